What follows belongs to an exercise in optimizing a design on an open flow for small area; a production flow would make more cautious choices. At most, simulation tests tie the RTL to the original design; equivalence was not proved. Runs are listed by start time; runs that overlapped did not see each other's results, and the first one shown may already differ from the original design. The series may have gaps, and a smaller design here may also do less where the tests do not look. Function not checked in run 5: the RTL went through the layout flow alone.

==> design.v <==
package fpau_pkg;
	typedef logic [32-1:0] fp_word_t;
	typedef enum logic [3:0] {
		OP_SGNJ  = 4'd2,
		OP_SGNJN = 4'd3,
		OP_SGNJX = 4'd4,
		OP_MAX   = 4'd5,
		OP_MIN   = 4'd6,
		OP_EQ    = 4'd7,
		OP_LT    = 4'd8,
		OP_LE    = 4'd9,
		OP_MOV   = 4'd10,
		OP_F2I   = 4'd11,
		OP_I2F   = 4'd12
	} fp_op_e;
endpackage
`timescale 1ns/1ps
module fpau_top
(
	input  logic                    pclk,
	input  logic                    rst_n,
	input  logic                    psel,
	input  logic                    penable,
	input  logic                    pwrite,
	input  logic [5-1:0] paddr,
	input  fpau_pkg::fp_word_t      pwdata,
	output fpau_pkg::fp_word_t      prdata,
	output logic                    pready,
	output logic                    pslverr
);
	logic [31:0] opa_q;
	logic [31:0] opb_q;
	logic [3:0]  op_q;
	logic        uns_q;
	logic [31:0] res_q;
	logic        done_q;
	logic access, wr, wr_a, wr_b, launch;
	assign access = psel && penable;
	assign wr     = access && pwrite;
	assign wr_a   = wr && paddr == 5'h00;
	assign wr_b   = wr && paddr == 5'h04;
	assign launch = wr && paddr == 5'h08;
	assign pready  = 1'b1;
	assign pslverr = access && ((paddr[4] && paddr[3:0] != 4'd0)
		|| (pwrite && (paddr == 5'h0C || paddr == 5'h10)));
	always_comb
	begin
		case (paddr)
		5'h00:    prdata = opa_q;
		5'h04:    prdata = opb_q;
		5'h08:   prdata = {27'b0, uns_q, op_q};
		5'h0C: prdata = res_q;
		5'h10: prdata = {31'b0, done_q};
		default:          prdata = '0;
		endcase
	end
	logic [3:0] op;
	logic       uns;
	assign op  = pwdata[3:0];
	assign uns = pwdata[4];
	logic sa, sb;
	assign sa = opa_q[31];
	assign sb = opb_q[31];
	logic lt31, eq, sdiff, klt, ult, pick_b;
	assign lt31  = opa_q[30:0] < opb_q[30:0];
	assign eq    = opa_q == opb_q;
	assign sdiff = sa ^ sb;
	assign klt   = sdiff ? sa : lt31;
	assign ult   = sdiff ? sb : lt31;
	assign pick_b = (op == 4'd5 && klt) || (op == 4'd6 && !klt);
	logic        is_f2i;
	logic        neg;
	logic [7:0]  e;
	logic        f2i_zero;
	logic [4:0]  r;
	logic [31:0] rev_x;
	logic [31:0] x;
	logic [4:0]  lz;
	logic [31:0] shin;
	logic [4:0]  amt;
	logic [31:0] sh;
	logic [31:0] negin;
	logic [31:0] nout;
	logic [31:0] f2i_res;
	logic [31:0] i2f_res;
	logic [7:0]  i2f_exp;
	assign is_f2i = op == 4'd11;
	assign neg = !uns && sa;
	assign e = opa_q[30:23];
	assign f2i_zero = (e < 8'd127) || (uns && (sa || e > 8'd158)) || (!uns && e > 8'd157);
	assign r = (~e[4:0]) - 5'd1;
	assign x = opa_q ^ {32{neg}};
	always_comb
	begin
		for (int i = 0; i < 32; i++)
			rev_x[i] = (i == 0) ? 1'b1 : (i <= 23) ? opa_q[23 - i] : 1'b0;
		lz = 5'd31;
		for (int i = 1; i < 32; i++)
			if (x[i])
				lz = 5'(31 - i);
	end
	assign shin = is_f2i ? rev_x : opa_q;
	assign amt  = is_f2i ? r : lz;
	assign sh   = shin << amt;
	always_comb
		for (int i = 0; i < 32; i++)
			negin[i] = is_f2i ? sh[31 - i] : sh[i];
	assign nout = neg ? -negin : negin;
	assign f2i_res = f2i_zero ? 32'd0 : nout;
	assign i2f_exp = 8'd158 - {3'd0, lz} + {7'd0, !nout[31]};
	assign i2f_res = (!neg && !nout[31]) ? 32'd0 : {neg, i2f_exp, nout[30:8]};
	logic [31:0] result;
	always_comb
	begin
		case (op)
		4'd2:  result = {sb, opa_q[30:0]};
		4'd3:  result = {~sb, opa_q[30:0]};
		4'd4:  result = {sa ^ sb, opa_q[30:0]};
		4'd5, 4'd6, 4'd10:
			result = pick_b ? opb_q : opa_q;
		4'd7:  result = {31'd0, eq};
		4'd8:  result = {31'd0, ult};
		4'd9:  result = {31'd0, ult || eq};
		4'd11: result = f2i_res;
		4'd12: result = i2f_res;
		default: result = '0;
		endcase
	end
	always_ff @(posedge pclk)
	begin
		if (!rst_n)
		begin
			opa_q  <= '0;
			opb_q  <= '0;
			op_q   <= '0;
			uns_q  <= 1'b0;
			res_q  <= '0;
			done_q <= 1'b0;
		end
		else
		begin
			if (wr_a)
				opa_q <= pwdata;
			if (wr_b)
				opb_q <= pwdata;
			if (launch)
			begin
				op_q   <= op;
				uns_q  <= uns;
				res_q  <= result;
				done_q <= 1'b1;
			end
		end
	end
endmodule
==> run.sh <==
#!/bin/bash
# synth_recipe.tcl (not shown) runs the flow's synth.tcl, then flattens the netlist and writes it again
# the make line also repeats each setting of config.mk as NAME=value (left out here)
make -C /OpenROAD-flow-scripts/flow DESIGN_CONFIG=/design/flow/config.mk WORK_HOME=/design/flow/orfs CLKGATE_MAP_FILE= SYNTH_SCRIPT=/design/flow/synth_recipe.tcl finish
==> config.mk <==
export PLATFORM = sky130hd
export DESIGN_NAME = fpau_top
export DESIGN_NICKNAME = fpau_top
export VERILOG_FILES = /design/flow/design.v
export SDC_FILE = /design/flow/constraint.sdc
export NUM_CORES = 4
export LEC_CHECK = 0
export ABC_AREA = 1
export CAP_MARGIN = 20
export CORE_MARGIN = 2
export CORE_UTILIZATION = 40
export SLEW_MARGIN = 20
==> constraint.sdc <==
create_clock -name core_clock -period 10.0 [get_ports {pclk}]
set_input_delay 2.0000 -clock core_clock [delete_from_list [all_inputs] [get_ports {pclk}]]
set_output_delay 2.0000 -clock core_clock [all_outputs]
set_load 0.01 [all_outputs]
==> flow_summary.ini, run 1 <==
[timing]
fin_crit_sh_pct = 84.92
slew_viol_final = 0
whs_ps = 473.2
rsz0062_at_grt = false
worst_slew_pin_slew_ps = 1083
hold_violations = 0
fmaxAchievable_ghz = 0.1178
post-route-min-period_ps = 8492
slew_headroom_pct = 27.53
setup_violations = 0
fin_skew_ps = 20.81
finalSetupTns_ps = 0

[setup_path]
path_buf_inv = 4
critical_path.slowest_cell = clkdlybuf4s50_1
r2r-end = res_q[27]
rrSetupSlack_ps = 3240
critical_path_class = in2reg
critPathRequiredTime_ps = 10300
rr_startpoint = opa_q[31]
worstPathArrival_ps = 8790
critPathMaxStageDelay_ps = 530
critPathMaxFanout = 34
startpoint_type = input port
crit_top_cell = nand2_1
endpoint_kind = flop
timing.critical_path.max_delay_family = simple AND/OR/NAND/NOR gates
ff2ff_path_depth = 56

[floorplan]
die_w_um = 172.8
die_h_um = 172.8
die-area_sq_um = 29860
initial_core_util_pct = 40.80
row_count = 61
io_pins = 76
coreArea_sq_um = 27930

[global_routing]
grt_pass1_wl_um = 77240
grt_use_total_pct = 33.32
grt_overflow = 0
antenna_found_initial = 0
grt_start_max_net_pins = 71
grt_pass1_vias = 12790

[layout]
final_common_cell = nand2_1
area_delta_synth_final_pct = 10.66
layout_common_cells = nand2_1 (552), nand3_1 (357), o21ai_0 (171)
drive_gt1_share_pct = 7.236
finalNetCount = 2066
post-route-util_pct = 45.15
diodes = 0

[synth]
synth-edff-count = 0
ys_ff_latch = 102
syn-num-nets = 2074
synthFlopType = dfxtp_1
ys_types = 52
yosysSeqAreaShare_pct = 17.92
syn_avg_cell_area_sq_um = 5.719
yosysWarnings = 1
syn_inst = 1993
syn-cell-area_sq_um = 11400
synthArstFlopShare_pct = 0

[detailed_routing]
dr.pass1.iters = 5
drc = 0
avgViaCountPerCell = 5.897
drt-total-wl_um = 50930
vias = 13960
wl_per_cell_um = 21.51
ant_nets = 0
drt_iter0_drc = 1860

[cts]
clkTransAtPathRegs_ps = 90
cts_hold_buffers = 0
cts-buffers-inserted = 9
post_cts_resized = 0
cts_tree = built
cts_root_buf = clkbuf_16
postCtsSetupRepairBufs = 0
insertion_delay_ps = 370
h-tree-depth = 3
clockBufferDepth = 2
clock_sinks = 102

[outcome]
status = finished clean

[hold_path]
hp-class = reg2reg
worstHoldStart = res_q[17]
whs_endpoint = res_q[17]
hold-path-cell-count = 2

[run]
max_cap_viol_count = 0

[placed_design]
portBuffers = 74
place_hpwl_um = 39720
gp_congestion = 0.9844
## worst min-delay path: stages (launching register included)
cell	delay, ps
dfxtp_1	320
nand2_1	60
a21oi_1	50
## per-layer routing
metal	global-route usage (%)	up-vias	routed length, um
met5	0	-	0
met4	10.56	0	1767
met3	4.573	110	4100
met2	54.27	646	23310
met1	45.49	6492	21760
li1	-	6715	-
## cell usage after synthesis, types with 11 or more instances
library cell | n | share of area, %
a21oi_1 | 157 | 6.9
buf_1 | 13 | 0.43
buf_2 | 29 | 1.3
clkbuf_1 | 66 | 2.2
dfxtp_1 | 102 | 18
ha_1 | 39 | 4.3
inv_1 | 143 | 4.7
inv_2 | 11 | 0.36
nand2_1 | 553 | 18
nand2_2 | 33 | 1.8
nand3_1 | 357 | 16
nand3_2 | 28 | 2.5
nand4_1 | 34 | 1.9
nor2_1 | 102 | 3.4
o21ai_0 | 172 | 7.6
o221ai_1 | 27 | 2.1
xor2_1 | 32 | 2.5
## flip-flops by register name, summed over array words and instances, names as in the netlist
register,count
opb_q,32
done_q,1
uns_q,1
opa_q,32
op_q,4
res_q,32
## metrics by stage
stage	cell area (sq um)	cells	setup WS, ps
CTS	12600	2367	1606
finish	12610	2368	1508
global route	12610	2368	637.7
global placement	12270	2351	1242
detailed placement	12270	2351	1244
floorplan	11400	1993	3672
## worst max path at each step
| stage | startpoint | endpoint | slack [ps] | depth (start not counted) |
|---|---|---|---|---|
| global route | pwdata[4] | res_q[27] | 640 | 58 |
| finish | pwdata[4] | res_q[27] | 1510 | 58 |
| CTS | pwdata[4] | res_q[24] | 1610 | 56 |
| floorplan | pwdata[4] | res_q[24] | 3670 | 57 |
| global placement | pwdata[4] | res_q[27] | 1240 | 58 |
| detailed placement | pwdata[4] | res_q[27] | 1240 | 58 |
## cell type report
class                      count  area, sq um
sequential                   102         2042
timing repair buffer         102        953.4
clock inverter                 6        86.33
inverter                     160        603.1
fill                        3096        15320
tap                          378        473.0
multi-input combinational   1610         8215
clock buffer                  10        239.0
## cell families after synthesis
| kind of cell | after synthesis | synth area share, % |
|---|---|---|
| simple gates | 1145 | 45.86 |
| compound gates | 389 | 18.86 |
| buf+inv | 281 | 10.22 |
| flops | 102 | 17.92 |
| fa+ha+maj | 39 | 4.281 |
| xor+xnor | 36 | 2.832 |
| other cells | 1 | 0.03290 |
Power of run 1 is not shown: the default activity estimate is doubtful for this run.
==> run 2, diff against run 1 <==
==> design.v (replaced) <==
package fpau_pkg;
	typedef logic [32-1:0] fp_word_t;
	typedef enum logic [3:0] {
		OP_SGNJ  = 4'd2,
		OP_SGNJN = 4'd3,
		OP_SGNJX = 4'd4,
		OP_MAX   = 4'd5,
		OP_MIN   = 4'd6,
		OP_EQ    = 4'd7,
		OP_LT    = 4'd8,
		OP_LE    = 4'd9,
		OP_MOV   = 4'd10,
		OP_F2I   = 4'd11,
		OP_I2F   = 4'd12
	} fp_op_e;
endpackage
`timescale 1ns/1ps
module fpau_unit
(
	input  logic [31:0] a,
	input  logic [31:0] b,
	input  logic [3:0]  op,
	input  logic        uns,
	output logic [31:0] y
);
	logic sa, sb;
	assign sa = a[31];
	assign sb = b[31];
	logic lt31, eq, sdiff, klt, ult;
	always_comb
	begin
		lt31 = 1'b0;
		for (int i = 0; i < 31; i++)
			lt31 = (!a[i] && b[i]) || (!(a[i] ^ b[i]) && lt31);
	end
	assign eq    = &(a ~^ b);
	assign sdiff = sa ^ sb;
	assign klt   = sdiff ? sa : lt31;
	assign ult   = sdiff ? sb : lt31;
	logic d_sgnj, d_sgnjn, d_sgnjx, d_max, d_min, d_eq, d_lt, d_le, d_mov, d_f2i, d_i2f;
	assign d_sgnj  = op == 4'd2;
	assign d_sgnjn = op == 4'd3;
	assign d_sgnjx = op == 4'd4;
	assign d_max   = op == 4'd5;
	assign d_min   = op == 4'd6;
	assign d_eq    = op == 4'd7;
	assign d_lt    = op == 4'd8;
	assign d_le    = op == 4'd9;
	assign d_mov   = op == 4'd10;
	assign d_f2i   = op == 4'd11;
	assign d_i2f   = op == 4'd12;
	logic       neg;
	logic [7:0] e;
	logic       e_lt127, e_ge158, e_ge159, f2i_zero;
	logic [4:0] r;
	assign neg = !uns && sa;
	assign e = a[30:23];
	assign e_lt127 = !e[7] && !(&e[6:0]);
	assign e_ge158 = e[7] && (e[6] || e[5] || (&e[4:1]));
	assign e_ge159 = e[7] && (e[6] || e[5] || (&e[4:0]));
	assign f2i_zero = e_lt127 || (uns ? (sa || e_ge159) : e_ge158);
	always_comb
	begin
		logic bw;
		bw = 1'b1;
		for (int k = 0; k < 5; k++)
		begin
			r[k] = !e[k] ^ bw;
			bw = bw && e[k];
		end
	end
	logic [31:0] shin;
	always_comb
		for (int i = 0; i < 32; i++)
			if (i == 0)
				shin[i] = d_f2i || a[0];
			else if (i <= 23)
				shin[i] = d_f2i ? a[23 - i] : a[i];
			else
				shin[i] = !d_f2i && a[i];
	logic [31:0] s4, s3, s2, s1, s0;
	logic [4:0]  lz;
	assign lz[4] = d_f2i ? r[4] : (neg ? &shin[31:16] : ~|shin[31:16]);
	assign s4 = lz[4] ? {shin[15:0], 16'd0} : shin;
	assign lz[3] = d_f2i ? r[3] : (neg ? &s4[31:24] : ~|s4[31:24]);
	assign s3 = lz[3] ? {s4[23:0], 8'd0} : s4;
	assign lz[2] = d_f2i ? r[2] : (neg ? &s3[31:28] : ~|s3[31:28]);
	assign s2 = lz[2] ? {s3[27:0], 4'd0} : s3;
	assign lz[1] = d_f2i ? r[1] : (neg ? &s2[31:30] : ~|s2[31:30]);
	assign s1 = lz[1] ? {s2[29:0], 2'd0} : s2;
	assign lz[0] = d_f2i ? r[0] : (neg ? s1[31] : !s1[31]);
	assign s0 = lz[0] ? {s1[30:0], 1'd0} : s1;
	logic [31:0] nin, nout;
	always_comb
	begin
		logic any;
		for (int i = 0; i < 32; i++)
			nin[i] = d_f2i ? s0[31 - i] : s0[i];
		any = 1'b0;
		for (int i = 0; i < 32; i++)
		begin
			nout[i] = nin[i] ^ (neg && any);
			any = any || nin[i];
		end
	end
	logic       ovf, i2f_zero;
	logic [4:0] lzp1;
	logic [7:0] i2f_exp;
	assign ovf = !nout[31];
	assign i2f_zero = !neg && !nout[31];
	always_comb
	begin
		logic c;
		c = 1'b1;
		for (int k = 0; k < 5; k++)
		begin
			lzp1[k] = lz[k] ^ c;
			c = c && lz[k];
		end
	end
	assign i2f_exp = (&lz && !ovf) ? 8'h7F : {3'b100, ovf ? ~lz : ~lzp1};
	logic pick_b, sel_a, sel_b, sel_f, sel_i;
	assign pick_b = (d_max && klt) || (d_min && !klt);
	assign sel_b = pick_b;
	assign sel_a = d_sgnj || d_sgnjn || d_sgnjx || d_mov || ((d_max || d_min) && !pick_b);
	assign sel_f = d_f2i && !f2i_zero;
	assign sel_i = d_i2f && !i2f_zero;
	always_comb
	begin
		for (int i = 0; i < 31; i++)
			y[i] = (sel_a && a[i]) || (sel_b && b[i]) || (sel_f && nout[i])
				|| (sel_i && (i < 23 ? nout[i + 8] : i2f_exp[i - 23]));
		y[0] = y[0] || (d_eq && eq) || (d_lt && ult) || (d_le && (ult || eq));
		y[31] = (d_sgnj && sb) || (d_sgnjn && !sb) || (d_sgnjx && sdiff)
			|| (((d_max || d_min) && !pick_b || d_mov) && sa) || (sel_b && sb)
			|| (sel_f && nout[31]) || (sel_i && neg);
	end
endmodule
`timescale 1ns/1ps
module fpau_top
(
	input  logic                    pclk,
	input  logic                    rst_n,
	input  logic                    psel,
	input  logic                    penable,
	input  logic                    pwrite,
	input  logic [5-1:0] paddr,
	input  fpau_pkg::fp_word_t      pwdata,
	output fpau_pkg::fp_word_t      prdata,
	output logic                    pready,
	output logic                    pslverr
);
	logic [31:0] opa_q;
	logic [31:0] opb_q;
	logic [3:0]  op_q;
	logic        uns_q;
	logic [31:0] res_q;
	logic        done_q;
	logic access, wr, wr_a, wr_b, launch;
	assign access = psel && penable;
	assign wr     = access && pwrite;
	assign wr_a   = wr && paddr == 5'h00;
	assign wr_b   = wr && paddr == 5'h04;
	assign launch = wr && paddr == 5'h08;
	assign pready  = 1'b1;
	assign pslverr = access && ((paddr[4] && paddr[3:0] != 4'd0)
		|| (pwrite && (paddr == 5'h0C || paddr == 5'h10)));
	logic rd_a, rd_b, rd_c, rd_r, rd_s;
	assign rd_a = paddr == 5'h00;
	assign rd_b = paddr == 5'h04;
	assign rd_c = paddr == 5'h08;
	assign rd_r = paddr == 5'h0C;
	assign rd_s = paddr == 5'h10;
	always_comb
	begin
		prdata = ({32{rd_a}} & opa_q) | ({32{rd_b}} & opb_q) | ({32{rd_r}} & res_q);
		prdata[3:0] = prdata[3:0] | ({4{rd_c}} & op_q);
		prdata[4] = prdata[4] | (rd_c && uns_q);
		prdata[0] = prdata[0] | (rd_s && done_q);
	end
	logic [31:0] result;
	fpau_unit u_unit (
		.a   (opa_q),
		.b   (opb_q),
		.op  (pwdata[3:0]),
		.uns (pwdata[4]),
		.y   (result)
	);
	logic ld_a, hd_a, ld_b, hd_b, ld_r, hd_r;
	assign ld_a = rst_n && wr_a;
	assign hd_a = rst_n && !wr_a;
	assign ld_b = rst_n && wr_b;
	assign hd_b = rst_n && !wr_b;
	assign ld_r = rst_n && launch;
	assign hd_r = rst_n && !launch;
	always_ff @(posedge pclk)
	begin
		opa_q  <= ({32{ld_a}} & pwdata) | ({32{hd_a}} & opa_q);
		opb_q  <= ({32{ld_b}} & pwdata) | ({32{hd_b}} & opb_q);
		res_q  <= ({32{ld_r}} & result) | ({32{hd_r}} & res_q);
		op_q   <= ({4{ld_r}} & pwdata[3:0]) | ({4{hd_r}} & op_q);
		uns_q  <= (ld_r && pwdata[4]) || (hd_r && uns_q);
		done_q <= ld_r || (hd_r && done_q);
	end
endmodule
==> flow_summary.ini, run 2 <==
[outcome]
status = finished clean

[timing]
slew_headroom_pct = 34.42
worst_slew_pin_slew_ps = 977.6
rsz0062_at_grt = false
setup_violations = 0
post-route-min-period_ps = 9163
finalSetupTns_ps = 0
hold_violations = 0
fin_skew_ps = 16.97
fmaxAchievable_ghz = 0.1091
slew_viol_final = 0
fin_crit_sh_pct = 91.63

[detailed_routing]
ant_nets = 0
drc = 0
dr.pass1.iters = 5
drt_iter0_drc = 996
avgViaCountPerCell = 5.536
drt-total-wl_um = 37650
wl_per_cell_um = 19.57
vias = 10650

[layout]
fillCellCount = 2500
seq_area_sq_um = 2042
finalNetCount = 1678
drive_gt1_share_pct = 6.608
layout_common_cells = nand2_1 (437), inv_1 (225), o21ai_0 (204)
final_common_cell = nand2_1
largest_registers = opa_q (32), opb_q (32), res_q (32)
multi_input_area_sq_um = 6183
area_delta_synth_final_pct = 14.23

[setup_path]
rrSetupSlack_ps = 2540
critPathMaxStageDelay_ps = 610
critical_path.slowest_cell = clkdlybuf4s50_1
critPathRequiredTime_ps = 10260
crit_start = pwdata[3]
rr_startpoint = opa_q[31]
worstPathArrival_ps = 9430
critical_path_class = in2reg
critPathMaxFanout = 29
endpoint_kind = flop
startpoint_type = input port
crit_top_cell = nand2_1

[synth]
ys_ff_latch = 102
yosysWarnings = 2
synth_common_cells = nand2_1 (438), inv_1 (225), o21ai_0 (204)
synth.most_common_cell = nand2_1
synth-edff-count = 0
synth-simple-area-share_pct = 31.25
synth_top_cell_area_share_pct = 21.56
syn_avg_cell_area_sq_um = 6.037
synthArstFlopShare_pct = 0
yosys-top-cells-area = dfxtp_1 (22%), nand2_1 (17%), o21ai_0 (11%)
muxShareOfSynthArea_pct = 0
yosysSeqAreaShare_pct = 21.56
synth_largest_area_cell = dfxtp_1
synth_comb_area_leader = simple AND/OR/NAND/NOR gates
syn-num-nets = 1648
synthFlopType = dfxtp_1
ys_types = 48
synth-xor-area-share_pct = 2.959
synth_compound_area_share_pct = 25.83
syn_inst = 1569
synthAdderAreaFrac_pct = 4.888
syn-cell-area_sq_um = 9472

[floorplan]
die-area_sq_um = 24930
die_w_um = 157.9
initial_core_util_pct = 40.59
row_count = 56
io_pins = 76
die_h_um = 157.9
coreArea_sq_um = 23330

[cts]
postCtsSetupRepairBufs = 0
post_cts_resized = 0
cts_hold_buffers = 0
cts_tree = built
insertion_delay_ps = 370
clkTransAtPathRegs_ps = 90
cts_root_buf = clkbuf_16
clock_sinks = 102
h-tree-depth = 3
cts-buffers-inserted = 9
clockBufferDepth = 2

[placed_design]
place_hpwl_um = 29070
gp_congestion = 1.020
portBuffers = 74

[global_routing]
grt_use_total_pct = 30.15
grt_start_max_net_pins = 51
grt_pass1_wl_um = 57060
antenna_found_initial = 1
grt_pass1_vias = 9942
grt_overflow = 0

[hold_path]
worstHoldStart = res_q[21]
hp-class = reg2reg

[run]
max_cap_viol_count = 0
[run 2: path summary, 6_finish.rpt]
path               end  cells after the start
min reg2reg  res_q[21]                      2
min          res_q[21]                      2
max reg2reg  res_q[30]                     52
max          res_q[30]                     53
[run 2: cell type report]
| cell class | count | share of cell area [%] |
|---|---|---|
| antenna | 1 | 0.02313 |
| clock buffer | 10 | 2.209 |
| clock inverter | 6 | 0.8442 |
| inverter | 235 | 8.153 |
| multi-input combinational | 1146 | 57.15 |
| sequential | 102 | 18.87 |
| tap | 319 | 3.689 |
| timing repair buffer | 105 | 9.055 |
[run 2: through the flow]
step           cell area (sq um)  setup WS [ps]  util [%]  cells  hold slack, ps
3_5_place_dp               10460          455.9     44.85   1907           440.1
3_3_place_gp               10460          570.1     44.85   1907           439.7
5_1_grt                    10820          14.47     46.36   1923           467.3
2_1_floorplan               9472           2216         -   1569           419.5
4_1_cts                    10790          827.8     46.26   1923           458.9
6_report                   10820          836.8     46.37   1924           460.9
[run 2: kinds of logic after synthesis]
| logic type | Yosys count |
|---|---|
| buffers and inverters | 321 |
| other | 1 |
| XOR/XNOR | 32 |
| AND/OR/NAND/NOR | 668 |
| flip-flops | 102 |
| AO/OA/AOI/OAI | 408 |
| adder cells (fa/ha/maj) | 37 |
[run 2: routing by layer]
layer	vias to the layer above	routed length (um)	global-route usage (%)
met4	0	1446	11.90
met1	4859	16880	40.80
met2	432	16150	46.23
met5	-	0	0
met3	70	3171	6.926
li1	5291	-	-
[run 2: worst max-delay path: cells and delay by family]
| family | cells | cell delay (ps) |
|---|---|---|
| and+or+nand+nor | 42 | 4990 |
| buffers and inverters | 5 | 1320 |
| AOI/OAI and AO/OA | 5 | 790 |
| xor gates and xnor gates | 1 | 320 |
Power of run 2 is not shown: the default activity estimate is doubtful for this run.
==> run 3, diff against run 2 <==
--- a/design.v
+++ b/design.v
@@ -156,6 +156,7 @@
 	logic        uns_q;
 	logic [31:0] res_q;
 	logic        done_q;
+	logic        pend_q;    
 	logic access, wr, wr_a, wr_b, launch;
 	assign access = psel && penable;
 	assign wr     = access && pwrite;
@@ -182,8 +183,8 @@
 	fpau_unit u_unit (
 		.a   (opa_q),
 		.b   (opb_q),
-		.op  (pwdata[3:0]),
-		.uns (pwdata[4]),
+		.op  (op_q),
+		.uns (uns_q),
 		.y   (result)
 	);
 	logic ld_a, hd_a, ld_b, hd_b, ld_r, hd_r;
@@ -191,15 +192,19 @@
 	assign hd_a = rst_n && !wr_a;
 	assign ld_b = rst_n && wr_b;
 	assign hd_b = rst_n && !wr_b;
-	assign ld_r = rst_n && launch;
-	assign hd_r = rst_n && !launch;
+	logic ld_c, hd_c;
+	assign ld_c = rst_n && launch;
+	assign hd_c = rst_n && !launch;
+	assign ld_r = rst_n && pend_q;
+	assign hd_r = rst_n && !pend_q;
 	always_ff @(posedge pclk)
 	begin
 		opa_q  <= ({32{ld_a}} & pwdata) | ({32{hd_a}} & opa_q);
 		opb_q  <= ({32{ld_b}} & pwdata) | ({32{hd_b}} & opb_q);
 		res_q  <= ({32{ld_r}} & result) | ({32{hd_r}} & res_q);
-		op_q   <= ({4{ld_r}} & pwdata[3:0]) | ({4{hd_r}} & op_q);
-		uns_q  <= (ld_r && pwdata[4]) || (hd_r && uns_q);
-		done_q <= ld_r || (hd_r && done_q);
+		op_q   <= ({4{ld_c}} & pwdata[3:0]) | ({4{hd_c}} & op_q);
+		uns_q  <= (ld_c && pwdata[4]) || (hd_c && uns_q);
+		done_q <= ld_c || (hd_c && done_q);
+		pend_q <= ld_c;
 	end
 endmodule
==> flow_summary.ini, run 3 <==
[outcome]
status = finished clean

[synth]
yosys-top-cells-area = dfxtp_1 (22%), nand2_1 (17%), o21ai_0 (9.9%)
synth.most_common_cell = nand2_1
yosysSeqAreaShare_pct = 21.50
synth_largest_area_cell = dfxtp_1
ys_ff_latch = 103
synth-edff-count = 0
synthArstFlopShare_pct = 0
yosysWarnings = 2
synthFlopType = dfxtp_1
syn-cell-area_sq_um = 9590
ys_types = 51
synth_common_cells = nand2_1 (439), inv_1 (242), o21ai_0 (190)
syn_avg_cell_area_sq_um = 6.039
synth_top_cell_area_share_pct = 21.50
syn_inst = 1588
syn-num-nets = 1667

[global_routing]
grt_pass1_wl_um = 58650
grt_start_max_net_pins = 61
antenna_found_initial = 2
grt_overflow = 0
grt_use_total_pct = 29.92
grt_pass1_vias = 9731

[layout]
seq_area_sq_um = 2062
fillCellCount = 2546
multi_input_area_sq_um = 6198
final_common_cell = nand2_1
finalNetCount = 1683
post-route-util_pct = 45.98
drive_gt1_share_pct = 6.029
area_delta_synth_final_pct = 12.54
layout_common_cells = nand2_1 (439), inv_1 (242), o21ai_0 (190)
largest_registers = opa_q (32), opb_q (32), res_q (32)

[timing]
fin_crit_sh_pct = 88.52
slew_headroom_pct = 29.40
finalSetupTns_ps = 0
setup_violations = 0
worst_slew_pin_slew_ps = 1056
finalWorstSetupSlack_ps = 1148
slew_viol_final = 0
rsz0062_at_grt = false
fmaxAchievable_ghz = 0.1130
fin_skew_ps = 17.46
whs_ps = 457.9
hold_violations = 0
post-route-min-period_ps = 8852

[placed_design]
pre_cts_slack_ps = 1306
place_hpwl_um = 29650
portBuffers = 74
gp_congestion = 0.9684

[floorplan]
die_w_um = 158.8
die-area_sq_um = 25230
initial_core_util_pct = 40.86
io_pins = 76
row_count = 56
die_h_um = 158.8
coreArea_sq_um = 23470

[setup_path]
critical_path.slowest_cell = nand2_4
worstPathArrival_ps = 9150
r2r-end = res_q[29]
critPathMaxFanout = 60
rr_startpoint = op_q[3]
endpoint = res_q[29]
rrSetupSlack_ps = 1150
crit_top_cell = nand2_1
endpoint_kind = flop
ff2ff_path_depth = 53
critPathMaxStageDelay_ps = 470
critPathRequiredTime_ps = 10300
critical_path_class = reg2reg
crit_start = op_q[3]
startpoint_type = flop

[detailed_routing]
drt_iter0_drc = 1241
ant_nets = 0
wl_per_cell_um = 20.14
drt-total-wl_um = 38860
dr.pass1.iters = 5
drc = 0
vias = 10760
avgViaCountPerCell = 5.579

[cts]
clock_sinks = 103
postCtsSetupRepairBufs = 0
cts_root_buf = clkbuf_16
h-tree-depth = 3
cts_tree = built
insertion_delay_ps = 360
cts-buffers-inserted = 9
clkTransAtPathRegs_ps = 80
clockBufferDepth = 2
cts_hold_buffers = 0
post_cts_resized = 0

[hold_path]
worstHoldStart = res_q[20]
hp-class = reg2reg
hold-path-cell-count = 2

[run]
max_cap_viol_count = 0
[run 3: changes by cell type in the layout (fill, tap and decap cells not counted), moves of 4 or more]
cell and delta:
buf_4 -14, o221ai_1 -4, o22ai_1 +5, o21ai_0 -14, nor2_1 +4, a22oi_1 -6
o21ai_1 +6, inv_1 +17, xor2_1 -4
[run 3: per-layer routing]
layer,track usage (%),wire length (um),up-vias
met4,8.716,1056,0
met3,4.807,3254,57
met5,0,0,-
met1,42.69,17590,4956
met2,46.27,16960,458
li1,-,-,5291
[run 3: worst min path at each step]
stage / endpoint
floorplan: res_q[27]
global placement: res_q[20]
detailed placement: res_q[30]
CTS: res_q[30]
global route: res_q[20]
finish: res_q[20]
[run 3: layout make-up]
class	count	area share, %
Antenna cell	1	0.02319
Clock buffer	9	2.087
Clock inverter	7	0.8811
Inverter	253	8.799
Multi-Input combinational cell	1147	57.43
Sequential cell	103	19.10
Tap cell	319	3.698
Timing Repair Buffer	90	7.976
[run 3: logic make-up after synthesis]
family	share of synthesized area, %
AOI/OAI and AO/OA	24.98
xor gates and xnor gates	2.648
adders and majority gates	4.827
buffers and inverters	14.09
DFF	21.50
and+or+nand+nor	31.91
other	0.03910
[run 3: per-stage QoR]
| stage | instance area (sq um) | std cells |
|---|---|---|
| after detailed placement | 10470 | 1912 |
| after CTS | 10790 | 1928 |
| final | 10790 | 1929 |
| after global placement | 10470 | 1912 |
| after floorplan | 9590 | 1588 |
| after global routing | 10790 | 1928 |
[run 3: critical path, delay by kind of cell, from the launching register on]
kind | cells | cell delay [ps]
buffers and inverters | 6 | 1020
AND/OR/NAND/NOR | 41 | 6340
AO/OA/AOI/OAI | 6 | 970
flip-flops | 1 | 380
Power of run 3 is not shown: the default activity estimate is doubtful for this run.
==> run 4, diff against run 3 <==
--- a/design.v
+++ b/design.v
@@ -29,9 +29,19 @@
 	logic lt31, eq, sdiff, klt, ult;
 	always_comb
 	begin
+		logic glt, geq;
 		lt31 = 1'b0;
-		for (int i = 0; i < 31; i++)
-			lt31 = (!a[i] && b[i]) || (!(a[i] ^ b[i]) && lt31);
+		for (int g = 0; g < 8; g++)
+		begin
+			glt = 1'b0;
+			geq = 1'b1;
+			for (int i = 4 * g; i < 4 * g + 4 && i < 31; i++)
+			begin
+				glt = (!a[i] && b[i]) || (!(a[i] ^ b[i]) && glt);
+				geq = geq && !(a[i] ^ b[i]);
+			end
+			lt31 = glt || (geq && lt31);
+		end
 	end
 	assign eq    = &(a ~^ b);
 	assign sdiff = sa ^ sb;
@@ -97,10 +107,16 @@
 		for (int i = 0; i < 32; i++)
 			nin[i] = d_f2i ? s0[31 - i] : s0[i];
 		any = 1'b0;
-		for (int i = 0; i < 32; i++)
-		begin
-			nout[i] = nin[i] ^ (neg && any);
-			any = any || nin[i];
+		for (int g = 0; g < 8; g++)
+		begin
+			logic inner;
+			inner = any;
+			for (int j = 0; j < 4; j++)
+			begin
+				nout[4 * g + j] = nin[4 * g + j] ^ (neg && inner);
+				inner = inner || nin[4 * g + j];
+			end
+			any = any || (|nin[4 * g +: 4]);
 		end
 	end
 	logic       ovf, i2f_zero;
==> flow/run.sh (new file) <==
#!/bin/bash
# Own layout flow: the standard ORFS flow, with
#  - combinational logic mapped by ABC with flow/area.abc (registers come
#    from the unchanged synthesis script, so their names and cells match the
#    standard synthesis; checked below against a reference run),
#  - minimum-size port buffers.
set -euo pipefail
W=$(pwd)
F=$W/flow

# reference: the standard synthesis, in its own work folder
sed -e "s#WORK_HOME=[^ ]*#WORK_HOME=$W/orfs_ref#" standard.sh > std_ref.sh
bash std_ref.sh synth > log_ref_synth.log 2>&1

# own synthesis script: synth_recipe.tcl with ABC's script swapped
{
	echo 'proc abc {args} {'
	echo '  set i [lsearch -exact $args -script]'
	echo '  if {$i >= 0} { lset args [expr {$i + 1}] $::env(OWN_ABC_SCRIPT) }'
	echo '  yosys abc {*}$args'
	echo '}'
	cat synth_recipe.tcl
} > own_synth.tcl
export OWN_ABC_SCRIPT=$F/area.abc
sed -e "s#SYNTH_SCRIPT=[^ ]*#SYNTH_SCRIPT=$W/own_synth.tcl#" standard.sh > own.sh

EXTRA=(
	"BUFFER_PORTS_ARGS=-buffer_cell sky130_fd_sc_hd__buf_1"
)
bash own.sh "${EXTRA[@]}" synth > log_own_synth.log 2>&1

R=orfs_ref/results/sky130hd/fpau_top/base/1_2_yosys.v
O=orfs/results/sky130hd/fpau_top/base/1_2_yosys.v
grep -E '^\s*sky130_fd_sc_hd__(df|edf|sdf)' $R | awk '{print $1, $2}' | sort > regs_ref.txt
grep -E '^\s*sky130_fd_sc_hd__(df|edf|sdf)' $O | awk '{print $1, $2}' | sort > regs_own.txt
if ! cmp -s regs_ref.txt regs_own.txt; then
	echo "register mismatch with the standard synthesis" | tee log_regcheck.log
	exit 1
fi
echo "registers match: $(wc -l < regs_own.txt)" > log_regcheck.log

bash own.sh "${EXTRA[@]}" finish > log_own_finish.log 2>&1
==> flow/area.abc (new file) <==
strash
ifraig
balance
 rewrite
 refactor
 balance
 rewrite
 rewrite -z
 balance
 refactor -z
 rewrite -z
 balance
dch -f
map -a
strash
dch -f
amap -F 10 -A 50
topo
==> standard.sh (new file) <==
#!/bin/bash
# synth_recipe.tcl (not shown) runs the flow's synth.tcl, then flattens the netlist and writes it again
# the make line also repeats each setting of config.mk as NAME=value (left out here)
make -C /OpenROAD-flow-scripts/flow DESIGN_CONFIG=/design/flow/config.mk WORK_HOME=/design/flow/orfs CLKGATE_MAP_FILE= SYNTH_SCRIPT=/design/flow/synth_recipe.tcl "${@:-finish}"
removed: run.sh
==> flow_summary.ini, run 4 <==
[outcome]
status = finished clean

[synth]
synthFlopType = dfxtp_1
synth_top_cell_area_share_pct = 27.44
syn-num-nets = 1126
syn_inst = 1047
yosysWarnings = 2
ys_ff_latch = 103
synth-edff-count = 0
synthArstFlopShare_pct = 0
synth.most_common_cell = o22ai_1
syn_avg_cell_area_sq_um = 7.176
syn-cell-area_sq_um = 7513
synth_common_cells = o22ai_1 (252), clkinv_1 (172), dfxtp_1 (103)
ys_types = 47
yosysSeqAreaShare_pct = 27.44
yosys-top-cells-area = dfxtp_1 (27%), o22ai_1 (21%), clkinv_1 (8.6%)
synth_largest_area_cell = dfxtp_1

[timing]
slew_headroom_pct = 28.07
worst_slew_pin_slew_ps = 1079
post-route-min-period_ps = 9621
hold_violations = 0
fin_crit_sh_pct = 96.21
whs_ps = 469.7
rsz0062_at_grt = true
fmaxAchievable_ghz = 0.1039
setup_violations = 0
slew_viol_final = 0
finalWorstSetupSlack_ps = 378.7
fin_skew_ps = 10.80

[detailed_routing]
drt-total-wl_um = 32230
wl_per_cell_um = 22.40
dr.pass1.iters = 6
ant_nets = 0
drt_iter0_drc = 827
drc = 0
avgViaCountPerCell = 6.502
vias = 9357

[cts]
clockBufferDepth = 2
clkTransAtPathRegs_ps = 80
insertion_delay_ps = 370
cts_hold_buffers = 0
cts_tree = built
cts_root_buf = clkbuf_16
cts-buffers-inserted = 9
h-tree-depth = 3
clock_sinks = 103

[setup_path]
worstPathArrival_ps = 9850
endpoint = res_q[23]
critPathMaxFanout = 23
startpoint_type = flop
critPathMaxStageDelay_ps = 540
crit_start = op_q[0]
crit_top_cell = o21ai_2
critical_path_class = reg2reg
rrSetupSlack_ps = 380
critPathRequiredTime_ps = 10230
rr_startpoint = op_q[0]
r2r-end = res_q[23]
ff2ff_path_depth = 50
critical_path.slowest_cell = or4_1
endpoint_kind = flop

[global_routing]
grt_pass1_wl_um = 48380
grt_pass1_vias = 8183
grt_overflow = 0
grt_use_total_pct = 31.47
grt_start_max_net_pins = 39
antenna_found_initial = 1

[layout]
final_cells = 1439
largest_registers = opa_q (32), opb_q (32), res_q (32)
post-route-util_pct = 50.41
layout_common_cells = o22ai_1 (234), clkinv_1 (159), dfxtp_1 (101)
diodes = 0
final_common_cell = o22ai_1
area_delta_synth_final_pct = 24.66
drive_gt1_share_pct = 12.86
finalNetCount = 1279

[floorplan]
row_count = 50
die_w_um = 141.1
initial_core_util_pct = 40.44
coreArea_sq_um = 18580
die-area_sq_um = 19900
die_h_um = 141.1
io_pins = 76

[placed_design]
dp_cells = 1400
place_hpwl_um = 24230
portBuffers = 74
pre_cts_slack_ps = 26.07
gp_congestion = 1.049

[hold_path]
hp-class = reg2reg

[run]
max_cap_viol_count = 0
run 4: worst min-delay path by stage:
stage	from	slack, ps	cells after the start	to
after global placement	res_q[15]	450	2	res_q[15]
after detailed placement	res_q[1]	460	2	res_q[1]
after floorplan	done_q	440	2	done_q
after CTS	res_q[1]	470	2	res_q[1]
final	res_q[11]	470	2	res_q[11]
after global routing	res_q[1]	480	2	res_q[1]
run 4: cells by family after synthesis:
group | count (synthesis) | synth area share [%]
adder cells (fa/ha/maj) | 37 | 6.161
other | 1 | 0.04991
AND/OR/NAND/NOR | 244 | 14.42
AO/OA/AOI/OAI | 489 | 43.23
buffers and inverters | 173 | 8.693
flip-flops | 103 | 27.44
run 4: cell type report:
cell class              count  area (sq um)
flip-flops and latches    103          2067
multi-input cells         773          5166
repair inverters            1         6.256
clock inverters             6         92.59
fillers                  1875          9214
well taps                 234         292.8
clock buffers              10         239.0
repair buffers            140         825.8
inverters                 172         676.9
run 4: through the flow:
stage / instance area (sq um) / setup TNS, ps
floorplan: 7762 / -162960
global placement: 8698 / 0
detailed placement: 8698 / 0
CTS: 9072 / 0
global route: 9366 / -514.6
finish: 9366 / 0
run 4: worst max-delay path: cells and delay by family, from the launching register on:
kind	cells	cell delay, ps
and+or+nand+nor	14	2950
AOI/OAI and AO/OA	28	4920
DFF	1	430
buffers and inverters	8	1190
run 4: layer usage:
metal / GRT usage, % / up-vias / wire length (um)
li1: - / 4450 / -
met1: 45.62 / 4344 / 14180
met2: 47.45 / 490 / 13750
met3: 4.789 / 73 / 3081
met4: 11.16 / 0 / 1221
met5: 0 / - / 0
run 4: repair_timing:
action	CTS	global route
setup buffers	4	15
pin swaps	1	13
endpoints found under the setup margin	4	16
resized for setup	0	33
gates cloned	0	3
hold endpoints to repair	0	0
Power of run 4 is not shown: the default activity estimate is doubtful for this run.
==> run 5, diff against run 4 <==
--- a/design.v
+++ b/design.v
@@ -15,7 +15,7 @@
 	} fp_op_e;
 endpackage
 `timescale 1ns/1ps
-module fpau_unit
+module fpau_unit_a
 (
 	input  logic [31:0] a,
 	input  logic [31:0] b,
@@ -60,23 +60,16 @@
 	assign d_f2i   = op == 4'd11;
 	assign d_i2f   = op == 4'd12;
 	logic       neg;
-	logic [7:0] e;
-	logic       e_lt127, e_ge158, e_ge159, f2i_zero;
 	logic [4:0] r;
 	assign neg = !uns && sa;
-	assign e = a[30:23];
-	assign e_lt127 = !e[7] && !(&e[6:0]);
-	assign e_ge158 = e[7] && (e[6] || e[5] || (&e[4:1]));
-	assign e_ge159 = e[7] && (e[6] || e[5] || (&e[4:0]));
-	assign f2i_zero = e_lt127 || (uns ? (sa || e_ge159) : e_ge158);
 	always_comb
 	begin
 		logic bw;
 		bw = 1'b1;
 		for (int k = 0; k < 5; k++)
 		begin
-			r[k] = !e[k] ^ bw;
-			bw = bw && e[k];
+			r[k] = !a[23 + k] ^ bw;
+			bw = bw && a[23 + k];
 		end
 	end
 	logic [31:0] shin;
@@ -100,12 +93,55 @@
 	assign s1 = lz[1] ? {s2[29:0], 2'd0} : s2;
 	assign lz[0] = d_f2i ? r[0] : (neg ? s1[31] : !s1[31]);
 	assign s0 = lz[0] ? {s1[30:0], 1'd0} : s1;
+	logic pick_b, sel_a, sel_b;
+	assign pick_b = (d_max && klt) || (d_min && !klt);
+	assign sel_b = pick_b;
+	assign sel_a = d_sgnj || d_sgnjn || d_sgnjx || d_mov || ((d_max || d_min) && !pick_b);
+	always_comb
+	begin
+		for (int i = 0; i < 31; i++)
+			y[i] = (sel_a && a[i]) || (sel_b && b[i]) || ((d_f2i || (d_i2f && i >= 8)) && s0[i]);
+		y[7] = y[7] || (d_i2f && (|s0[7:0]));
+		for (int i = 0; i < 5; i++)
+			y[i] = y[i] || (d_i2f && lz[i]);
+		y[0] = y[0] || (d_eq && eq) || (d_lt && ult) || (d_le && (ult || eq));
+		y[31] = (d_sgnj && sb) || (d_sgnjn && !sb) || (d_sgnjx && sdiff)
+			|| (((d_max || d_min) && !pick_b || d_mov) && sa) || (sel_b && sb)
+			|| ((d_f2i || d_i2f) && s0[31]);
+	end
+endmodule
+module fpau_unit_b
+(
+	input  logic [31:0] s,      
+	input  logic [31:0] a,
+	input  logic [3:0]  op,
+	input  logic        uns,
+	output logic        conv,   
+	output logic [31:0] y
+);
+	logic d_f2i, d_i2f;
+	assign d_f2i = op == 4'd11;
+	assign d_i2f = op == 4'd12;
+	assign conv = d_f2i || d_i2f;
+	logic       sa, neg;
+	logic [7:0] e;
+	logic       e_lt127, e_ge158, e_ge159, f2i_zero;
+	assign sa = a[31];
+	assign neg = !uns && sa;
+	assign e = a[30:23];
+	assign e_lt127 = !e[7] && !(&e[6:0]);
+	assign e_ge158 = e[7] && (e[6] || e[5] || (&e[4:1]));
+	assign e_ge159 = e[7] && (e[6] || e[5] || (&e[4:0]));
+	assign f2i_zero = e_lt127 || (uns ? (sa || e_ge159) : e_ge158);
 	logic [31:0] nin, nout;
 	always_comb
 	begin
 		logic any;
 		for (int i = 0; i < 32; i++)
-			nin[i] = d_f2i ? s0[31 - i] : s0[i];
+			if (i < 7)
+				nin[i] = d_f2i && s[31 - i];
+			else
+				nin[i] = d_f2i ? s[31 - i] : s[i];
 		any = 1'b0;
 		for (int g = 0; g < 8; g++)
 		begin
@@ -119,11 +155,13 @@
 			any = any || (|nin[4 * g +: 4]);
 		end
 	end
+	logic [4:0] lz;
 	logic       ovf, i2f_zero;
 	logic [4:0] lzp1;
 	logic [7:0] i2f_exp;
+	assign lz = s[4:0];
 	assign ovf = !nout[31];
-	assign i2f_zero = !neg && !nout[31];
+	assign i2f_zero = !neg && !s[31];
 	always_comb
 	begin
 		logic c;
@@ -135,21 +173,14 @@
 		end
 	end
 	assign i2f_exp = (&lz && !ovf) ? 8'h7F : {3'b100, ovf ? ~lz : ~lzp1};
-	logic pick_b, sel_a, sel_b, sel_f, sel_i;
-	assign pick_b = (d_max && klt) || (d_min && !klt);
-	assign sel_b = pick_b;
-	assign sel_a = d_sgnj || d_sgnjn || d_sgnjx || d_mov || ((d_max || d_min) && !pick_b);
+	logic sel_f, sel_i;
 	assign sel_f = d_f2i && !f2i_zero;
 	assign sel_i = d_i2f && !i2f_zero;
 	always_comb
 	begin
 		for (int i = 0; i < 31; i++)
-			y[i] = (sel_a && a[i]) || (sel_b && b[i]) || (sel_f && nout[i])
-				|| (sel_i && (i < 23 ? nout[i + 8] : i2f_exp[i - 23]));
-		y[0] = y[0] || (d_eq && eq) || (d_lt && ult) || (d_le && (ult || eq));
-		y[31] = (d_sgnj && sb) || (d_sgnjn && !sb) || (d_sgnjx && sdiff)
-			|| (((d_max || d_min) && !pick_b || d_mov) && sa) || (sel_b && sb)
-			|| (sel_f && nout[31]) || (sel_i && neg);
+			y[i] = (sel_f && nout[i]) || (sel_i && (i < 23 ? nout[i + 8] : i2f_exp[i - 23]));
+		y[31] = (sel_f && nout[31]) || (sel_i && neg);
 	end
 endmodule
 `timescale 1ns/1ps
@@ -195,13 +226,23 @@
 		prdata[4] = prdata[4] | (rd_c && uns_q);
 		prdata[0] = prdata[0] | (rd_s && done_q);
 	end
-	logic [31:0] result;
-	fpau_unit u_unit (
+	logic [31:0] res_a;
+	logic [31:0] res_b;
+	logic        conv_b;
+	fpau_unit_a u_unit_a (
 		.a   (opa_q),
 		.b   (opb_q),
-		.op  (op_q),
-		.uns (uns_q),
-		.y   (result)
+		.op  (pwdata[3:0]),
+		.uns (pwdata[4]),
+		.y   (res_a)
+	);
+	fpau_unit_b u_unit_b (
+		.s    (res_q),
+		.a    (opa_q),
+		.op   (op_q),
+		.uns  (uns_q),
+		.conv (conv_b),
+		.y    (res_b)
 	);
 	logic ld_a, hd_a, ld_b, hd_b, ld_r, hd_r;
 	assign ld_a = rst_n && wr_a;
@@ -211,13 +252,15 @@
 	logic ld_c, hd_c;
 	assign ld_c = rst_n && launch;
 	assign hd_c = rst_n && !launch;
-	assign ld_r = rst_n && pend_q;
-	assign hd_r = rst_n && !pend_q;
+	logic fin_r;
+	assign fin_r = rst_n && pend_q && conv_b;
+	assign ld_r = rst_n && launch;
+	assign hd_r = rst_n && !launch && !(pend_q && conv_b);
 	always_ff @(posedge pclk)
 	begin
 		opa_q  <= ({32{ld_a}} & pwdata) | ({32{hd_a}} & opa_q);
 		opb_q  <= ({32{ld_b}} & pwdata) | ({32{hd_b}} & opb_q);
-		res_q  <= ({32{ld_r}} & result) | ({32{hd_r}} & res_q);
+		res_q  <= ({32{ld_r}} & res_a) | ({32{fin_r}} & res_b) | ({32{hd_r}} & res_q);
 		op_q   <= ({4{ld_c}} & pwdata[3:0]) | ({4{hd_c}} & op_q);
 		uns_q  <= (ld_c && pwdata[4]) || (hd_c && uns_q);
 		done_q <= ld_c || (hd_c && done_q);
--- a/flow/run.sh
+++ b/flow/run.sh
@@ -26,6 +26,7 @@
 
 EXTRA=(
 	"BUFFER_PORTS_ARGS=-buffer_cell sky130_fd_sc_hd__buf_1"
+	"CTS_ARGS=-sink_clustering_enable -repair_clock_nets -dont_use_dummy_load -buf_list sky130_fd_sc_hd__clkbuf_8"
 )
 bash own.sh "${EXTRA[@]}" synth > log_own_synth.log 2>&1
 
==> flow_summary.ini, run 5 <==
[setup_path]
worstPathArrival_ps = 9680
critPathRequiredTime_ps = 10280
crit_start = pwdata[3]
timing.critical_path.max_delay_family = compound AO/OA/AOI/OAI gates
startpoint_type = input port
critPathMaxFanout = 29
critPathMaxStageDelay_ps = 370
rr_startpoint = op_q[2]
endpoint_kind = flop
critical_path_class = in2reg
critical_path.slowest_cell = a222oi_1
path_buf_inv = 12

[global_routing]
antenna_found_initial = 0
grt_start_max_net_pins = 35
grtUsageMet3_pct = 5.667
grt_pass1_wl_um = 49670
grt_overflow = 0
grt_pass1_vias = 8409
use_met1_pct = 46.28
grt_use_total_pct = 31.71
grt.busiest_layer = met2
use_met2_pct = 48.65

[cts]
cts_tree = built
cts-buffers-inserted = 9
clockBufferDepth = 2
clock_sinks = 103
cts_root_buf = clkbuf_8
clkTransAtPathRegs_ps = 100
insertion_delay_ps = 400
h-tree-depth = 3

[detailed_routing]
ant_nets = 0
drc = 0
dr.pass1.iters = 10
avgViaCountPerCell = 6.626
drt_iter0_drc = 1128
drt-total-wl_um = 32700
vias = 9422
wl_per_cell_um = 22.99

[layout]
finalNetCount = 1243
largest_registers = opa_q (32), opb_q (32), res_q (32)
drive_gt1_share_pct = 6.627
fin_area_sq_um = 9020
post-route-util_pct = 47.90
multi_input_area_sq_um = 5301
fillCellCount = 1977
area_delta_synth_final_pct = 16.84
seq_area_sq_um = 2062
final_common_cell = o22ai_1
diodes = 0
layout_common_cells = o22ai_1 (181), clkinv_1 (161), dfxtp_1 (103)

[synth]
synth_top_cell_area_share_pct = 26.71
yosysSeqAreaShare_pct = 26.71
synth-edff-count = 0
syn_inst = 1053
ys_ff_latch = 103
synthArstFlopShare_pct = 0
synth.most_common_cell = o22ai_1
yosysWarnings = 3
synth_largest_area_cell = dfxtp_1
synth_common_cells = o22ai_1 (195), clkinv_1 (168), dfxtp_1 (103)
syn-cell-area_sq_um = 7720
syn_avg_cell_area_sq_um = 7.331
ys_types = 43
yosys-top-cells-area = dfxtp_1 (27%), o22ai_1 (16%), clkinv_1 (8.2%)
synthFlopType = dfxtp_1
syn-num-nets = 1132

[placed_design]
gp_congestion = 1.020
pre_cts_slack_ps = 177.4
portBuffers = 74
postPlaceCellArea_sq_um = 8830
place_hpwl_um = 24100

[timing]
fin_skew_ps = 24.41
finalWorstSetupSlack_ps = 598.4
setup_violations = 0
slew_viol_final = 0
worst_slew_pin_slew_ps = 1068
fin_crit_sh_pct = 94.02
rsz0062_at_grt = false
slew_headroom_pct = 28.36
finalSetupTns_ps = 0
hold_violations = 0
post-route-min-period_ps = 9402
fmaxAchievable_ghz = 0.1064

[hold_path]
hp-class = reg2reg
worstHoldStart = done_q

[outcome]
status = finished clean

[floorplan]
initial_core_util_pct = 41.00
io_pins = 76
coreArea_sq_um = 18830
die-area_sq_um = 20430
row_count = 50
die_h_um = 142.9
die_w_um = 142.9

[run]
max_cap_viol_count = 0
==> run 5: cell types whose count changed after synthesis, moves of 6 or more <==
cell / delta
or2_0: +6
a221oi_1: -15
nand2_1: +19
o21ai_0: +17
o221ai_1: +36
a222oi_1: +30
nor2_1: -13
o22a_1: +16
o22ai_1: -57
o21a_1: -7
nor3_1: -8
a211oi_1: -13
a21o_1: +6
==> run 5: metal layers <==
layer  wire length (um)  up-vias
met5                  0        -
met4                441        0
met3               3404       38
met2              14530      497
met1              14320     4446
li1                   -     4441
==> run 5: layout make-up <==
cell class	count	area share [%]
timing repair buffer	101	5.729
tap	260	3.607
multi-input combinational	781	58.77
inverter	168	7.657
sequential	103	22.86
clock buffer	9	1.373
==> run 5: cell families after synthesis <==
logic type | count (synthesis) | share of synthesized area [%]
simple gates | 247 | 14.33
flops | 103 | 26.71
other cells | 1 | 0.04858
compound gates | 496 | 44.65
buf+inv | 169 | 8.266
fa+ha+maj | 37 | 5.997
==> run 5: repair_timing <==
action | CTS | global route
hold buffers | 0 | 0
setup buffers | 0 | 3
gates resized for setup | 0 | 1
endpoints found under the hold margin | 0 | 0
endpoints found under the setup margin | 0 | 11
==> run 5: stage by stage <==
| step | hold WS, ps | cells |
|---|---|---|
| finish | 474.9 | 1422 |
| global route | 503.0 | 1422 |
| CTS | 473.6 | 1418 |
| detailed placement | 458.9 | 1409 |
| global placement | 458.6 | 1409 |
| floorplan | 426.9 | 1053 |
==> run 5: path summary, 6_finish.rpt <==
kind	to	slack, ps	cells past startpoint
setup reg to reg	res_q[23]	1830	40
hold / removal	done_q	470	2
setup / recovery	res_q[7]	600	42
hold reg to reg	done_q	470	2
==> run 5: worst reg2reg max path, delay by kind of cell (launching register included) <==
family	cells	cell delay, ps
AOI/OAI and AO/OA	24	4940
DFF	1	390
and+or+nand+nor	13	2000
buffers and inverters	3	730
Power of run 5 is not shown: the default activity estimate is doubtful for this run.
==> run 6, diff against run 5 <==
--- a/design.v
+++ b/design.v
@@ -100,14 +100,15 @@
 	always_comb
 	begin
 		for (int i = 0; i < 31; i++)
-			y[i] = (sel_a && a[i]) || (sel_b && b[i]) || ((d_f2i || (d_i2f && i >= 8)) && s0[i]);
+			y[i] = (sel_a && a[i]) || (sel_b && b[i]) || (d_f2i && s0[31 - i])
+				|| (d_i2f && i >= 8 && s0[i]);
 		y[7] = y[7] || (d_i2f && (|s0[7:0]));
 		for (int i = 0; i < 5; i++)
 			y[i] = y[i] || (d_i2f && lz[i]);
 		y[0] = y[0] || (d_eq && eq) || (d_lt && ult) || (d_le && (ult || eq));
 		y[31] = (d_sgnj && sb) || (d_sgnjn && !sb) || (d_sgnjx && sdiff)
 			|| (((d_max || d_min) && !pick_b || d_mov) && sa) || (sel_b && sb)
-			|| ((d_f2i || d_i2f) && s0[31]);
+			|| (d_f2i && s0[0]) || (d_i2f && s0[31]);
 	end
 endmodule
 module fpau_unit_b
@@ -138,10 +139,7 @@
 	begin
 		logic any;
 		for (int i = 0; i < 32; i++)
-			if (i < 7)
-				nin[i] = d_f2i && s[31 - i];
-			else
-				nin[i] = d_f2i ? s[31 - i] : s[i];
+			nin[i] = (i >= 7 || d_f2i) && s[i];
 		any = 1'b0;
 		for (int g = 0; g < 8; g++)
 		begin
==> flow/area.abc (replaced) <==
strash
ifraig
dc2
dch -f
map -a
strash
dch -f
map -a
strash
dch -f
amap -F 10 -A 50
topo
==> flow_summary.ini, run 6 <==
[placed_design]
postPlaceCellArea_sq_um = 8572
dp_cells = 1372
portBuffers = 74
gp_congestion = 0.9892
place_hpwl_um = 25100
pre_cts_slack_ps = 233.4

[global_routing]
antenna_found_initial = 0
grt_use_total_pct = 32.81
grt_start_max_net_pins = 47
grt_pass1_vias = 8548
grt_pass1_wl_um = 50650
grt_overflow = 0

[synth]
yosysWarnings = 3
synth_compound_area_share_pct = 44.38
yosysSeqAreaShare_pct = 26.99
synthFlopType = dfxtp_1
synth-simple-area-share_pct = 12.55
yosys-top-cells-area = dfxtp_1 (27%), o22ai_1 (17%), clkinv_1 (9.9%)
synth_common_cells = o22ai_1 (212), clkinv_1 (201), dfxtp_1 (103)
ys_types = 46
synth_largest_area_cell = dfxtp_1
ys_ff_latch = 103
syn_inst = 1041
syn_avg_cell_area_sq_um = 7.339
synth.most_common_cell = o22ai_1
synth-edff-count = 0
syn-num-nets = 1120
synth_top_cell_area_share_pct = 26.99
synthArstFlopShare_pct = 0
muxShareOfSynthArea_pct = 0
synthAdderAreaFrac_pct = 6.060
syn-cell-area_sq_um = 7640
synth_comb_area_leader = compound AO/OA/AOI/OAI gates
synth-xor-area-share_pct = 0

[layout]
area_delta_synth_final_pct = 13.94
drive_gt1_share_pct = 5.580
finalNetCount = 1228
final_common_cell = o22ai_1
layout_common_cells = o22ai_1 (201), clkinv_1 (196), dfxtp_1 (103)
fin_area_sq_um = 8705
diodes = 0
final_cells = 1381
largest_registers = opa_q (32), opb_q (32), res_q (32)
fillCellCount = 1941

[detailed_routing]
avgViaCountPerCell = 6.844
drt-total-wl_um = 33590
drc = 0
wl_per_cell_um = 24.33
drt_iter0_drc = 1910
vias = 9452
dr.pass1.iters = 9
ant_nets = 0

[run]
max_cap_viol_count = 0

[setup_path]
r2r-end = res_q[27]
crit_top_cell = o22ai_1
rrSetupSlack_ps = 1080
worstPathArrival_ps = 9600
rr_startpoint = opa_q[31]
critPathMaxFanout = 44
endpoint_kind = flop
critical_path_class = in2reg
crit_start = pwdata[1]
critical_path.slowest_cell = a222oi_1
ff2ff_path_depth = 57
startpoint_type = input port
critPathMaxStageDelay_ps = 440
critPathRequiredTime_ps = 10280

[timing]
finalSetupTns_ps = 0
post-route-min-period_ps = 9320
slew_headroom_pct = 35.46
fin_skew_ps = 29.04
slew_viol_final = 0
finalWorstSetupSlack_ps = 679.7
fmaxAchievable_ghz = 0.1073
hold_violations = 0
fin_crit_sh_pct = 93.20
setup_violations = 0
worst_slew_pin_slew_ps = 959.3

[floorplan]
initial_core_util_pct = 40.84
die_w_um = 142.2
io_pins = 76
die-area_sq_um = 20220
coreArea_sq_um = 18710
row_count = 50
die_h_um = 142.2

[cts]
h-tree-depth = 3
cts_tree = built
cts-buffers-inserted = 9
postCtsSetupRepairBufs = 0
clockBufferDepth = 2
clock_sinks = 103
cts_hold_buffers = 0
cts_root_buf = clkbuf_8
post_cts_resized = 0
clkTransAtPathRegs_ps = 100
insertion_delay_ps = 400

[hold_path]
hp-class = reg2reg
whs_endpoint = done_q
hold-path-cell-count = 2
worstHoldStart = done_q

[outcome]
status = finished clean
-- run 6: cell count changes after synthesis, sizes merged, moves of 20 or more --
cell	delta
o21ai	+20
o221ai	-47
a222oi	+33
nand2	-28
nor2	-24
clkinv	+33
-- run 6: area by class of cell --
type	instances	area, sq um	share of cell area (%)
multi-input combinational	736	4971	57.11
sequential	103	2062	23.69
inverter	201	792.0	9.099
tap	234	292.8	3.364
timing repair buffer	98	462.9	5.318
clock buffer	9	123.9	1.423
-- run 6: worst max-delay path by stage --
stage           endpoint  slack [ps]  depth (start not counted)
2_1_floorplan  res_q[21]       -7500                         33
3_3_place_gp    res_q[4]         300                         36
3_5_place_dp   res_q[25]         230                         35
4_1_cts        res_q[25]         640                         35
5_1_grt         res_q[4]          -2                         39
6_report        res_q[4]         680                         39
-- run 6: cell families after synthesis --
family,after synthesis
flip-flops,103
other,1
AND/OR/NAND/NOR,202
adder cells (fa/ha/maj),37
buffers and inverters,202
AO/OA/AOI/OAI,496
-- run 6: metrics by stage --
step / hold slack (ps) / util, %
finish: 465.2 / 46.54
global route: 499.4 / 46.54
CTS: 469.4 / 46.49
detailed placement: 453.6 / 45.83
global placement: 447.7 / 45.83
floorplan: 427.0 / -
-- run 6: critical path, delay by kind of cell --
| kind | cells | cell delay, ps |
|---|---|---|
| AO/OA/AOI/OAI | 18 | 3650 |
| buffers and inverters | 10 | 2050 |
| AND/OR/NAND/NOR | 11 | 1830 |
-- run 6: layer usage --
metal | vias to the layer above | global-route usage (%) | wire length [um]
li1 | 4375 | - | -
met1 | 4365 | 45.88 | 14190
met2 | 615 | 49.71 | 14480
met3 | 97 | 6.561 | 3647
met4 | 0 | 12.58 | 1285
met5 | - | 0 | 0
Power of run 6 is not shown: the default activity estimate is doubtful for this run.
==> run 7, diff against run 6 <==
--- a/design.v
+++ b/design.v
@@ -72,26 +72,28 @@
 			bw = bw && a[23 + k];
 		end
 	end
+	logic sh_f2i;
+	assign sh_f2i = !op[2];
 	logic [31:0] shin;
 	always_comb
 		for (int i = 0; i < 32; i++)
 			if (i == 0)
-				shin[i] = d_f2i || a[0];
+				shin[i] = sh_f2i || a[0];
 			else if (i <= 23)
-				shin[i] = d_f2i ? a[23 - i] : a[i];
+				shin[i] = sh_f2i ? a[23 - i] : a[i];
 			else
-				shin[i] = !d_f2i && a[i];
+				shin[i] = !sh_f2i && a[i];
 	logic [31:0] s4, s3, s2, s1, s0;
 	logic [4:0]  lz;
-	assign lz[4] = d_f2i ? r[4] : (neg ? &shin[31:16] : ~|shin[31:16]);
+	assign lz[4] = sh_f2i ? r[4] : (neg ? &shin[31:16] : ~|shin[31:16]);
 	assign s4 = lz[4] ? {shin[15:0], 16'd0} : shin;
-	assign lz[3] = d_f2i ? r[3] : (neg ? &s4[31:24] : ~|s4[31:24]);
+	assign lz[3] = sh_f2i ? r[3] : (neg ? &s4[31:24] : ~|s4[31:24]);
 	assign s3 = lz[3] ? {s4[23:0], 8'd0} : s4;
-	assign lz[2] = d_f2i ? r[2] : (neg ? &s3[31:28] : ~|s3[31:28]);
+	assign lz[2] = sh_f2i ? r[2] : (neg ? &s3[31:28] : ~|s3[31:28]);
 	assign s2 = lz[2] ? {s3[27:0], 4'd0} : s3;
-	assign lz[1] = d_f2i ? r[1] : (neg ? &s2[31:30] : ~|s2[31:30]);
+	assign lz[1] = sh_f2i ? r[1] : (neg ? &s2[31:30] : ~|s2[31:30]);
 	assign s1 = lz[1] ? {s2[29:0], 2'd0} : s2;
-	assign lz[0] = d_f2i ? r[0] : (neg ? s1[31] : !s1[31]);
+	assign lz[0] = sh_f2i ? r[0] : (neg ? s1[31] : !s1[31]);
 	assign s0 = lz[0] ? {s1[30:0], 1'd0} : s1;
 	logic pick_b, sel_a, sel_b;
 	assign pick_b = (d_max && klt) || (d_min && !klt);
@@ -121,9 +123,9 @@
 	output logic [31:0] y
 );
 	logic d_f2i, d_i2f;
-	assign d_f2i = op == 4'd11;
-	assign d_i2f = op == 4'd12;
-	assign conv = d_f2i || d_i2f;
+	assign conv = op == 4'd11 || op == 4'd12;
+	assign d_f2i = !op[2];
+	assign d_i2f = op[2];
 	logic       sa, neg;
 	logic [7:0] e;
 	logic       e_lt127, e_ge158, e_ge159, f2i_zero;
--- a/flow/run.sh
+++ b/flow/run.sh
@@ -3,7 +3,9 @@
 #  - combinational logic mapped by ABC with flow/area.abc (registers come
 #    from the unchanged synthesis script, so their names and cells match the
 #    standard synthesis; checked below against a reference run),
-#  - minimum-size port buffers.
+#  - no half/full adder extraction (ABC maps those gates too),
+#  - minimum-size port buffers,
+#  - clock tree of clkbuf_8 without dummy loads.
 set -euo pipefail
 W=$(pwd)
 F=$W/flow
@@ -26,6 +28,7 @@
 
 EXTRA=(
 	"BUFFER_PORTS_ARGS=-buffer_cell sky130_fd_sc_hd__buf_1"
+	"ADDER_MAP_FILE="
 	"CTS_ARGS=-sink_clustering_enable -repair_clock_nets -dont_use_dummy_load -buf_list sky130_fd_sc_hd__clkbuf_8"
 )
 bash own.sh "${EXTRA[@]}" synth > log_own_synth.log 2>&1
==> flow/area.abc (replaced) <==
strash
ifraig
dc2
&get -n
&deepsyn -T 60
&put
dch -f
map -a
strash
dch -f
map -a
strash
dch -f
amap -F 10 -A 50
topo
==> flow_summary.ini, run 7 <==
[synth]
syn-cell-area_sq_um = 7276
syn_inst = 1021
yosysSeqAreaShare_pct = 28.34
synth_largest_area_cell = dfxtp_1
synth.most_common_cell = clkinv_1
synthFlopType = dfxtp_1
syn-num-nets = 1063
yosysWarnings = 3
synth-edff-count = 0
yosys-top-cells-area = dfxtp_1 (28%), o22ai_1 (12%), clkinv_1 (10%)
synthArstFlopShare_pct = 0
ys_types = 40
synth_top_cell_area_share_pct = 28.34
synth_common_cells = clkinv_1 (196), o22ai_1 (143), dfxtp_1 (103)
syn_avg_cell_area_sq_um = 7.126
ys_ff_latch = 103

[layout]
fillCellCount = 1918
largest_registers = opa_q (32), opb_q (32), res_q (32)
finalNetCount = 1174
drive_gt1_share_pct = 3.894
post-route-util_pct = 45.81
layout_common_cells = clkinv_1 (194), o22ai_1 (141), dfxtp_1 (103)
area_delta_synth_final_pct = 12.71
final_common_cell = clkinv_1
final_cells = 1359
fin_area_sq_um = 8200
diodes = 0

[detailed_routing]
drc = 0
vias = 9984
drt-total-wl_um = 39810
drt_iter0_drc = 2359
avgViaCountPerCell = 7.347
dr.pass1.iters = 12
ant_nets = 0
wl_per_cell_um = 29.29

[cts]
clockBufferDepth = 2
cts_root_buf = clkbuf_8
clock_sinks = 103
h-tree-depth = 3
cts_tree = built
cts-buffers-inserted = 9
cts_hold_buffers = 0
clkTransAtPathRegs_ps = 110
post_cts_resized = 0
postCtsSetupRepairBufs = 0
insertion_delay_ps = 420

[floorplan]
die-area_sq_um = 19280
coreArea_sq_um = 17900
die_h_um = 138.9
io_pins = 76
row_count = 49
initial_core_util_pct = 40.64
die_w_um = 138.9

[setup_path]
critPathRequiredTime_ps = 10330
endpoint_kind = flop
critPathMaxFanout = 26
crit_top_cell = clkinv_1
critical_path.slowest_cell = o41ai_1
critPathMaxStageDelay_ps = 670
critical_path_class = in2reg
startpoint_type = input port
worstPathArrival_ps = 9610

[global_routing]
grtUsageMet3_pct = 10.26
grt_pass1_wl_um = 57350
grt.busiest_layer = met2
use_met1_pct = 55.61
grt_overflow = 0
use_met2_pct = 56.11
grt_use_total_pct = 39.47
grt_pass1_vias = 8823
antenna_found_initial = 0
grt_start_max_net_pins = 34

[timing]
hold_violations = 0
fin_crit_sh_pct = 92.89
fmaxAchievable_ghz = 0.1077
slew_headroom_pct = 24.03
post-route-min-period_ps = 9289
slew_viol_final = 0
finalSetupTns_ps = 0
worst_slew_pin_slew_ps = 1135
rsz0062_at_grt = false
fin_skew_ps = 36.67
setup_violations = 0

[placed_design]
postPlaceCellArea_sq_um = 8077
dp_cells = 1350
gp_congestion = 1.050
place_hpwl_um = 29810
portBuffers = 74

[run]
max_cap_viol_count = 0

[hold_path]
hp-class = reg2reg

[outcome]
status = finished clean
run 7: layout make-up:
cell class | instances | area (sq um) | share of cell area (%)
clock buffers | 9 | 123.9 | 1.511
inverters | 196 | 738.2 | 9.002
multi-input cells | 721 | 4509 | 54.99
flip-flops and latches | 103 | 2062 | 25.14
well taps | 229 | 286.5 | 3.494
repair buffers | 101 | 480.5 | 5.859
run 7: cell families (layout without fill, tap and decap cells):
logic type	after synthesis	in the layout	share of synthesized area [%]
AND/OR/NAND/NOR	226	226	13.55
flip-flops	103	103	28.34
buffers and inverters	197	306	10.22
AO/OA/AOI/OAI	494	494	47.84
other	1	1	0.05154
run 7: path summary, 6_finish.rpt:
path                   from         to  slack, ps  cells after the start
hold / removal       done_q     done_q        460                      2
setup / recovery  pwdata[4]  res_q[30]        710                     38
hold reg to reg      done_q     done_q        460                      2
setup reg to reg  opa_q[23]  res_q[30]       1240                     38
run 7: per-stage QoR:
step | worst slack, ps | hold WS [ps]
6_report | 711.3 | 464.2
2_1_floorplan | 67.56 | 426.7
4_1_cts | 1052 | 466.4
3_5_place_dp | 675.7 | 450.5
5_1_grt | 23.30 | 531.3
3_3_place_gp | 730.7 | 442.4
run 7: metal layers:
layer	vias up	share of wire [%]
met5	-	0
met2	930	40
li1	4279	-
met1	4621	40
met3	154	14
met4	0	5.7
run 7: worst max-delay path: cells and delay by family:
kind / cells / cell delay (ps)
AO/OA/AOI/OAI: 14 / 3180
buffers and inverters: 12 / 2330
AND/OR/NAND/NOR: 12 / 2120
Power of run 7 is not shown: the default activity estimate is doubtful for this run.
==> run 8, diff against run 7 <==
--- a/design.v
+++ b/design.v
@@ -103,14 +103,13 @@
 	begin
 		for (int i = 0; i < 31; i++)
 			y[i] = (sel_a && a[i]) || (sel_b && b[i]) || (d_f2i && s0[31 - i])
-				|| (d_i2f && i >= 8 && s0[i]);
-		y[7] = y[7] || (d_i2f && (|s0[7:0]));
+				|| (d_i2f && i < 24 && s0[i + 8]);
 		for (int i = 0; i < 5; i++)
-			y[i] = y[i] || (d_i2f && lz[i]);
+			y[24 + i] = y[24 + i] || (d_i2f && lz[i]);
 		y[0] = y[0] || (d_eq && eq) || (d_lt && ult) || (d_le && (ult || eq));
 		y[31] = (d_sgnj && sb) || (d_sgnjn && !sb) || (d_sgnjx && sdiff)
 			|| (((d_max || d_min) && !pick_b || d_mov) && sa) || (sel_b && sb)
-			|| (d_f2i && s0[0]) || (d_i2f && s0[31]);
+			|| (d_f2i && s0[0]) || (d_i2f && (|s0[7:0]));
 	end
 endmodule
 module fpau_unit_b
@@ -120,6 +119,7 @@
 	input  logic [3:0]  op,
 	input  logic        uns,
 	output logic        conv,   
+	output logic        kill,   
 	output logic [31:0] y
 );
 	logic d_f2i, d_i2f;
@@ -141,8 +141,8 @@
 	begin
 		logic any;
 		for (int i = 0; i < 32; i++)
-			nin[i] = (i >= 7 || d_f2i) && s[i];
-		any = 1'b0;
+			nin[i] = (i < 24 || d_f2i) && s[i];
+		any = d_i2f && s[31];
 		for (int g = 0; g < 8; g++)
 		begin
 			logic inner;
@@ -159,9 +159,9 @@
 	logic       ovf, i2f_zero;
 	logic [4:0] lzp1;
 	logic [7:0] i2f_exp;
-	assign lz = s[4:0];
-	assign ovf = !nout[31];
-	assign i2f_zero = !neg && !s[31];
+	assign lz = s[28:24];
+	assign ovf = !nout[23];
+	assign i2f_zero = !neg && !s[23];
 	always_comb
 	begin
 		logic c;
@@ -173,15 +173,9 @@
 		end
 	end
 	assign i2f_exp = (&lz && !ovf) ? 8'h7F : {3'b100, ovf ? ~lz : ~lzp1};
-	logic sel_f, sel_i;
-	assign sel_f = d_f2i && !f2i_zero;
-	assign sel_i = d_i2f && !i2f_zero;
-	always_comb
-	begin
-		for (int i = 0; i < 31; i++)
-			y[i] = (sel_f && nout[i]) || (sel_i && (i < 23 ? nout[i + 8] : i2f_exp[i - 23]));
-		y[31] = (sel_f && nout[31]) || (sel_i && neg);
-	end
+	assign kill = d_f2i ? f2i_zero : i2f_zero;
+	assign y[22:0] = nout[22:0];
+	assign y[31:23] = d_f2i ? nout[31:23] : {neg, i2f_exp};
 endmodule
 `timescale 1ns/1ps
 module fpau_top
@@ -229,6 +223,7 @@
 	logic [31:0] res_a;
 	logic [31:0] res_b;
 	logic        conv_b;
+	logic        kill_b;
 	fpau_unit_a u_unit_a (
 		.a   (opa_q),
 		.b   (opb_q),
@@ -242,6 +237,7 @@
 		.op   (op_q),
 		.uns  (uns_q),
 		.conv (conv_b),
+		.kill (kill_b),
 		.y    (res_b)
 	);
 	logic ld_a, hd_a, ld_b, hd_b, ld_r, hd_r;
@@ -253,7 +249,7 @@
 	assign ld_c = rst_n && launch;
 	assign hd_c = rst_n && !launch;
 	logic fin_r;
-	assign fin_r = rst_n && pend_q && conv_b;
+	assign fin_r = rst_n && pend_q && conv_b && !kill_b;    
 	assign ld_r = rst_n && launch;
 	assign hd_r = rst_n && !launch && !(pend_q && conv_b);
 	always_ff @(posedge pclk)
==> flow_summary.ini, run 8 <==
[layout]
drive_gt1_share_pct = 4.376
final_common_cell = clkinv_1
diodes = 0
finalNetCount = 1118
largest_registers = opa_q (32), opb_q (32), res_q (32)
area_delta_synth_final_pct = 13.83
layout_common_cells = clkinv_1 (162), o22ai_1 (160), dfxtp_1 (103)

[outcome]
status = finished clean

[floorplan]
die_h_um = 135.9
coreArea_sq_um = 17180
die_w_um = 135.9
initial_core_util_pct = 40.51
die-area_sq_um = 18470
io_pins = 76
row_count = 48

[detailed_routing]
wl_per_cell_um = 26.07
ant_nets = 0
vias = 9029
drc = 0
dr.pass1.iters = 10
drt-total-wl_um = 33870
avgViaCountPerCell = 6.951
drt_iter0_drc = 1277

[synth]
yosysSeqAreaShare_pct = 29.63
synth-simple-area-share_pct = 15.63
synthFlopType = dfxtp_1
synth_largest_area_cell = dfxtp_1
syn_avg_cell_area_sq_um = 7.195
synthAdderAreaFrac_pct = 0
muxShareOfSynthArea_pct = 0
synth_common_cells = clkinv_1 (165), o22ai_1 (160), dfxtp_1 (103)
ys_ff_latch = 103
yosys-top-cells-area = dfxtp_1 (30%), o22ai_1 (14%), clkinv_1 (8.9%)
synth-xor-area-share_pct = 0
synth-edff-count = 0
synthArstFlopShare_pct = 0
syn_inst = 967
synth_comb_area_leader = compound AO/OA/AOI/OAI gates
synth_compound_area_share_pct = 45.68
ys_types = 47
synth.most_common_cell = clkinv_1
syn-num-nets = 1009
yosysWarnings = 10
synth_top_cell_area_share_pct = 29.63
syn-cell-area_sq_um = 6958

[global_routing]
grt_pass1_wl_um = 49670
grt_overflow = 0
antenna_found_initial = 0
grt_pass1_vias = 8064
grt_use_total_pct = 36.09
grt_start_max_net_pins = 34

[setup_path]
critical_path.slowest_cell = nor2_1
path_buf_inv = 7
critPathMaxStageDelay_ps = 720
critPathMaxFanout = 16
timing.critical_path.max_delay_family = compound AO/OA/AOI/OAI gates
startpoint_type = input port
critical_path_class = in2reg
worstPathArrival_ps = 9750
crit_top_cell = o22ai_1
critPathRequiredTime_ps = 10320
endpoint_kind = flop

[hold_path]
hp-class = reg2reg

[cts]
clock_sinks = 103
cts_root_buf = clkbuf_8
clockBufferDepth = 2
clkTransAtPathRegs_ps = 110
cts_tree = built
h-tree-depth = 3
insertion_delay_ps = 400
cts-buffers-inserted = 9

[run]
max_cap_viol_count = 0

[placed_design]
place_hpwl_um = 25270
gp_congestion = 1.016
portBuffers = 74

[timing]
fin_skew_ps = 24.63
finalSetupTns_ps = 0
fin_crit_sh_pct = 94.26
hold_violations = 0
setup_violations = 0
rsz0062_at_grt = false
slew_viol_final = 0
post-route-min-period_ps = 9426
worst_slew_pin_slew_ps = 1108
fmaxAchievable_ghz = 0.1061
slew_headroom_pct = 25.66
[run 8: cell families (layout without fill, tap and decap cells)]
group	Yosys count	count (layout)
other	1	1
AND/OR/NAND/NOR	248	248
buffers and inverters	166	272
flip-flops	103	103
AO/OA/AOI/OAI	449	450
[run 8: layer usage]
layer	part of all wire, %	global-route usage [%]	routed length, um	vias to the layer above
li1	-	-	-	4076
met1	43	51.67	14690	4349
met2	43	54.12	14480	533
met3	10	6.339	3495	71
met4	3.5	13.19	1199	0
met5	0	0	0	-
[run 8: repair_timing]
action | 4_1_cts | 5_1_grt
resized for setup | 0 | 2
setup buffers | 0 | 0
endpoints found under the setup margin | 0 | 4
hold buffers | 0 | 0
endpoints found under the hold margin | 0 | 0
[run 8: final cells by class]
class,instances,area [sq um]
Timing Repair Buffer,98,457.9
Fill cell,1875,9256
Tap cell,225,281.5
Multi-Input combinational cell,699,4369
Inverter,165,625.6
Clock buffer,9,123.9
Sequential cell,103,2062
[run 8: worst paths after layout]
check,start,end,slack (ps),cells past startpoint
setup / recovery,pwdata[4],res_q[11],570,28
hold / removal,done_q,done_q,470,2
setup reg to reg,opa_q[23],res_q[11],590,30
hold reg to reg,done_q,done_q,470,2
[run 8: stage by stage]
stage | worst slack [ps] | util, % | cells | hold WS, ps | cell area [sq um]
after floorplan | 147.5 | - | 967 | 426.9 | 7030
after global placement | 231.0 | 45.24 | 1289 | 449.2 | 7770
after detailed placement | 247.6 | 45.24 | 1289 | 451.7 | 7770
after CTS | 685.7 | 45.96 | 1298 | 469.3 | 7894
after global routing | 64.54 | 46.11 | 1299 | 513.2 | 7920
final | 573.5 | 46.11 | 1299 | 466.3 | 7920
[run 8: worst min-delay path: cells and delay by family (launching register included)]
kind             cells  cell delay (ps)
AND/OR/NAND/NOR      2              110
flip-flops           1              320
Power of run 8 is not shown: the default activity estimate is doubtful for this run.
==> run 9, diff against run 8 <==
--- a/design.v
+++ b/design.v
@@ -21,16 +21,22 @@
 	input  logic [31:0] b,
 	input  logic [3:0]  op,
 	input  logic        uns,
-	output logic [31:0] y
+	input  logic        op_en,   
+	input  logic        rd_a,    
+	input  logic        rd_b,    
+	output logic [31:0] y,       
+	output logic [31:0] yc       
 );
 	logic sa, sb;
 	assign sa = a[31];
 	assign sb = b[31];
 	logic lt31, eq, sdiff, klt, ult;
+	logic eq31;
 	always_comb
 	begin
 		logic glt, geq;
 		lt31 = 1'b0;
+		eq31 = 1'b1;
 		for (int g = 0; g < 8; g++)
 		begin
 			glt = 1'b0;
@@ -41,22 +47,23 @@
 				geq = geq && !(a[i] ^ b[i]);
 			end
 			lt31 = glt || (geq && lt31);
-		end
-	end
-	assign eq    = &(a ~^ b);
+			eq31 = eq31 && geq;
+		end
+	end
 	assign sdiff = sa ^ sb;
+	assign eq    = eq31 && !sdiff;
 	assign klt   = sdiff ? sa : lt31;
 	assign ult   = sdiff ? sb : lt31;
 	logic d_sgnj, d_sgnjn, d_sgnjx, d_max, d_min, d_eq, d_lt, d_le, d_mov, d_f2i, d_i2f;
-	assign d_sgnj  = op == 4'd2;
-	assign d_sgnjn = op == 4'd3;
-	assign d_sgnjx = op == 4'd4;
-	assign d_max   = op == 4'd5;
-	assign d_min   = op == 4'd6;
-	assign d_eq    = op == 4'd7;
-	assign d_lt    = op == 4'd8;
-	assign d_le    = op == 4'd9;
-	assign d_mov   = op == 4'd10;
+	assign d_sgnj  = op_en && op == 4'd2;
+	assign d_sgnjn = op_en && op == 4'd3;
+	assign d_sgnjx = op_en && op == 4'd4;
+	assign d_max   = op_en && op == 4'd5;
+	assign d_min   = op_en && op == 4'd6;
+	assign d_eq    = op_en && op == 4'd7;
+	assign d_lt    = op_en && op == 4'd8;
+	assign d_le    = op_en && op == 4'd9;
+	assign d_mov   = op_en && op == 4'd10;
 	assign d_f2i   = op == 4'd11;
 	assign d_i2f   = op == 4'd12;
 	logic       neg;
@@ -95,21 +102,26 @@
 	assign s1 = lz[1] ? {s2[29:0], 2'd0} : s2;
 	assign lz[0] = sh_f2i ? r[0] : (neg ? s1[31] : !s1[31]);
 	assign s0 = lz[0] ? {s1[30:0], 1'd0} : s1;
-	logic pick_b, sel_a, sel_b;
+	logic pick_b, sel_a, sel_b, pass_a;
 	assign pick_b = (d_max && klt) || (d_min && !klt);
-	assign sel_b = pick_b;
-	assign sel_a = d_sgnj || d_sgnjn || d_sgnjx || d_mov || ((d_max || d_min) && !pick_b);
+	assign sel_b = pick_b || rd_b;
+	assign pass_a = d_sgnj || d_sgnjn || d_sgnjx || d_mov || ((d_max || d_min) && !pick_b);
+	assign sel_a = pass_a || rd_a;
 	always_comb
 	begin
 		for (int i = 0; i < 31; i++)
-			y[i] = (sel_a && a[i]) || (sel_b && b[i]) || (d_f2i && s0[31 - i])
-				|| (d_i2f && i < 24 && s0[i + 8]);
-		for (int i = 0; i < 5; i++)
-			y[24 + i] = y[24 + i] || (d_i2f && lz[i]);
+			y[i] = (sel_a && a[i]) || (sel_b && b[i]);
 		y[0] = y[0] || (d_eq && eq) || (d_lt && ult) || (d_le && (ult || eq));
 		y[31] = (d_sgnj && sb) || (d_sgnjn && !sb) || (d_sgnjx && sdiff)
-			|| (((d_max || d_min) && !pick_b || d_mov) && sa) || (sel_b && sb)
-			|| (d_f2i && s0[0]) || (d_i2f && (|s0[7:0]));
+			|| (((d_max || d_min) && !pick_b || d_mov || rd_a) && sa) || (sel_b && sb);
+	end
+	always_comb
+	begin
+		for (int i = 0; i < 32; i++)
+			yc[i] = (d_f2i && s0[31 - i]) || (d_i2f && i < 24 && s0[i + 8]);
+		for (int i = 0; i < 5; i++)
+			yc[24 + i] = yc[24 + i] || (d_i2f && lz[i]);
+		yc[31] = yc[31] || (d_i2f && (|s0[7:0]));
 	end
 endmodule
 module fpau_unit_b
@@ -215,12 +227,13 @@
 	assign rd_s = paddr == 5'h10;
 	always_comb
 	begin
-		prdata = ({32{rd_a}} & opa_q) | ({32{rd_b}} & opb_q) | ({32{rd_r}} & res_q);
+		prdata = res_y | ({32{rd_r}} & res_q);
 		prdata[3:0] = prdata[3:0] | ({4{rd_c}} & op_q);
 		prdata[4] = prdata[4] | (rd_c && uns_q);
 		prdata[0] = prdata[0] | (rd_s && done_q);
 	end
-	logic [31:0] res_a;
+	logic [31:0] res_y;
+	logic [31:0] res_c;
 	logic [31:0] res_b;
 	logic        conv_b;
 	logic        kill_b;
@@ -228,8 +241,12 @@
 		.a   (opa_q),
 		.b   (opb_q),
 		.op  (pwdata[3:0]),
-		.uns (pwdata[4]),
-		.y   (res_a)
+		.uns   (pwdata[4]),
+		.op_en (pwrite),
+		.rd_a  (rd_a),
+		.rd_b  (rd_b),
+		.y     (res_y),
+		.yc    (res_c)
 	);
 	fpau_unit_b u_unit_b (
 		.s    (res_q),
@@ -256,7 +273,7 @@
 	begin
 		opa_q  <= ({32{ld_a}} & pwdata) | ({32{hd_a}} & opa_q);
 		opb_q  <= ({32{ld_b}} & pwdata) | ({32{hd_b}} & opb_q);
-		res_q  <= ({32{ld_r}} & res_a) | ({32{fin_r}} & res_b) | ({32{hd_r}} & res_q);
+		res_q  <= ({32{ld_r}} & (res_y | res_c)) | ({32{fin_r}} & res_b) | ({32{hd_r}} & res_q);
 		op_q   <= ({4{ld_c}} & pwdata[3:0]) | ({4{hd_c}} & op_q);
 		uns_q  <= (ld_c && pwdata[4]) || (hd_c && uns_q);
 		done_q <= ld_c || (hd_c && done_q);
--- a/flow/run.sh
+++ b/flow/run.sh
@@ -1,6 +1,7 @@
 #!/bin/bash
 # Own layout flow: the standard ORFS flow, with
-#  - combinational logic mapped by ABC with flow/area.abc (registers come
+#  - combinational logic mapped by ABC with each flow/abc_*.abc script,
+#    keeping the smallest (registers come
 #    from the unchanged synthesis script, so their names and cells match the
 #    standard synthesis; checked below against a reference run),
 #  - no half/full adder extraction (ABC maps those gates too),
@@ -14,16 +15,34 @@
 sed -e "s#WORK_HOME=[^ ]*#WORK_HOME=$W/orfs_ref#" standard.sh > std_ref.sh
 bash std_ref.sh synth > log_ref_synth.log 2>&1
 
-# own synthesis script: synth_recipe.tcl with ABC's script swapped
+# own synthesis script: synth_recipe.tcl with ABC run once per script in
+# flow/abc_*.abc, keeping the smallest mapping
 {
-	echo 'proc abc {args} {'
-	echo '  set i [lsearch -exact $args -script]'
-	echo '  if {$i >= 0} { lset args [expr {$i + 1}] $::env(OWN_ABC_SCRIPT) }'
-	echo '  yosys abc {*}$args'
-	echo '}'
+	cat <<'EOT'
+proc abc {args} {
+  set i [lsearch -exact $args -script]
+  set lib [lindex $args [expr {[lsearch -exact $args -liberty] + 1}]]
+  design -save own_pre_abc
+  set best -1
+  foreach script [lsort [glob $::env(OWN_ABC_DIR)/abc_*.abc]] {
+    design -load own_pre_abc
+    lset args [expr {$i + 1}] $script
+    yosys abc {*}$args
+    set out [tee -q -s result.string stat -liberty $lib]
+    regexp {Chip area for module[^:]*:\s*([0-9.]+)} $out -> area
+    puts "own abc: $script area $area"
+    if {$best < 0 || $area < $best} {
+      set best $area
+      design -save own_best_abc
+    }
+  }
+  design -load own_best_abc
+  puts "own abc: kept area $best"
+}
+EOT
 	cat synth_recipe.tcl
 } > own_synth.tcl
-export OWN_ABC_SCRIPT=$F/area.abc
+export OWN_ABC_DIR=$F
 sed -e "s#SYNTH_SCRIPT=[^ ]*#SYNTH_SCRIPT=$W/own_synth.tcl#" standard.sh > own.sh
 
 EXTRA=(
==> flow/abc_b7.abc (new file) <==
strash
ifraig
balance
 rewrite
 refactor
 balance
 rewrite
 rewrite -z
 balance
 refactor -z
 rewrite -z
 balance
dch -f
map -a
strash
dch -f
amap -F 10 -A 50
topo
==> flow/abc_c3.abc (new file) <==
strash
ifraig
dc2
dch -f
map -a
strash
dch -f
map -a
strash
dch -f
amap -F 10 -A 50
topo
==> flow/abc_d3.abc (new file) <==
strash
ifraig
dc2
&get -n
&deepsyn -T 60
&put
dch -f
map -a
strash
dch -f
map -a
strash
dch -f
amap -F 10 -A 50
topo
==> flow/abc_d3m.abc (new file) <==
strash
ifraig
dc2
&get -n
&deepsyn -T 60
&put
dch -f
map -a
strash
dch -f
map -a
strash
dch -f
amap -F 10 -A 50 -m
topo
removed: flow/area.abc
==> flow_summary.ini, run 9 <==
[synth]
ys_ff_latch = 103
ys_types = 44
syn_inst = 978
synth.most_common_cell = clkinv_1
synthArstFlopShare_pct = 0
yosys-top-cells-area = dfxtp_1 (30%), o22ai_1 (15%), clkinv_1 (10%)
syn-cell-area_sq_um = 6928
yosysWarnings = 11
syn-num-nets = 1020
synth_largest_area_cell = dfxtp_1
yosysSeqAreaShare_pct = 29.76
synth-edff-count = 0
synth_top_cell_area_share_pct = 29.76
synthFlopType = dfxtp_1
syn_avg_cell_area_sq_um = 7.084
synth_common_cells = clkinv_1 (186), o22ai_1 (167), nor2_1 (105)

[setup_path]
endpoint_kind = flop
critPathRequiredTime_ps = 10250
timing.critical_path.max_delay_family = compound AO/OA/AOI/OAI gates
critical_path.slowest_cell = nor2_4
cp.depth = 34
worstPathArrival_ps = 9010
rrSetupSlack_ps = 1800
startpoint_type = input port
crit_top_cell = clkinv_2
path_buf_inv = 10
critPathMaxStageDelay_ps = 380
critical_path_class = in2reg
ff2ff_path_depth = 32
critPathMaxFanout = 31

[detailed_routing]
drc = 0
avgViaCountPerCell = 6.574
drt_iter0_drc = 1079
wl_per_cell_um = 21.81
drt-total-wl_um = 28460
ant_nets = 0
vias = 8579
dr.pass1.iters = 13

[layout]
fillCellCount = 1842
layout_common_cells = clkinv_1 (180), o22ai_1 (161), dfxtp_1 (103)
drive_gt1_share_pct = 5.000
finalNetCount = 1124
largest_registers = opa_q (32), opb_q (32), res_q (32)
diodes = 0
area_delta_synth_final_pct = 14.77
final_common_cell = clkinv_1

[cts]
h-tree-depth = 3
post_cts_resized = 0
cts_root_buf = clkbuf_8
clockBufferDepth = 2
clock_sinks = 103
cts-buffers-inserted = 9
postCtsSetupRepairBufs = 0
clkTransAtPathRegs_ps = 90
cts_hold_buffers = 0
cts_tree = built
insertion_delay_ps = 400

[floorplan]
die_h_um = 135.6
initial_core_util_pct = 40.48
row_count = 48
die-area_sq_um = 18390
io_pins = 76
coreArea_sq_um = 17120
die_w_um = 135.6

[timing]
worst_slew_pin_slew_ps = 915.5
fin_crit_sh_pct = 87.61
hold_violations = 0
post-route-min-period_ps = 8761
setup_violations = 0
rsz0062_at_grt = false
slew_headroom_pct = 38.32
finalSetupTns_ps = 0
slew_viol_final = 0
fin_skew_ps = 21.59
fmaxAchievable_ghz = 0.1141

[global_routing]
grt_overflow = 0
grt_use_total_pct = 30.95
grt_pass1_vias = 7693
grt_pass1_wl_um = 43770
grt_start_max_net_pins = 34
antenna_found_initial = 0

[outcome]
status = finished clean

[run]
max_cap_viol_count = 0

[placed_design]
place_hpwl_um = 21750
gp_congestion = 1.027
portBuffers = 74

[hold_path]
hp-class = reg2reg
hold-path-cell-count = 2
## run 9: cell types whose count changed after synthesis, moves of 8 or more
cell | before | now
a21oi_1 | 38 | 54
a222oi_1 | 36 | 46
clkinv_1 | 165 | 186
nand2_1 | 80 | 52
nor2_1 | 88 | 105
nor3_1 | 26 | 17
o2111ai_1 | 11 | 3
o21bai_1 | 0 | 12
o221ai_1 | 53 | 27
## run 9: stage by stage
stage          util [%]  cell area, sq um  setup slack (ps)  hold slack [ps]  instances
6_report          46.45              7951              1239            485.1       1305
5_1_grt           46.45              7951             623.9            515.8       1305
4_1_cts           46.45              7951              1331            497.6       1305
3_5_place_dp      45.73              7828             925.0            483.1       1296
3_3_place_gp      45.73              7828              1139            443.2       1296
2_1_floorplan         -              7123            -164.2            424.2        978
## run 9: final timing paths
path,start,endpoint
max,pwdata[4],res_q[5]
min,done_q,done_q
max reg2reg,opa_q[26],res_q[5]
min reg2reg,done_q,done_q
## run 9: cells by family after synthesis
group | Yosys count | synth area share, %
AO/OA/AOI/OAI | 470 | 46.45
AND/OR/NAND/NOR | 217 | 13.55
buffers and inverters | 187 | 10.19
flip-flops | 103 | 29.76
other | 1 | 0.05413
## run 9: routing by layer
metal	up-vias	GRT usage [%]	wire length, um
met5	-	0	0
met4	0	19.21	1953
met3	95	4.639	2536
met2	510	45.59	12010
met1	3932	42.32	11960
li1	4042	-	-
## run 9: layout make-up
type	instances	area, sq um	share of cell area, %
multi-input combinational	688	4343	54.62
clock buffer	9	123.9	1.558
tap	225	281.5	3.541
timing repair buffer	94	427.9	5.382
sequential	103	2062	25.93
inverter	186	713.2	8.969
## run 9: worst min-delay path, delay by kind of cell, from the launching register on
kind            cells  cell delay, ps
buf+inv             1              40
compound gates      1              80
flops               1             310
Power of run 9 is not shown: the default activity estimate is doubtful for this run.
==> run 10, diff against run 9 <==
--- a/design.v
+++ b/design.v
@@ -205,6 +205,10 @@
 );
 	logic [31:0] opa_q;
 	logic [31:0] opb_q;
+	logic [31:0] opa_n;    
+	logic [31:0] opb_n;
+	assign opa_q = ~opa_n;
+	assign opb_q = ~opb_n;
 	logic [3:0]  op_q;
 	logic        uns_q;
 	logic [31:0] res_q;
@@ -271,8 +275,8 @@
 	assign hd_r = rst_n && !launch && !(pend_q && conv_b);
 	always_ff @(posedge pclk)
 	begin
-		opa_q  <= ({32{ld_a}} & pwdata) | ({32{hd_a}} & opa_q);
-		opb_q  <= ({32{ld_b}} & pwdata) | ({32{hd_b}} & opb_q);
+		opa_n  <= ~(({32{ld_a}} & pwdata) | ({32{hd_a}} & opa_q));
+		opb_n  <= ~(({32{ld_b}} & pwdata) | ({32{hd_b}} & opb_q));
 		res_q  <= ({32{ld_r}} & (res_y | res_c)) | ({32{fin_r}} & res_b) | ({32{hd_r}} & res_q);
 		op_q   <= ({4{ld_c}} & pwdata[3:0]) | ({4{hd_c}} & op_q);
 		uns_q  <= (ld_c && pwdata[4]) || (hd_c && uns_q);
==> flow_summary.ini, run 10 <==
[outcome]
status = finished clean

[layout]
largest_registers = opa_n (32), opb_n (32), res_q (32)
finalNetCount = 1125
diodes = 0
drive_gt1_share_pct = 3.330
final_common_cell = nor2_1
final_cells = 1301
area_delta_synth_final_pct = 12.48
fin_area_sq_um = 7724
layout_common_cells = nor2_1 (173), a21oi_1 (122), clkinv_1 (116)

[synth]
synthArstFlopShare_pct = 0
synth.most_common_cell = nor2_1
ys_types = 42
yosys-top-cells-area = dfxtp_1 (30%), nor2_1 (9.5%), o22ai_1 (9.4%)
syn-cell-area_sq_um = 6867
syn_inst = 984
syn-num-nets = 1026
synth_largest_area_cell = dfxtp_1
yosysSeqAreaShare_pct = 30.03
ys_ff_latch = 103
yosysWarnings = 11
syn_avg_cell_area_sq_um = 6.978
synth_top_cell_area_share_pct = 30.03
synthFlopType = dfxtp_1
synth-edff-count = 0
synth_common_cells = nor2_1 (174), a21oi_1 (125), clkinv_1 (120)

[global_routing]
antenna_found_initial = 0
grt_start_max_net_pins = 33
grt_pass1_vias = 7606
grt_overflow = 0
grt_use_total_pct = 30.09
grt_pass1_wl_um = 42770

[floorplan]
coreArea_sq_um = 16700
io_pins = 76
initial_core_util_pct = 41.11
die_w_um = 135.0
die-area_sq_um = 18230
row_count = 47
die_h_um = 135.0

[cts]
cts_tree = built
clockBufferDepth = 2
postCtsSetupRepairBufs = 0
clkTransAtPathRegs_ps = 80
clock_sinks = 103
h-tree-depth = 3
cts_hold_buffers = 0
insertion_delay_ps = 400
cts-buffers-inserted = 9
post_cts_resized = 0
cts_root_buf = clkbuf_8

[timing]
post-route-min-period_ps = 9131
fin_crit_sh_pct = 91.31
finalSetupTns_ps = 0
slew_headroom_pct = 31.98
setup_violations = 0
fmaxAchievable_ghz = 0.1095
slew_viol_final = 0
worst_slew_pin_slew_ps = 1008
hold_violations = 0
fin_skew_ps = 28.02
rsz0062_at_grt = false
whs_ps = 477.2

[setup_path]
worstPathArrival_ps = 9380
endpoint_kind = flop
critPathMaxFanout = 29
critPathRequiredTime_ps = 10250
critical_path.slowest_cell = a222oi_1
critPathMaxStageDelay_ps = 610
critical_path_class = in2reg
crit_top_cell = o22ai_1
startpoint_type = input port

[detailed_routing]
met2_length_um = 11740
ant_nets = 0
avgViaCountPerCell = 6.448
drt_iter0_drc = 903
drc = 0
dr.pass1.iters = 9
dr.max_layer_used = met4
wl_met3_um = 2177
vias = 8389
wl_met1_um = 12190
drt-total-wl_um = 27430
wl_per_cell_um = 21.08

[placed_design]
portBuffers = 74
dp_cells = 1291
postPlaceCellArea_sq_um = 7589
place_hpwl_um = 20770
gp_congestion = 0.9978

[hold_path]
hp-class = reg2reg

[run]
max_cap_viol_count = 0
==> run 10: critical path: cells and delay by family <==
kind | cells | cell delay [ps]
buffers and inverters | 9 | 2630
AO/OA/AOI/OAI | 17 | 4000
AND/OR/NAND/NOR | 5 | 750
==> run 10: area by class of cell <==
| type | instances | area (sq um) |
|---|---|---|
| Clock buffer | 9 | 123.9 |
| Fill cell | 1822 | 8977 |
| Inverter | 120 | 455.4 |
| Multi-Input combinational cell | 760 | 4413 |
| Sequential cell | 103 | 2062 |
| Tap cell | 220 | 275.3 |
| Timing Repair Buffer | 89 | 394.1 |
==> run 10: path summary, 6_finish.rpt <==
kind / start / endpoint / slack, ps / cells after the start
worst max-delay path: pwdata[2] / res_q[6] / 870 / 31
worst min-delay path: done_q / done_q / 480 / 2
worst max register to register: opa_n[31] / res_q[6] / 1400 / 33
worst min register to register: done_q / done_q / 480 / 2
==> run 10: cells by family after synthesis <==
family | Yosys count | share of synthesized area [%]
AO/OA/AOI/OAI | 478 | 45.97
AND/OR/NAND/NOR | 280 | 17.15
buffers and inverters | 121 | 6.669
XOR/XNOR | 1 | 0.1276
other | 1 | 0.05461
flip-flops | 103 | 30.03
==> run 10: routing by layer <==
| layer | global-route usage [%] | up-vias |
|---|---|---|
| met4 | 15.63 | 0 |
| li1 | - | 4035 |
| met3 | 5.856 | 62 |
| met1 | 40.70 | 3907 |
| met5 | 0 | - |
| met2 | 45.43 | 385 |
==> run 10: per-stage QoR <==
stage | worst slack, ps | util (%)
after floorplan | 140.8 | -
after global placement | 840.5 | 45.44
after detailed placement | 661.8 | 45.44
after CTS | 1035 | 46.18
after global routing | 133.5 | 46.25
final | 868.8 | 46.25
Power of run 10 is not shown: the default activity estimate is doubtful for this run.
==> run 11, diff against run 10 <==
--- a/design.v
+++ b/design.v
@@ -212,6 +212,8 @@
 	logic [3:0]  op_q;
 	logic        uns_q;
 	logic [31:0] res_q;
+	logic [31:0] res_n;    
+	assign res_q = ~res_n;
 	logic        done_q;
 	logic        pend_q;    
 	logic access, wr, wr_a, wr_b, launch;
@@ -277,7 +279,7 @@
 	begin
 		opa_n  <= ~(({32{ld_a}} & pwdata) | ({32{hd_a}} & opa_q));
 		opb_n  <= ~(({32{ld_b}} & pwdata) | ({32{hd_b}} & opb_q));
-		res_q  <= ({32{ld_r}} & (res_y | res_c)) | ({32{fin_r}} & res_b) | ({32{hd_r}} & res_q);
+		res_n  <= ~(({32{ld_r}} & (res_y | res_c)) | ({32{fin_r}} & res_b) | ({32{hd_r}} & res_q));
 		op_q   <= ({4{ld_c}} & pwdata[3:0]) | ({4{hd_c}} & op_q);
 		uns_q  <= (ld_c && pwdata[4]) || (hd_c && uns_q);
 		done_q <= ld_c || (hd_c && done_q);
==> flow_summary.ini, run 11 <==
[setup_path]
startpoint_type = input port
timing.critical_path.max_delay_family = compound AO/OA/AOI/OAI gates
endpoint_kind = flop
crit_start = pwdata[4]
rr_startpoint = opa_n[23]
worstPathArrival_ps = 9560
endpoint = res_n[18]
r2r-end = res_n[18]
critPathMaxStageDelay_ps = 480
critical_path_class = in2reg
critPathRequiredTime_ps = 10270
ff2ff_path_depth = 33
rrSetupSlack_ps = 1800
critical_path.slowest_cell = nor2_1
critPathMaxFanout = 37
path_buf_inv = 8
cp.depth = 33

[synth]
ys_ff_latch = 103
synth-edff-count = 0
yosysSeqAreaShare_pct = 30.07
syn_inst = 977
synth_largest_area_cell = dfxtp_1
ys_types = 47
synthArstFlopShare_pct = 0
syn-num-nets = 1019
synth.most_common_cell = nor2_1
synthFlopType = dfxtp_1
syn_avg_cell_area_sq_um = 7.019
synth_common_cells = nor2_1 (178), a21oi_1 (120), clkinv_1 (104)
yosysWarnings = 11
synth_top_cell_area_share_pct = 30.07
syn-cell-area_sq_um = 6858
yosys-top-cells-area = dfxtp_1 (30%), nor2_1 (9.7%), a21oi_1 (8.8%)

[placed_design]
place_hpwl_um = 20090
pre_cts_slack_ps = 496.5
portBuffers = 74
gp_congestion = 0.9817

[timing]
fin_skew_ps = 34.07
whs_ps = 460.4
worst_slew_pin_slew_ps = 1068
setup_violations = 0
slew_viol_final = 0
hold_violations = 0
finalWorstSetupSlack_ps = 710.2
slew_headroom_pct = 28.80
rsz0062_at_grt = false
fmaxAchievable_ghz = 0.1076
post-route-min-period_ps = 9290
finalSetupTns_ps = 0
fin_crit_sh_pct = 92.90

[detailed_routing]
dr.pass1.iters = 9
ant_nets = 0
vias = 8419
wl_per_cell_um = 20.38
drc = 0
drt-total-wl_um = 26390
avgViaCountPerCell = 6.501
drt_iter0_drc = 1230

[layout]
area_delta_synth_final_pct = 12.55
final_common_cell = nor2_1
largest_registers = opa_n (32), opb_n (32), res_n (32)
layout_common_cells = nor2_1 (176), a21oi_1 (120), dfxtp_1 (103)
seq_area_sq_um = 2062
drive_gt1_share_pct = 3.442
diodes = 0
multi_input_area_sq_um = 4467
finalNetCount = 1119
fillCellCount = 1797
post-route-util_pct = 46.38

[hold_path]
hp-class = reg2reg
worstHoldStart = done_q

[floorplan]
die_h_um = 134.9
die_w_um = 134.9
initial_core_util_pct = 41.21
row_count = 47
coreArea_sq_um = 16640
die-area_sq_um = 18210
io_pins = 76

[outcome]
status = finished clean

[cts]
postCtsSetupRepairBufs = 0
cts_tree = built
clkTransAtPathRegs_ps = 100
h-tree-depth = 3
insertion_delay_ps = 400
post_cts_resized = 0
cts_hold_buffers = 0
clockBufferDepth = 2
cts_root_buf = clkbuf_8
cts-buffers-inserted = 9
clock_sinks = 103

[run]
max_cap_viol_count = 0

[global_routing]
grt_pass1_vias = 7421
grt_start_max_net_pins = 38
grt_pass1_wl_um = 40870
grt_overflow = 0
grt_use_total_pct = 28.62
antenna_found_initial = 0
==> run 11: worst min-delay path by stage <==
stage | slack [ps] | cells past startpoint | to
5_1_grt | 480 | 2 | done_q
6_report | 460 | 2 | done_q
3_3_place_gp | 450 | 2 | done_q
4_1_cts | 470 | 2 | done_q
2_1_floorplan | 430 | 2 | done_q
3_5_place_dp | 440 | 2 | done_q
==> run 11: cells by family (layout without fill, tap and decap cells) <==
logic type / after synthesis / count (layout) / synth area share (%)
AOI/OAI and AO/OA: 457 / 457 / 44.94
xor gates and xnor gates: 1 / 1 / 0.1277
buffers and inverters: 105 / 203 / 5.802
DFF: 103 / 103 / 30.07
other: 1 / 1 / 0.05468
and+or+nand+nor: 310 / 310 / 19.01
==> run 11: through the flow <==
stage	instance area, sq um	instances
final	7719	1295
after global routing	7719	1295
after CTS	7716	1295
after detailed placement	7592	1286
after global placement	7592	1286
after floorplan	6903	977
==> run 11: metal layers <==
layer | track usage [%] | wire, um
met2 | 41.12 | 10860
met5 | 0 | 0
met1 | 42.70 | 12110
met4 | 10.13 | 816
met3 | 5.030 | 2605
==> run 11: final cells by class <==
type / instances / area share [%]
tap: 220 / 3.566
multi-input combinational: 769 / 57.87
inverter: 104 / 5.090
clock buffer: 9 / 1.605
timing repair buffer: 90 / 5.155
sequential: 103 / 26.71
==> run 11: tightest hold or removal path, cell delays in order, from the launching register on <==
cell     delay (ps)
dfxtp_1         320
nand2_1          60
nand2_1          40
Power of run 11 is not shown: the default activity estimate is doubtful for this run.
==> run 12, diff against run 11 <==
--- a/design.v
+++ b/design.v
@@ -205,9 +205,7 @@
 );
 	logic [31:0] opa_q;
 	logic [31:0] opb_q;
-	logic [31:0] opa_n;    
-	logic [31:0] opb_n;
-	assign opa_q = ~opa_n;
+	logic [31:0] opb_n;    
 	assign opb_q = ~opb_n;
 	logic [3:0]  op_q;
 	logic        uns_q;
@@ -277,7 +275,7 @@
 	assign hd_r = rst_n && !launch && !(pend_q && conv_b);
 	always_ff @(posedge pclk)
 	begin
-		opa_n  <= ~(({32{ld_a}} & pwdata) | ({32{hd_a}} & opa_q));
+		opa_q  <= ({32{ld_a}} & pwdata) | ({32{hd_a}} & opa_q);
 		opb_n  <= ~(({32{ld_b}} & pwdata) | ({32{hd_b}} & opb_q));
 		res_n  <= ~(({32{ld_r}} & (res_y | res_c)) | ({32{fin_r}} & res_b) | ({32{hd_r}} & res_q));
 		op_q   <= ({4{ld_c}} & pwdata[3:0]) | ({4{hd_c}} & op_q);
==> flow_summary.ini, run 12 <==
[layout]
largest_registers = opa_q (32), opb_n (32), res_n (32)
multi_input_area_sq_um = 4444
final_cells = 1283
area_delta_synth_final_pct = 13.65
seq_area_sq_um = 2062
finalNetCount = 1107
fillCellCount = 1748
final_common_cell = nor2_1
drive_gt1_share_pct = 4.421
fin_area_sq_um = 7727
layout_common_cells = nor2_1 (148), dfxtp_1 (103), o21ai_0 (102)
diodes = 0

[global_routing]
grtUsageMet3_pct = 6.085
use_met1_pct = 46.26
grt_pass1_vias = 7597
grt_use_total_pct = 31.49
grt_pass1_wl_um = 44230
grt_start_max_net_pins = 34
use_met2_pct = 45.78
grt_overflow = 0
antenna_found_initial = 0
grt.busiest_layer = met1

[timing]
setup_violations = 0
worst_slew_pin_slew_ps = 1145
hold_violations = 0
finalSetupTns_ps = 0
rsz0062_at_grt = false
post-route-min-period_ps = 9269
fin_skew_ps = 34.36
fin_crit_sh_pct = 92.69
finalWorstSetupSlack_ps = 730.8
slew_headroom_pct = 23.39
fmaxAchievable_ghz = 0.1079
slew_viol_final = 0

[hold_path]
hp-class = reg2reg
hold-path-cell-count = 2
worstHoldStart = done_q
whs_endpoint = done_q

[setup_path]
endpoint_kind = flop
rrSetupSlack_ps = 1170
critPathRequiredTime_ps = 10290
ff2ff_path_depth = 32
critical_path.slowest_cell = a222oi_1
crit_top_cell = nor2_1
critPathMaxFanout = 29
critPathMaxStageDelay_ps = 590
worstPathArrival_ps = 9560
critical_path_class = in2reg
startpoint_type = input port
rr_startpoint = opa_q[31]
r2r-end = res_n[16]

[cts]
cts-buffers-inserted = 9
clock_sinks = 103
cts_hold_buffers = 0
clkTransAtPathRegs_ps = 110
h-tree-depth = 3
insertion_delay_ps = 410
cts_root_buf = clkbuf_8
clockBufferDepth = 2
cts_tree = built

[floorplan]
initial_core_util_pct = 41.00
row_count = 47
die-area_sq_um = 18060
io_pins = 76
die_h_um = 134.4
coreArea_sq_um = 16580
die_w_um = 134.4

[synth]
syn-num-nets = 1000
yosysWarnings = 11
synth_top_cell_area_share_pct = 30.33
syn_inst = 958
synth_largest_area_cell = dfxtp_1
ys_types = 48
synthArstFlopShare_pct = 0
syn_avg_cell_area_sq_um = 7.097
syn-cell-area_sq_um = 6799
synth_common_cells = nor2_1 (150), o21ai_0 (104), dfxtp_1 (103)
ys_ff_latch = 103
synth-edff-count = 0
yosys-top-cells-area = dfxtp_1 (30%), nor2_1 (8.3%), o22ai_1 (8.0%)
yosysSeqAreaShare_pct = 30.33
synthFlopType = dfxtp_1
synth.most_common_cell = nor2_1

[detailed_routing]
wl_per_cell_um = 22.40
drc = 0
dr.pass1.iters = 8
vias = 8515
drt_iter0_drc = 1334
avgViaCountPerCell = 6.637
ant_nets = 0
drt-total-wl_um = 28740

[run]
max_cap_viol_count = 0

[placed_design]
portBuffers = 74
place_hpwl_um = 21580
gp_congestion = 0.9981
postPlaceCellArea_sq_um = 7582
dp_cells = 1272
pre_cts_slack_ps = 346.3

[outcome]
status = finished clean
-- run 12: metal layers --
metal | wire length (um) | share of wire [%]
met4 | 806 | 2.8
met1 | 12840 | 45
met2 | 12430 | 43
met5 | 0 | 0
met3 | 2665 | 9.3
-- run 12: worst max-delay path by stage --
stage,cells after the start,to,start
finish,32,res_n[16],pwdata[4]
global route,34,res_n[30],pwdata[4]
CTS,31,res_n[16],pwdata[4]
detailed placement,31,res_n[16],pwdata[4]
global placement,31,res_n[16],pwdata[4]
floorplan,31,res_n[16],pwdata[4]
-- run 12: worst max-delay path: cells and delay by family --
kind / cells / cell delay (ps)
and+or+nand+nor: 9 / 2230
AOI/OAI and AO/OA: 14 / 3660
buffers and inverters: 9 / 1660
-- run 12: repair_timing --
item,CTS,global route
setup endpoints to repair,0,14
gates resized for setup,0,1
setup buffers,0,2
-- run 12: per-stage QoR --
stage / hold WS, ps / util [%]
5_1_grt: 505.1 / 46.60
3_5_place_dp: 451.6 / 45.72
3_3_place_gp: 445.3 / 45.72
6_report: 465.8 / 46.60
2_1_floorplan: 427.0 / -
4_1_cts: 469.5 / 46.47
-- run 12: area by class of cell --
cell class                      count  share of cell area [%]
Clock buffer                        9                   1.603
Sequential cell                   103                   26.68
Timing Repair Buffer               97                   5.829
Multi-Input combinational cell    758                   57.51
Inverter                           96                   4.809
Tap cell                          220                   3.562
-- run 12: logic make-up after synthesis --
kind of cell    share of synthesized area, %
compound gates                         44.68
buf+inv                                5.410
flops                                  30.33
other cells                          0.05516
simple gates                           19.53
Power of run 12 is not shown: the default activity estimate is doubtful for this run.
==> run 13, diff against run 12 <==
--- a/design.v
+++ b/design.v
@@ -37,11 +37,11 @@
 		logic glt, geq;
 		lt31 = 1'b0;
 		eq31 = 1'b1;
-		for (int g = 0; g < 8; g++)
+		for (int g = 0; g < 4; g++)
 		begin
 			glt = 1'b0;
 			geq = 1'b1;
-			for (int i = 4 * g; i < 4 * g + 4 && i < 31; i++)
+			for (int i = 8 * g; i < 8 * g + 8 && i < 31; i++)
 			begin
 				glt = (!a[i] && b[i]) || (!(a[i] ^ b[i]) && glt);
 				geq = geq && !(a[i] ^ b[i]);
@@ -205,7 +205,9 @@
 );
 	logic [31:0] opa_q;
 	logic [31:0] opb_q;
-	logic [31:0] opb_n;    
+	logic [31:0] opa_n;    
+	logic [31:0] opb_n;
+	assign opa_q = ~opa_n;
 	assign opb_q = ~opb_n;
 	logic [3:0]  op_q;
 	logic        uns_q;
@@ -275,7 +277,7 @@
 	assign hd_r = rst_n && !launch && !(pend_q && conv_b);
 	always_ff @(posedge pclk)
 	begin
-		opa_q  <= ({32{ld_a}} & pwdata) | ({32{hd_a}} & opa_q);
+		opa_n  <= ~(({32{ld_a}} & pwdata) | ({32{hd_a}} & opa_q));
 		opb_n  <= ~(({32{ld_b}} & pwdata) | ({32{hd_b}} & opb_q));
 		res_n  <= ~(({32{ld_r}} & (res_y | res_c)) | ({32{fin_r}} & res_b) | ({32{hd_r}} & res_q));
 		op_q   <= ({4{ld_c}} & pwdata[3:0]) | ({4{hd_c}} & op_q);
==> flow_summary.ini, run 13 <==
[outcome]
status = finished clean

[synth]
synthFlopType = dfxtp_1
synth.most_common_cell = nor2_1
synth-edff-count = 0
yosysWarnings = 11
ys_ff_latch = 103
synth_top_cell_area_share_pct = 30.03
syn_avg_cell_area_sq_um = 6.725
synth_largest_area_cell = dfxtp_1
ys_types = 45
yosys-top-cells-area = dfxtp_1 (30%), nor2_1 (11%), o22ai_1 (11%)
synth_common_cells = nor2_1 (197), a21oi_1 (146), clkinv_1 (125)
yosysSeqAreaShare_pct = 30.03
syn-num-nets = 1063
syn-cell-area_sq_um = 6867
syn_inst = 1021
synthArstFlopShare_pct = 0

[cts]
h-tree-depth = 3
cts_root_buf = clkbuf_8
clockBufferDepth = 2
insertion_delay_ps = 390
cts_hold_buffers = 0
clkTransAtPathRegs_ps = 100
cts-buffers-inserted = 9
clock_sinks = 103
cts_tree = built

[timing]
fmaxAchievable_ghz = 0.1095
post-route-min-period_ps = 9131
fin_skew_ps = 26.13
fin_crit_sh_pct = 91.31
finalSetupTns_ps = 0
rsz0062_at_grt = false
slew_viol_final = 0
slew_headroom_pct = 35.82
worst_slew_pin_slew_ps = 959.2
setup_violations = 0
hold_violations = 0

[layout]
final_cells = 1347
final_common_cell = nor2_1
drive_gt1_share_pct = 6.034
area_delta_synth_final_pct = 16.44
layout_common_cells = nor2_1 (193), a21oi_1 (141), clkinv_1 (117)
finalNetCount = 1171
largest_registers = opa_n (32), opb_n (32), res_n (32)
fillCellCount = 1794
post-route-util_pct = 47.87
diodes = 0

[global_routing]
grt_use_total_pct = 32.90
grt_pass1_wl_um = 46010
grt_start_max_net_pins = 37
grt_overflow = 0
antenna_found_initial = 0
grt_pass1_vias = 7780

[run]
max_cap_viol_count = 0

[setup_path]
r2r-end = res_n[6]
crit_start = pwdata[2]
critical_path_class = in2reg
rrSetupSlack_ps = 2230
startpoint_type = input port
ff2ff_path_depth = 35
rr_startpoint = opa_n[23]
endpoint_kind = flop
endpoint = res_n[6]
crit_top_cell = buf_4
worstPathArrival_ps = 9390
critPathRequiredTime_ps = 10260
critical_path.slowest_cell = buf_4
critPathMaxFanout = 36
critPathMaxStageDelay_ps = 400

[floorplan]
coreArea_sq_um = 16700
die-area_sq_um = 18230
row_count = 47
die_h_um = 135.0
io_pins = 76
initial_core_util_pct = 41.11
die_w_um = 135.0

[detailed_routing]
drc = 0
vias = 8616
dr.max_layer_used = met4
drt_iter0_drc = 733
wl_met3_um = 2162
met2_length_um = 12740
wl_per_cell_um = 22.52
drt-total-wl_um = 30330
wl_met1_um = 13620
avgViaCountPerCell = 6.396
dr.pass1.iters = 6
ant_nets = 0

[placed_design]
place_hpwl_um = 22910
gp_congestion = 1.049
portBuffers = 74
dp_cells = 1330

[hold_path]
hp-class = reg2reg
==> run 13: cell count changes in the layout (fill, tap and decap cells not counted), moves of 6 or more <==
cell,before,now
a2111oi_0,3,9
nand2_1,82,48
o21ai_0,102,75
o22a_1,41,18
o22ai_1,85,108
a222oi_1,34,23
o221ai_1,20,11
a21oi_1,67,141
clkinv_1,92,117
nor2_1,148,193
==> run 13: worst min-delay path by stage <==
| stage | from | endpoint | slack [ps] | depth (start not counted) |
|---|---|---|---|---|
| 5_1_grt | done_q | done_q | 500 | 2 |
| 2_1_floorplan | done_q | done_q | 430 | 2 |
| 4_1_cts | done_q | done_q | 470 | 2 |
| 3_3_place_gp | done_q | done_q | 450 | 2 |
| 3_5_place_dp | done_q | done_q | 450 | 2 |
| 6_report | done_q | done_q | 470 | 2 |
==> run 13: logic make-up after synthesis <==
| logic type | after synthesis | share of synthesized area [%] |
|---|---|---|
| AO/OA/AOI/OAI | 469 | 43.28 |
| AND/OR/NAND/NOR | 321 | 19.57 |
| buffers and inverters | 126 | 6.942 |
| flip-flops | 103 | 30.03 |
| XOR/XNOR | 1 | 0.1276 |
| other | 1 | 0.05461 |
==> run 13: area by class of cell <==
type,instances,area [sq um],share of cell area (%)
well taps,220,275.3,3.443
inverters,125,523.0,6.541
flip-flops and latches,103,2062,25.79
multi-input cells,793,4561,57.04
clock buffers,9,123.9,1.549
repair buffers,97,450.4,5.634
==> run 13: layer usage <==
metal	up-vias	global-route usage (%)
met4	0	18.81
met1	4025	45.98
li1	4111	-
met3	72	4.692
met5	-	0
met2	408	48.34
==> run 13: timing repair <==
action	4_1_cts	5_1_grt
endpoints found under the setup margin	0	24
setup buffers	0	7
gates resized for setup	0	0
==> run 13: metrics by stage <==
step	hold WS (ps)	area, sq um	worst slack, ps
6_report	466.1	7995	869.3
2_1_floorplan	427.0	7117	-1898
5_1_grt	501.3	7995	258.1
3_5_place_dp	454.1	7807	95.79
4_1_cts	471.2	7931	485.5
3_3_place_gp	446.7	7807	115.8
==> run 13: worst max-delay path: cells and delay by family <==
kind | cells | cell delay, ps
and+or+nand+nor | 12 | 1750
buffers and inverters | 8 | 2140
AOI/OAI and AO/OA | 16 | 3470
Power of run 13 is not shown: the default activity estimate is doubtful for this run.
==> run 14, diff against run 13 <==
--- a/design.v
+++ b/design.v
@@ -37,11 +37,11 @@
 		logic glt, geq;
 		lt31 = 1'b0;
 		eq31 = 1'b1;
-		for (int g = 0; g < 4; g++)
+		for (int g = 0; g < 8; g++)
 		begin
 			glt = 1'b0;
 			geq = 1'b1;
-			for (int i = 8 * g; i < 8 * g + 8 && i < 31; i++)
+			for (int i = 4 * g; i < 4 * g + 4 && i < 31; i++)
 			begin
 				glt = (!a[i] && b[i]) || (!(a[i] ^ b[i]) && glt);
 				geq = geq && !(a[i] ^ b[i]);
==> flow/abc_d3ms1.abc (new file) <==
strash
ifraig
dc2
&get -n
&deepsyn -T 60 -S 1
&put
dch -f
map -a
strash
dch -f
map -a
strash
dch -f
amap -F 10 -A 50 -m
topo
==> flow/abc_d3ms2.abc (new file) <==
strash
ifraig
dc2
&get -n
&deepsyn -T 60 -S 2
&put
dch -f
map -a
strash
dch -f
map -a
strash
dch -f
amap -F 10 -A 50 -m
topo
==> flow/abc_d3s1.abc (new file) <==
strash
ifraig
dc2
&get -n
&deepsyn -T 60 -S 1
&put
dch -f
map -a
strash
dch -f
map -a
strash
dch -f
amap -F 10 -A 50
topo
==> flow/abc_d3s2.abc (new file) <==
strash
ifraig
dc2
&get -n
&deepsyn -T 60 -S 2
&put
dch -f
map -a
strash
dch -f
map -a
strash
dch -f
amap -F 10 -A 50
topo
==> flow_summary.ini, run 14 <==
[outcome]
status = finished clean

[timing]
rsz0062_at_grt = false
worst_slew_pin_slew_ps = 942.3
slew_viol_final = 0
post-route-min-period_ps = 9347
slew_headroom_pct = 36.94
hold_violations = 0
setup_violations = 0
finalSetupTns_ps = 0
fmaxAchievable_ghz = 0.1070
fin_skew_ps = 34.49
fin_crit_sh_pct = 93.47

[synth]
synth_common_cells = nor2_1 (163), o22ai_1 (134), a21oi_1 (109)
synth_top_cell_area_share_pct = 30.96
synthFlopType = dfxtp_1
ys_ff_latch = 103
ys_types = 44
synth-edff-count = 0
yosysSeqAreaShare_pct = 30.96
syn_inst = 956
synth_largest_area_cell = dfxtp_1
synthArstFlopShare_pct = 0
yosys-top-cells-area = dfxtp_1 (31%), o22ai_1 (13%), nor2_1 (9.2%)
syn_avg_cell_area_sq_um = 6.967
syn-cell-area_sq_um = 6660
synth.most_common_cell = nor2_1
yosysWarnings = 11
syn-num-nets = 998

[layout]
diodes = 0
drive_gt1_share_pct = 3.886
finalNetCount = 1099
area_delta_synth_final_pct = 13.02
layout_common_cells = nor2_1 (161), o22ai_1 (133), a21oi_1 (108)
final_common_cell = nor2_1
largest_registers = opa_n (32), opb_n (32), res_n (32)

[setup_path]
r2r-end = res_n[18]
critPathMaxStageDelay_ps = 530
worstPathArrival_ps = 9630
startpoint_type = input port
critPathMaxFanout = 28
critical_path_class = in2reg
critPathRequiredTime_ps = 10280
rr_startpoint = opa_n[31]
timing.critical_path.max_delay_family = compound AO/OA/AOI/OAI gates
ff2ff_path_depth = 33
rrSetupSlack_ps = 1580
critical_path.slowest_cell = or4_1
path_buf_inv = 9
endpoint_kind = flop

[global_routing]
grt_overflow = 0
grt_use_total_pct = 30.83
antenna_found_initial = 0
grt_pass1_vias = 7619
grt_pass1_wl_um = 42790
grt_start_max_net_pins = 34

[cts]
insertion_delay_ps = 400
cts_root_buf = clkbuf_8
cts_tree = built
clock_sinks = 103
cts-buffers-inserted = 9
cts_hold_buffers = 0
clockBufferDepth = 2
clkTransAtPathRegs_ps = 80
h-tree-depth = 3

[placed_design]
place_hpwl_um = 20720
gp_congestion = 1.014
portBuffers = 74

[floorplan]
die-area_sq_um = 17700
io_pins = 76
die_h_um = 133.0
coreArea_sq_um = 16410
row_count = 47
initial_core_util_pct = 40.59
die_w_um = 133.0

[detailed_routing]
vias = 8268
drc = 0
drt-total-wl_um = 27670
dr.pass1.iters = 6
drt_iter0_drc = 1136
ant_nets = 0
avgViaCountPerCell = 6.485
wl_per_cell_um = 21.70

[hold_path]
hp-class = reg2reg
whs_endpoint = done_q
hold-path-cell-count = 2
worstHoldStart = done_q

[run]
max_cap_viol_count = 0
## run 14: worst max path at each step
| stage | from | to | slack [ps] | depth (start not counted) |
|---|---|---|---|---|
| final | pwdata[4] | res_n[18] | 650 | 34 |
| after global routing | pwdata[4] | res_n[18] | 60 | 34 |
| after global placement | pwdata[4] | res_n[18] | 340 | 33 |
| after detailed placement | pwdata[4] | res_n[18] | 150 | 33 |
| after floorplan | pwdata[4] | res_n[18] | 70 | 31 |
| after CTS | pwdata[4] | res_n[18] | 550 | 33 |
## run 14: cell families (layout without fill, tap and decap cells)
logic type / after synthesis / in the layout / synth area share (%)
buffers and inverters: 98 / 197 / 5.580
XOR/XNOR: 3 / 3 / 0.3946
AO/OA/AOI/OAI: 459 / 459 / 44.41
other: 1 / 1 / 0.05631
flip-flops: 103 / 103 / 30.96
AND/OR/NAND/NOR: 292 / 292 / 18.60
## run 14: worst reg2reg max path, delay by kind of cell, from the launching register on
family / cells / cell delay, ps
buffers and inverters: 9 / 2370
AND/OR/NAND/NOR: 7 / 2050
AO/OA/AOI/OAI: 17 / 3310
flip-flops: 1 / 580
## run 14: final cells by class
type | instances | area, sq um
flip-flops and latches | 103 | 2062
well taps | 220 | 275.3
inverters | 97 | 372.9
multi-input cells | 755 | 4288
fillers | 1760 | 8880
clock buffers | 9 | 123.9
repair buffers | 91 | 405.4
## run 14: per-layer routing
metal / track usage, % / share of wire, %
met5: 0 / 0
met4: 14.52 / 4.6
met3: 5.402 / 8.5
met2: 48.13 / 44
met1: 41.40 / 43
## run 14: per-stage QoR
step                utilization, %  setup slack, ps  area [sq um]  hold WS [ps]  instances
global placement             45.07            340.4          7395         445.5       1266
global route                 45.88            55.79          7527         498.5       1275
finish                       45.88            653.2          7527         459.8       1275
detailed placement           45.07            148.5          7395         447.3       1266
floorplan                        -            66.57          6693         427.0        956
CTS                          45.82            550.2          7518         457.7       1275
## run 14: timing repair
action / 4_1_cts / 5_1_grt
resized for setup: 0 / 4
setup buffers: 0 / 0
setup endpoints to repair: 0 / 20
Power of run 14 is not shown: the default activity estimate is doubtful for this run.
==> run 15, diff against run 14 <==
==> flow/abc_d3ms3.abc (new file) <==
strash
ifraig
dc2
&get -n
&deepsyn -T 60 -S 3
&put
dch -f
map -a
strash
dch -f
map -a
strash
dch -f
amap -F 10 -A 50 -m
topo
==> flow/abc_d3ms4.abc (new file) <==
strash
ifraig
dc2
&get -n
&deepsyn -T 60 -S 4
&put
dch -f
map -a
strash
dch -f
map -a
strash
dch -f
amap -F 10 -A 50 -m
topo
==> flow/abc_d3ms5.abc (new file) <==
strash
ifraig
dc2
&get -n
&deepsyn -T 60 -S 5
&put
dch -f
map -a
strash
dch -f
map -a
strash
dch -f
amap -F 10 -A 50 -m
topo
==> flow/abc_d3ms6.abc (new file) <==
strash
ifraig
dc2
&get -n
&deepsyn -T 60 -S 6
&put
dch -f
map -a
strash
dch -f
map -a
strash
dch -f
amap -F 10 -A 50 -m
topo
==> flow/abc_d3ms7.abc (new file) <==
strash
ifraig
dc2
&get -n
&deepsyn -T 60 -S 7
&put
dch -f
map -a
strash
dch -f
map -a
strash
dch -f
amap -F 10 -A 50 -m
topo
==> flow/abc_d3ms8.abc (new file) <==
strash
ifraig
dc2
&get -n
&deepsyn -T 60 -S 8
&put
dch -f
map -a
strash
dch -f
map -a
strash
dch -f
amap -F 10 -A 50 -m
topo
removed: flow/abc_b7.abc
removed: flow/abc_c3.abc
removed: flow/abc_d3s2.abc
==> flow_summary.ini, run 15 <==
[outcome]
status = finished clean

[setup_path]
startpoint_type = input port
critPathRequiredTime_ps = 10280
critical_path.slowest_cell = or4_1
ff2ff_path_depth = 33
critical_path_class = in2reg
crit_start = pwdata[4]
r2r-end = res_n[18]
critPathMaxStageDelay_ps = 530
rrSetupSlack_ps = 1580
endpoint = res_n[18]
endpoint_kind = flop
worstPathArrival_ps = 9630
rr_startpoint = opa_n[31]
critPathMaxFanout = 28

[synth]
syn_inst = 956
synthArstFlopShare_pct = 0
yosysSeqAreaShare_pct = 30.96
yosys-top-cells-area = dfxtp_1 (31%), o22ai_1 (13%), nor2_1 (9.2%)
synthFlopType = dfxtp_1
syn_avg_cell_area_sq_um = 6.967
synth_largest_area_cell = dfxtp_1
synth-edff-count = 0
synth.most_common_cell = nor2_1
synth_common_cells = nor2_1 (163), o22ai_1 (134), a21oi_1 (109)
ys_types = 44
yosysWarnings = 11
ys_ff_latch = 103
syn-cell-area_sq_um = 6660
syn-num-nets = 998
synth_top_cell_area_share_pct = 30.96

[floorplan]
die-area_sq_um = 17700
initial_core_util_pct = 40.59
die_h_um = 133.0
die_w_um = 133.0
coreArea_sq_um = 16410
row_count = 47
io_pins = 76

[cts]
h-tree-depth = 3
cts_hold_buffers = 0
post_cts_resized = 0
clockBufferDepth = 2
cts_root_buf = clkbuf_8
clock_sinks = 103
postCtsSetupRepairBufs = 0
cts_tree = built
clkTransAtPathRegs_ps = 80
insertion_delay_ps = 400
cts-buffers-inserted = 9

[global_routing]
use_met1_pct = 41.40
grtUsageMet3_pct = 5.402
grt.busiest_layer = met2
antenna_found_initial = 0
grt_pass1_vias = 7619
grt_use_total_pct = 30.83
grt_pass1_wl_um = 42790
grt_start_max_net_pins = 34
grt_overflow = 0
use_met2_pct = 48.13

[detailed_routing]
drt-total-wl_um = 27670
drt_iter0_drc = 1136
drc = 0
dr.pass1.iters = 6
avgViaCountPerCell = 6.485
ant_nets = 0
vias = 8268
wl_per_cell_um = 21.70

[timing]
whs_ps = 459.8
rsz0062_at_grt = false
fin_crit_sh_pct = 93.47
fmaxAchievable_ghz = 0.1070
hold_violations = 0
slew_headroom_pct = 36.94
worst_slew_pin_slew_ps = 942.3
slew_viol_final = 0
post-route-min-period_ps = 9347
fin_skew_ps = 34.49
finalSetupTns_ps = 0
setup_violations = 0

[hold_path]
hp-class = reg2reg

[layout]
area_delta_synth_final_pct = 13.02
multi_input_area_sq_um = 4288
final_common_cell = nor2_1
largest_registers = opa_n (32), opb_n (32), res_n (32)
layout_common_cells = nor2_1 (161), o22ai_1 (133), a21oi_1 (108)
diodes = 0
finalNetCount = 1099
seq_area_sq_um = 2062
post-route-util_pct = 45.88
fillCellCount = 1760
final_cells = 1275
drive_gt1_share_pct = 3.886

[placed_design]
dp_cells = 1266
portBuffers = 74
place_hpwl_um = 20720
gp_congestion = 1.014

[run]
max_cap_viol_count = 0
run 15: cells by family (layout without fill, tap and decap cells):
family | count (synthesis) | after routing | share of synthesized area [%]
flops | 103 | 103 | 30.96
compound gates | 459 | 459 | 44.41
simple gates | 292 | 292 | 18.60
xor+xnor | 3 | 3 | 0.3946
other cells | 1 | 1 | 0.05631
buf+inv | 98 | 197 | 5.580
run 15: worst max-delay path, delay by kind of cell:
| family | cells | cell delay (ps) |
|---|---|---|
| AO/OA/AOI/OAI | 16 | 3150 |
| AND/OR/NAND/NOR | 9 | 2440 |
| buffers and inverters | 9 | 2020 |
run 15: stage by stage:
step | instance area (sq um) | setup WS (ps)
final | 7527 | 653.2
after global routing | 7527 | 55.79
after CTS | 7518 | 550.2
after detailed placement | 7395 | 148.5
after global placement | 7395 | 340.4
after floorplan | 6693 | 66.57
run 15: per-layer routing:
| layer | wire length (um) | vias to the layer above |
|---|---|---|
| li1 | - | 3929 |
| met1 | 11900 | 3833 |
| met2 | 12160 | 447 |
| met3 | 2344 | 59 |
| met4 | 1259 | 0 |
| met5 | 0 | - |
run 15: cell type report:
| cell class | instances | area share [%] |
|---|---|---|
| sequential | 103 | 27.39 |
| clock buffer | 9 | 1.646 |
| inverter | 97 | 4.953 |
| tap | 220 | 3.657 |
| multi-input combinational | 755 | 56.96 |
| timing repair buffer | 91 | 5.386 |
run 15: how the worst min path moves through the flow:
stage	end	cells after the start	from	slack, ps
floorplan	done_q	2	done_q	430
global placement	done_q	2	done_q	450
detailed placement	done_q	2	done_q	450
CTS	done_q	2	done_q	460
global route	done_q	2	done_q	500
finish	done_q	2	done_q	460
Power of run 15 is not shown: the default activity estimate is doubtful for this run.
==> run 16, diff against run 15 <==
==> flow/abc_d3ms1q.abc (new file) <==
strash
ifraig
dc2
&get -n
&deepsyn -T 60 -S 1
&put
dch -f
amap -F 10 -A 50 -m
topo
==> flow_summary.ini, run 16 <==
[synth]
yosys-top-cells-area = dfxtp_1 (31%), o22ai_1 (13%), nor2_1 (9.5%)
ys_ff_latch = 103
synth_common_cells = nor2_1 (167), o22ai_1 (140), dfxtp_1 (103)
synth_largest_area_cell = dfxtp_1
syn_inst = 949
syn-cell-area_sq_um = 6630
synthArstFlopShare_pct = 0
synth_top_cell_area_share_pct = 31.10
yosysWarnings = 11
ys_types = 42
yosysSeqAreaShare_pct = 31.10
syn_avg_cell_area_sq_um = 6.986
synthFlopType = dfxtp_1
synth-edff-count = 0
syn-num-nets = 991
synth.most_common_cell = nor2_1

[setup_path]
startpoint_type = input port
critical_path_class = in2reg
crit_top_cell = o22ai_1
worstPathArrival_ps = 9450
critPathMaxStageDelay_ps = 550
r2r-end = res_n[19]
endpoint_kind = flop
rrSetupSlack_ps = 1180
critPathMaxFanout = 34
cp.depth = 30
endpoint = res_n[19]
ff2ff_path_depth = 30
crit_start = pwdata[4]
rr_startpoint = opa_n[31]
critPathRequiredTime_ps = 10250
path_buf_inv = 9
critical_path.slowest_cell = or4_1
timing.critical_path.max_delay_family = compound AO/OA/AOI/OAI gates

[timing]
slew_viol_final = 0
fmaxAchievable_ghz = 0.1086
post-route-min-period_ps = 9205
fin_crit_sh_pct = 92.05
finalWorstSetupSlack_ps = 794.7
finalSetupTns_ps = 0
whs_ps = 458.9
slew_headroom_pct = 37.19
setup_violations = 0
worst_slew_pin_slew_ps = 938.6
rsz0062_at_grt = false
fin_skew_ps = 30.17
hold_violations = 0

[placed_design]
gp_congestion = 1.007
postPlaceCellArea_sq_um = 7347
pre_cts_slack_ps = 515.3
place_hpwl_um = 20510
portBuffers = 74

[outcome]
status = finished clean

[cts]
clock_sinks = 103
clockBufferDepth = 2
cts-buffers-inserted = 9
clkTransAtPathRegs_ps = 90
cts_root_buf = clkbuf_8
cts_hold_buffers = 0
h-tree-depth = 3
insertion_delay_ps = 400
cts_tree = built

[floorplan]
row_count = 47
die_w_um = 132.7
coreArea_sq_um = 16410
io_pins = 76
die_h_um = 132.7
initial_core_util_pct = 40.41
die-area_sq_um = 17620

[layout]
area_delta_synth_final_pct = 13.25
seq_area_sq_um = 2062
diodes = 0
layout_common_cells = nor2_1 (166), o22ai_1 (140), dfxtp_1 (103)
final_common_cell = nor2_1
largest_registers = opa_n (32), opb_n (32), res_n (32)
drive_gt1_share_pct = 3.343
fin_area_sq_um = 7508
fillCellCount = 1751
multi_input_area_sq_um = 4254
finalNetCount = 1091

[hold_path]
worstHoldStart = done_q
hp-class = reg2reg

[run]
max_cap_viol_count = 0

[global_routing]
grt_pass1_wl_um = 41930
grt_use_total_pct = 30.39
grt_start_max_net_pins = 35
grt_overflow = 0
grt_pass1_vias = 7387
antenna_found_initial = 0

[detailed_routing]
drc = 0
wl_per_cell_um = 21.38
drt-total-wl_um = 27080
vias = 8106
avgViaCountPerCell = 6.398
ant_nets = 0
drt_iter0_drc = 889
dr.pass1.iters = 5
## run 16: repair_timing
action	CTS	global route
setup endpoints to repair	0	11
setup buffers	0	0
gates resized for setup	0	1
## run 16: worst min path at each step
stage                     endpoint  slack, ps  depth (start not counted)
final                       done_q        460                          2
after global routing        done_q        470                          2
after CTS                   done_q        460                          2
after detailed placement    done_q        450                          2
after global placement      done_q        450                          2
after floorplan             done_q        430                          2
## run 16: layout make-up
| class | count | share of cell area (%) |
|---|---|---|
| clock buffers | 9 | 1.650 |
| inverters | 96 | 5.032 |
| multi-input cells | 749 | 56.66 |
| flip-flops and latches | 103 | 27.46 |
| well taps | 220 | 3.666 |
| repair buffers | 90 | 5.532 |
## run 16: logic make-up (layout without fill, tap and decap cells)
kind of cell	Yosys count	count (layout)	synth area share, %
other cells	1	1	0.05656
compound gates	453	453	44.29
flops	103	103	31.10
xor+xnor	3	3	0.3964
buf+inv	97	195	5.548
simple gates	292	292	18.61
## run 16: per-layer routing
layer | share of wire, % | vias to the layer above | global-route usage [%]
li1 | - | 3886 | -
met1 | 43 | 3794 | 40.08
met2 | 44 | 361 | 47.21
met3 | 7.5 | 65 | 6.092
met4 | 5.1 | 0 | 15.41
met5 | 0 | - | 0
## run 16: metrics by stage
step	util, %	std cells
after floorplan	-	949
after detailed placement	44.78	1257
after global placement	44.78	1257
final	45.76	1267
after global routing	45.76	1267
after CTS	45.54	1266
## run 16: worst min-delay path, cell delays in order (launching register included)
cell,delay (ps)
dfxtp_1,320
nand2_1,60
nand2_1,40
Power of run 16 is not shown: the default activity estimate is doubtful for this run.

port drivers added, routing unchanged:
The flow's constraints put no driver on any port. The routed layouts listed below were extracted and timed again, unchanged, in two steps. Step 1 sets driving cells, clkbuf_16 on the clock port and buf_2 on the other inputs (assumed; they add their load-dependent delay and slew). Step 2 times the ports against the registers' clock, not the clock port: input delays grow and output delays shrink by t, the midpoint of the rising clock arrivals with the driver on. Slacks: no drivers / after step 1 / after step 2; pairs: no drivers / after step 1.
| run | t (ns) | setup WS [ns] | worst data-port slew with drivers (ns) |
|---|---|---|---|
| run 1 | 0.406 | 1.508 / 1.528 / 1.121 | 0.05 |
| run 2 | 0.406 | 0.837 / 0.859 / 0.453 | 0.04 |
| run 3 | 0.401 | 1.148 / 1.148 / 1.148 | 0.05 |
| run 4 | 0.406 | 0.379 / 0.379 / 0.379 | 0.03 |
| run 5 | 0.428 | 0.598 / 0.614 / 0.186 | 0.03 |
| run 6 | 0.427 | 0.680 / 0.689 / 0.261 | 0.04 |
| run 7 | 0.439 | 0.711 / 0.726 / 0.287 | 0.04 |
| run 8 | 0.431 | 0.574 / 0.588 / 0.157 | 0.03 |
| run 9 | 0.431 | 1.239 / 1.262 / 0.831 | 0.03 |
| run 10 | 0.427 | 0.869 / 0.877 / 0.450 | 0.04 |
| run 11 | 0.420 | 0.710 / 0.731 / 0.311 | 0.03 |
| run 12 | 0.439 | 0.731 / 0.750 / 0.311 | 0.03 |
| run 13 | 0.426 | 0.869 / 0.880 / 0.454 | 0.04 |
| run 14 | 0.422 | 0.653 / 0.674 / 0.252 | 0.03 |
| run 15 | 0.422 | 0.653 / 0.674 / 0.252 | 0.03 |
| run 16 | 0.419 | 0.795 / 0.811 / 0.392 | 0.03 |
After both steps setup and hold are still met in every run listed. The setup slack of run 7, which loses most, moves by +0.015 ns with the drivers and by -0.424 ns with both steps.
